This design comes from an exercise in tuning for small area and a short achievable clock period on the open sky130 flow, not from production work.
RTL that was checked went through simulation tests only; none was proved equivalent to the original.
Order is by start time. A run may have started before the one above it ended, and the first run may already hold edits.
Not every run is shown, and edits may drop behaviour that the tests do not exercise.
For runs 7 to 9, 11 and 13, only the layout was checked, not whether the RTL still works.
No activity file was given, so power comes from the tool's default toggle rates.

**run.sh**
```bash
#!/bin/bash
# synth_recipe.tcl (not shown) runs the flow's synth.tcl, then flattens the netlist and writes it again
# the make line also repeats each setting of config.mk as NAME=value (left out here)
make -C /OpenROAD-flow-scripts/flow DESIGN_CONFIG=/design/flow/config.mk WORK_HOME=/design/flow/orfs CLKGATE_MAP_FILE= SYNTH_SCRIPT=/design/flow/synth_recipe.tcl finish
```
**config.mk**
```make
export PLATFORM = sky130hd
export DESIGN_NAME = data_mem_ctrl
export DESIGN_NICKNAME = data_mem_ctrl
export VERILOG_FILES = /design/flow/design.v
export SDC_FILE = /design/flow/constraint.sdc
export NUM_CORES = 4
export LEC_CHECK = 0
export CAP_MARGIN = 20
export CORE_MARGIN = 2
export CORE_UTILIZATION = 40
export SLEW_MARGIN = 20
```
**constraint.sdc**
```tcl
create_clock -name core_clock -period 5.2 [get_ports {clk}]
set_input_delay 1.0400 -clock core_clock [delete_from_list [all_inputs] [get_ports {clk}]]
set_output_delay 1.0400 -clock core_clock [all_outputs]
set_load 0.01 [all_outputs]
```
**design.v**
```verilog
package dmem_pkg;
    typedef enum logic [1:0] {
        IDLE = 2'd0,
        WAIT = 2'd1,
        RESP = 2'd2
    } dmem_state_e;
    localparam int DMEM_DEPTH   = 256;
    localparam int DMEM_LATENCY = 2;
    localparam int DMEM_CNT_W   = 4;
endpackage
module dmem_array #(
    parameter int DWIDTH = 16,
    parameter int DEPTH  = 256,
    localparam int IW    = (DEPTH > 1) ? $clog2(DEPTH) : 1
) (
    input  logic              clk,
    input  logic              we,
    input  logic [IW-1:0]     idx,
    input  logic [DWIDTH-1:0] wdata,
    output logic [DWIDTH-1:0] rdata
);
    logic [DWIDTH-1:0] mem_q [DEPTH];
    always_ff @(posedge clk) begin
        if (we) begin
            mem_q[idx] <= wdata;
        end
    end
    assign rdata = mem_q[idx];
endmodule
import dmem_pkg::*;
module data_mem_ctrl #(
    parameter int DWIDTH  = 16,
    parameter int AWIDTH  = 16,
    parameter int DEPTH   = DMEM_DEPTH,
    parameter int LATENCY = DMEM_LATENCY
) (
    input  logic              clk,
    input  logic              rst,
    input  logic              ram_en,
    input  logic              wen,
    input  logic [AWIDTH-1:0] ram_addr,
    input  logic [DWIDTH-1:0] w_ram_data,
    output logic [DWIDTH-1:0] r_ram_data,
    output logic              ram_valid,
    output logic              busy,
    output logic              addr_err,
    output logic [1:0]        dbg_state
);
    localparam int IW = (DEPTH > 1) ? $clog2(DEPTH) : 1;
    localparam logic [DMEM_CNT_W-1:0] LAT_M1 = DMEM_CNT_W'(LATENCY - 1);
    dmem_pkg::dmem_state_e state_q, state_d;
    logic [DMEM_CNT_W-1:0] cnt_q, cnt_d;
    logic                  wen_q, wen_d;
    logic [IW-1:0]         idx_q, idx_d;
    logic [DWIDTH-1:0]     wdata_q, wdata_d;
    logic                  err_q, err_d;
    logic [DWIDTH-1:0]     rdata_q, rdata_d;
    logic                  accept;
    logic                  in_err;
    logic                  rd_load;
    logic                  arr_we;
    logic [IW-1:0]         arr_idx;
    logic [DWIDTH-1:0]     arr_rdata;
    logic                  unused_addr_bits;
    localparam logic [AWIDTH:0] DEPTH_A = (AWIDTH + 1)'(DEPTH);
    assign in_err = ({1'b0, ram_addr} >= DEPTH_A);
    assign unused_addr_bits = ^ram_addr;
    assign accept = (state_q == IDLE) && ram_en;
    always_ff @(posedge clk) begin
        if (rst) begin
            state_q <= IDLE;
            cnt_q   <= '0;
            err_q   <= 1'b0;
            rdata_q <= '0;
        end else begin
            state_q <= state_d;
            cnt_q   <= cnt_d;
            err_q   <= err_d;
            rdata_q <= rdata_d;
        end
    end
    always_ff @(posedge clk) begin
        wen_q   <= wen_d;
        idx_q   <= idx_d;
        wdata_q <= wdata_d;
    end
    always_comb begin
        state_d = state_q;
        cnt_d   = cnt_q;
        wen_d   = wen_q;
        idx_d   = idx_q;
        wdata_d = wdata_q;
        err_d   = err_q;
        case (state_q)
            IDLE: begin
                if (ram_en) begin
                    cnt_d   = LAT_M1;
                    state_d = (LATENCY == 1) ? RESP : WAIT;
                    wen_d   = wen;
                    idx_d   = ram_addr[IW-1:0];
                    wdata_d = w_ram_data;
                    err_d   = in_err;
                end
            end
            WAIT: begin
                cnt_d = cnt_q - 1'b1;
                if (cnt_q <= 1) begin
                    state_d = RESP;
                end
            end
            RESP:    state_d = IDLE;
            default: state_d = IDLE;
        endcase
    end
    always_comb begin
        rd_load = (state_d == RESP) && (state_q != RESP) && !wen_d;
        rdata_d = rdata_q;
        if (rd_load) begin
            rdata_d = err_d ? '0 : arr_rdata;
        end
        arr_idx   = accept ? ram_addr[IW-1:0] : idx_q;
        arr_we    = (state_q == RESP) && wen_q && !err_q && !rst;
        ram_valid = (state_q == RESP);
        busy      = (state_q != IDLE);
        dbg_state = state_q;
    end
    assign addr_err = (state_q == RESP) && err_q;
    assign r_ram_data = rdata_q;
    dmem_array #(
        .DWIDTH(DWIDTH),
        .DEPTH (DEPTH)
    ) u_array (
        .clk  (clk),
        .we   (arr_we),
        .idx  (arr_idx),
        .wdata(wdata_q),
        .rdata(arr_rdata)
    );
endmodule
```
==> results of run 1 <==
## worst paths after layout
path                                    end  cells past startpoint
worst max-delay path            rdata_q[11]                     15
worst min-delay path                  wen_q                      2
worst max register to register  rdata_q[11]                     14
worst min register to register        wen_q                      2
## per-layer routing
metal	wire (um)	GRT usage, %	vias to the layer above
met4	22730	10.14	8
met2	228400	37.71	5980
met1	199900	34.09	50580
met5	45	0	-
met3	52560	4.476	910
li1	-	-	40940
## through the flow
stage	area, um^2	power, uW	worst slack [ps]
6_report	187400	74220	307.4
5_1_grt	187400	76010	263.0
4_1_cts	187300	74290	441.2
3_5_place_dp	174100	45420	-536.4
3_3_place_gp	174100	45310	-835.1
2_1_floorplan	158500	41660	777.8
## power by group
| group | internal [uW] | total, uW | switching [uW] | leakage (uW) |
|---|---|---|---|---|
| registers | 37000 | 37100 | 93.7 | 0.0372 |
| clock network | 16600 | 29300 | 12700 | 0.00644 |
| logic | 2480 | 7790 | 5320 | 0.0175 |
## cells by family (layout without fill, tap and decap cells)
kind of cell / count (synthesis) / in the layout / share of synthesized area (%)
flip-flops: 4144 / 4144 / 78.36
AND/OR/NAND/NOR: 2522 / 2522 / 6.242
AO/OA/AOI/OAI: 1942 / 1942 / 8.839
multiplexers: 736 / 736 / 4.788
buffers and inverters: 670 / 1807 / 1.757
adder cells (fa/ha/maj): 2 / 2 / 0.01579
other: 0 / 10 / 0
## registers in the layout, summed over array words and instances, names as in the netlist
name	flops
cnt_q	4
wen_q	1
err_q	1
state_q	2
idx_q	8
wdata_q	16
u_array.mem_q	4096
rdata_q	16
## cell usage in the layout, fill, tap and decap left out, types with 8 or more instances in the layout
cell             count
nor4_1              31
bufinv_16           36
clkdlybuf4s50_1     56
a32oi_1            682
clkbuf_1            85
dfxtp_1             24
a31oi_1             11
mux4_2              16
nand3_1             14
a41oi_1            163
o21ai_1              9
nor2_4              14
nor2_2             210
edfxtp_1          4120
nor2_1              66
a22oi_1            336
nand2_2             16
a32o_1               9
o22ai_1             16
nand2_1           2050
o41ai_1             11
mux2i_1            706
nand4_1             79
clkbuf_16          422
a21oi_1            650
buf_12             237
clkinv_2            74
clkinv_1           108
o21ai_0              8
buf_4              752
diode_2             10
a221oi_1            10
## critical path: stages
cell and delay, ps:
clkdlybuf4s50_1 520, or3b_2 490, buf_12 180, a21o_4 350
buf_12 240, buf_4 270, buf_4 280, mux2i_1 160
a32oi_1 320, a41oi_1 350, nor4_1 790, buf_4 280
o22ai_1 90, buf_4 180, o21ai_1 120
## area by class of cell
type | instances | share of cell area (%)
antenna | 10 | 0.01336
inverter | 7 | 0.01402
timing repair buffer | 1047 | 5.874
clock inverter | 246 | 1.219
tap | 5242 | 3.500
clock buffer | 507 | 5.806
sequential | 4144 | 66.29
multi-input combinational | 5202 | 17.29
==> results.yml, run 1 <==
synth:
  seq_area_frac_synth_pct: 78.36
  ys_types: 53
  ys_top_cells_by_area: "edfxtp_1, nand2_1, mux2i_1"
  synth_top_cell_by_area: "edfxtp_1"
  syn_area_per_cell_um2: 15.83
  synth_top_area_share_pct: 78.05
  ys_ff_latch: 4144
  yosys-top-cells-count: "edfxtp_1, nand2_1, mux2i_1"
  synth_flop_cell: "edfxtp_1"
  syn_inst: 10020
  synth_edf_count: 4120
  syn_area_mm2: 0.1585
  synthesis.nets: 10050
  ys_warn_count: 2
  async_flop_share_pct: 0
  yosysMostFrequentCell: "edfxtp_1"
timing:
  finalMaxSlewViolations: 0
  fin_tns_setup_ps: 0
  min_period_ps: 4893
  finalHoldViolCount: 0
  whs_ps: 473.9
  rsz0062_at_grt: "no"
  worst_pin_slew_ps: 1388
  fin_skew_ps: 87.13
  relSlewSlack_pct: 7.444
  finalCritPeriodShare_pct: 94.09
  finalSetupViolations: 0
  fmax_mhz: 204.4
placement:
  hpwl_um: 300700
  portBuffers: 56
  place_congestion: 0.8870
  dpl.cell_count: 15640
pwr:
  p_per_area_mw_per_mm2: 396.1
  leakage_uw: 0.06121
  vdd.ir_drop.worst_mv: 0.2681
flow_run:
  cap_violations: 0
cts:
  cts_made_buffers: 414
  cts_tree: "done"
  cts_setup_buffers: 0
  clkTransAtPathRegs_ps: 60
  insertion_delay_ps: 1010
  clk_path_buf_depth: 4
  htree_levels: 5
  cts_root_buf: "clkbuf_16"
  cts_hold_buf: 0
  cts_num_sinks: 4144
  cts-resized-gates: 0
critical_path:
  worstPathRequired_ps: 6060
  cp-startpoint: "ram_en"
  crit_type: "input port to flop"
  reg2reg_from: "state_q[0]"
  worst_setup_path_end_kind: "flop"
  critPathLaunchType: "input port"
  cp_max_fo: 28
  ff2ff_setup_slack_ps: 430
  critPathArrivalTime_ps: 5750
global_route:
  grt_max_degree: 205
  grt_overflow: 0
  grt_pass1_wl_um: 703100
  grt_pass1_vias: 93970
  track_usage_pct: 24.43
  antenna_found_initial: 20
final_layout:
  area_delta_synth_final_pct: 18.21
  multi_input_area_mm2: 0.03239
  drive_above_1_share_pct: 16.58
  regArea_mm2: 0.1242
  final_net_count: 10850
  fin_cells: 16410
  fillers: 32960
  fin_util_pct: 47.42
floorplan:
  start_util_pct: 40.12
  dieHeight_um: 633.5
  core_region_area_mm2: 0.3951
  die_w_um: 633.5
  fp.dieArea_mm2: 0.4013
  rows: 231
  io_pins: 57
status:
  status: "no timing/DRC/antenna violations"
route:
  routed_wl_um: 503600
  drtPass1Iterations: 8
  drt.antenna.violating_nets: 0
  vias: 98410
  drt-wirelength-per-cell_um: 30.70
  route.detailed.drc: 0
  drtIter0Drc: 14660
  detail_route.vias_per_cell: 5.999
min_path:
  hold_class: "flop to flop"
  hold_path.startpoint: "wen_q"
==> inputs of run 2 (changes only) <==
==> design.v (replaced) <==
package dmem_pkg;
    typedef enum logic [1:0] {
        IDLE = 2'd0,
        WAIT = 2'd1,
        RESP = 2'd2
    } dmem_state_e;
    localparam int DMEM_DEPTH   = 256;
    localparam int DMEM_LATENCY = 2;
endpackage
module dmem_array #(
    parameter int DWIDTH = 16,
    parameter int DEPTH  = 256
) (
    input  logic              clk,
    input  logic              we,
    input  logic [DEPTH-1:0]  sel,
    input  logic [DWIDTH-1:0] wdata,
    output logic [DWIDTH-1:0] rdata
);
    logic [DWIDTH-1:0] word_q [DEPTH];
    for (genvar w = 0; w < DEPTH; w++) begin : g_word
        always_ff @(posedge clk) begin
            if (we && sel[w]) begin
                word_q[w] <= wdata;
            end
        end
    end
    always_comb begin
        rdata = '0;
        for (int w = 0; w < DEPTH; w++) begin
            rdata = rdata | (word_q[w] & {DWIDTH{sel[w]}});
        end
    end
endmodule
import dmem_pkg::*;
module data_mem_ctrl #(
    parameter int DWIDTH  = 16,
    parameter int AWIDTH  = 16,
    parameter int DEPTH   = DMEM_DEPTH,
    parameter int LATENCY = DMEM_LATENCY
) (
    input  logic              clk,
    input  logic              rst,
    input  logic              ram_en,
    input  logic              wen,
    input  logic [AWIDTH-1:0] ram_addr,
    input  logic [DWIDTH-1:0] w_ram_data,
    output logic [DWIDTH-1:0] r_ram_data,
    output logic              ram_valid,
    output logic              busy,
    output logic              addr_err,
    output logic [1:0]        dbg_state
);
    localparam int IW = (DEPTH > 1) ? $clog2(DEPTH) : 1;
    logic [1:0]        state_q, state_d;
    logic              busy_q, busy_d;
    logic              aerr_q, aerr_d;
    logic [DWIDTH-1:0] rdata_q;
    logic              wen_q;
    logic              err_q;
    logic [DWIDTH-1:0] wdata_q;
    logic [DEPTH-1:0]  sel_q, sel_d;
    logic              pend_q, pend_d;
    logic              idle, in_wait, in_resp;
    logic              in_err;
    logic [DWIDTH-1:0] arr_rdata;
    localparam logic [AWIDTH:0] DEPTH_A = (AWIDTH + 1)'(DEPTH);
    assign in_err = ({1'b0, ram_addr} >= DEPTH_A);
    assign idle    = !busy_q;
    assign in_wait = state_q[0];
    assign in_resp = state_q[1];
    always_comb begin
        state_d = 2'b00;
        if (!rst) begin
            if (idle) state_d = {1'b0, ram_en};
            else if (in_wait) state_d = 2'b10;
        end
        busy_d = (state_d != 2'b00);
        aerr_d = !rst && in_wait && err_q;
        pend_d = !rst && in_resp && wen_q && !err_q;
    end
    always_comb begin
        for (int w = 0; w < DEPTH; w++) begin
            sel_d[w] = (ram_addr[IW-1:0] == IW'(w));
        end
    end
    always_ff @(posedge clk) begin
        state_q <= state_d;
        busy_q  <= busy_d;
        aerr_q  <= aerr_d;
        pend_q  <= pend_d;
    end
    always_ff @(posedge clk) begin
        if (idle) begin
            wen_q   <= wen;
            err_q   <= in_err;
            wdata_q <= w_ram_data;
            sel_q   <= sel_d;
        end
    end
    always_ff @(posedge clk) begin
        if (rst) begin
            rdata_q <= '0;
        end else if (in_wait && !wen_q) begin
            rdata_q <= err_q ? '0 : arr_rdata;
        end
    end
    assign r_ram_data = rdata_q;
    assign ram_valid  = in_resp;
    assign busy       = busy_q;
    assign dbg_state  = state_q;
    assign addr_err   = aerr_q;
    dmem_array #(
        .DWIDTH(DWIDTH),
        .DEPTH (DEPTH)
    ) u_array (
        .clk  (clk),
        .we   (pend_q),
        .sel  (sel_q),
        .wdata(wdata_q),
        .rdata(arr_rdata)
    );
endmodule
==> run 2 against run 1 <==
  * Clock skew shrank 47 ps
  * Largest power group unchanged
  * Hold slack improved by 3.4 ps
  * Die area down 0.25%
  * Fmax grew 30%
  * Clock-buffer cell count increased by 29
  * Power decreased by 2.1%
  * Routed wire length decreased by 16%
  * Critical path type is now flop to flop
==> results.yml, run 2 <==
timing:
  fmax_mhz: 266.7
  finalCritPeriodShare_pct: 72.11
  worst_pin_slew_ps: 1289
  min_period_ps: 3750
  rsz0062_at_grt: "no"
  finalSetupViolations: 0
  finalHoldViolCount: 0
  fin_tns_setup_ps: 0
  finalMaxSlewViolations: 0
  fin_skew_ps: 40.14
  relSlewSlack_pct: 13.82
synth:
  muxShareOfSynthArea_pct: 0
  seq_area_frac_synth_pct: 83.27
  ys_top_cells_by_area: "edfxtp_1, a22o_1, a221oi_1"
  synth-simple-area-share_pct: 3.154
  ys_types: 25
  ys_ff_latch: 4391
  syn_inst: 7938
  yosys.area_share.adder_pct: 0
  synth_flop_cell: "edfxtp_1"
  synth_compound_gate_area_share_pct: 11.47
  synth_top_area_share_pct: 83.00
  synth_top_cell_by_area: "edfxtp_1"
  synthesis.nets: 7974
  synth_edf_count: 4370
  syn_area_per_cell_um2: 19.92
  synth_xor_area_share_pct: 0
  ys_warn_count: 3
  synth_comb_area_leader: "compound AO/OA/AOI/OAI gates"
  async_flop_share_pct: 0
  yosysMostFrequentCell: "edfxtp_1"
  syn_area_mm2: 0.1581
  yosys-top-cells-count: "edfxtp_1, a22o_1, a221oi_1"
min_path:
  hold_class: "flop to flop"
floorplan:
  fp.dieArea_mm2: 0.4003
  dieHeight_um: 632.7
  core_region_area_mm2: 0.3931
  rows: 230
  start_util_pct: 40.22
  die_w_um: 632.7
  io_pins: 57
placement:
  portBuffers: 56
  place_congestion: 0.8712
  hpwl_um: 255100
final_layout:
  layout.cells.most_common: "edfxtp_1"
  top_regs: "u_array.word_q x4096, sel_q x256"
  layout_common_cells: "edfxtp_1, a22o_1, a221oi_1, clkbuf_16, nand4_1"
  area_delta_synth_final_pct: 11.85
  largest_reg_flops: 4096
  fillers: 32810
  drive_above_1_share_pct: 8.998
  top_register: "u_array.word_q"
  final_net_count: 8007
  fin_util_pct: 44.99
status:
  status: "no timing/DRC/antenna violations"
global_route:
  grt_pass1_wl_um: 595300
  antenna_found_initial: 23
  grt_max_degree: 181
  grt_pass1_vias: 79400
  grt_overflow: 0
  track_usage_pct: 20.58
route:
  drtIter0Drc: 11310
  detail_route.vias_per_cell: 6.059
  routed_wl_um: 424500
  drt.antenna.violating_nets: 0
  drt-wirelength-per-cell_um: 31.29
  route.detailed.drc: 0
  vias: 82190
  drtPass1Iterations: 6
pwr:
  design_power_total_uw: 72670
  p_per_area_mw_per_mm2: 410.9
  leakage_uw: 0.05409
  vdd.ir_drop.worst_mv: 0.3094
critical_path:
  critPathArrivalTime_ps: 4590
  crit_top_cell: "nand4_1"
  crit_type: "flop to flop"
  worst_setup_path_end_kind: "flop"
  critPathSlowestCell: "nor4_4"
  cp_max_fo: 17
  path_cells: "a22o_1, a221oi_1, nand4_1, nor4_4, nand4_1, a32o_1"
  slowest_delay_ps: 980
  worstPathRequired_ps: 6040
  critPathLaunchType: "flop"
cts:
  cts_made_buffers: 434
  cts_hold_buf: 0
  cts_setup_buffers: 0
  htree_levels: 5
  clkTransAtPathRegs_ps: 60
  clk_path_buf_depth: 4
  cts_root_buf: "clkbuf_16"
  cts_num_sinks: 4391
  cts_tree: "done"
  cts-resized-gates: 0
  insertion_delay_ps: 970
flow_run:
  cap_violations: 0
[run 2: cell type report]
| cell class | count | area, um^2 | area share (%) |
|---|---|---|---|
| multi-input combinational | 2967 | 23500 | 13.29 |
| sequential | 4391 | 131700 | 74.44 |
| clock inverter | 253 | 1913 | 1.082 |
| tap | 5220 | 6531 | 3.693 |
| inverter | 2 | 11.26 | 0.006368 |
| antenna | 22 | 55.05 | 0.03113 |
| timing repair buffer | 175 | 1847 | 1.044 |
| clock buffer | 536 | 11340 | 6.411 |
[run 2: worst paths after layout]
path / startpoint / to / slack (ps) / cells after the start
setup / recovery: sel_q[208] / rdata_q[13] / 1450 / 6
hold / removal: err_q / pend_q / 480 / 1
setup reg to reg: sel_q[208] / rdata_q[13] / 1450 / 6
hold reg to reg: err_q / pend_q / 480 / 1
[run 2: where the power goes]
part           switching (uW)  total (uW)  internal (uW)
combinational            2200        3080            872
clock                   12900       29500          16600
sequential                736       40100          39300
[run 2: cell families after synthesis]
logic type             after synthesis
AOI/OAI and AO/OA                 2065
and+or+nand+nor                    902
buffers and inverters              580
DFF                               4391
[run 2: critical path: cells and delay by family, from the launching register on]
family	cells	cell delay (ps)
compound gates	3	1080
flops	1	770
simple gates	3	1750
[run 2: stage by stage]
stage	cells	hold WS (ps)	setup WS, ps	instance area [um^2]
6_report	13570	477.4	1450	176800
5_1_grt	13550	494.3	1459	176800
4_1_cts	13540	473.8	1378	176800
3_5_place_dp	12760	461.0	1204	163500
3_3_place_gp	12750	453.1	783.0	163300
2_1_floorplan	7938	431.2	240.8	158100
[run 2: routing by layer]
layer	GRT usage (%)	share of wire [%]	vias to the layer above
met1	28.58	40	43280
met2	32.94	47	4051
li1	-	-	34210
met4	7.277	3.7	4
met5	0	0.0064	-
met3	3.330	8.5	656
==> inputs of run 3 (changes only) <==
--- a/config.mk
+++ b/config.mk
@@ -7,5 +7,6 @@
 export LEC_CHECK = 0
 export CAP_MARGIN = 20
 export CORE_MARGIN = 2
-export CORE_UTILIZATION = 40
+export CORE_UTILIZATION = 65
+export CTS_BUF_LIST = sky130_fd_sc_hd__clkbuf_4 sky130_fd_sc_hd__clkbuf_8
 export SLEW_MARGIN = 20
==> run 3 against run 2 <==
  * Still clean on timing, DRC and antenna
  * Clock skew increased by 24 ps
  * Design area decreased by 1.7%
  * Clock-buffer cell count up 397
  * Clock power is 7.8% lower
  * Hold slack got worse by 13 ps
  * Sequential power about the same
  * Synthesized cell count unchanged
  * Critical endpoint is now rdata_q[14]
  * Largest power group unchanged
==> results.yml, run 3 <==
cts:
  htree_levels: 6
  cts_setup_buffers: 0
  clk_path_buf_depth: 4
  cts_tree: "done"
  cts-resized-gates: 0
  cts_hold_buf: 0
  cts_num_sinks: 4391
  cts_root_buf: "clkbuf_8"
  cts_made_buffers: 680
  clkTransAtPathRegs_ps: 60
  insertion_delay_ps: 1160
global_route:
  grt_pass1_vias: 80990
  grt_pass1_wl_um: 592300
  antenna_found_initial: 21
  grt_max_degree: 188
  grt_overflow: 0
  track_usage_pct: 33.77
synth:
  seq_area_frac_synth_pct: 83.27
  ys_types: 25
  syn_area_mm2: 0.1581
  syn_area_per_cell_um2: 19.92
  ys_top_cells_by_area: "edfxtp_1, a22o_1, a221oi_1"
  ys_ff_latch: 4391
  synth_edf_count: 4370
  synth_top_area_share_pct: 83.00
  synth_comb_area_leader: "compound AO/OA/AOI/OAI gates"
  muxShareOfSynthArea_pct: 0
  yosys.area_share.adder_pct: 0
  yosys-top-cells-count: "edfxtp_1, a22o_1, a221oi_1"
  yosysMostFrequentCell: "edfxtp_1"
  synth-simple-area-share_pct: 3.154
  synthesis.nets: 7974
  syn_inst: 7938
  synth_flop_cell: "edfxtp_1"
  async_flop_share_pct: 0
  synth_compound_gate_area_share_pct: 11.47
  ys_warn_count: 3
  synth_top_cell_by_area: "edfxtp_1"
  synth_xor_area_share_pct: 0
route:
  drt.antenna.violating_nets: 0
  drt-wirelength-per-cell_um: 35.39
  drtPass1Iterations: 6
  routed_wl_um: 422500
  route.detailed.drc: 0
  drtIter0Drc: 11740
  vias: 84150
  detail_route.vias_per_cell: 7.048
floorplan:
  io_pins: 57
  fp.dieArea_mm2: 0.2472
  rows: 181
  die_w_um: 497.2
  dieHeight_um: 497.2
  start_util_pct: 65.18
  core_region_area_mm2: 0.2425
timing:
  finalHoldViolCount: 0
  finalSetupViolations: 0
  fin_skew_ps: 63.87
  relSlewSlack_pct: 11.45
  setup_slack_ps: 1274
  finalMaxSlewViolations: 0
  fin_tns_setup_ps: 0
  rsz0062_at_grt: "no"
  min_period_ps: 3926
  finalCritPeriodShare_pct: 75.51
  fmax_mhz: 254.7
  worst_pin_slew_ps: 1317
pwr:
  vdd.ir_drop.worst_mv: 0.2631
  switchingPower_uw: 15800
  leakage_uw: 0.05439
  p_sw_share_pct: 22.46
  intPower_uw: 54540
  design_power_total_uw: 70340
  combPwrFrac_pct: 4.5
  p_per_area_mw_per_mm2: 404.5
  clockPowerShare_pct: 38.6
  seq_power_share_pct: 56.9
final_layout:
  top_regs: "u_array.word_q x4096, sel_q x256"
  area_delta_synth_final_pct: 9.990
  layout_common_cells: "edfxtp_1, a22o_1, a221oi_1, clkbuf_8, nand4_1"
  layout.cells.most_common: "edfxtp_1"
  largest_reg_flops: 4096
  regArea_mm2: 0.1317
  fin_util_pct: 71.70
  top_register: "u_array.word_q"
  multi_input_area_mm2: 0.02352
  drive_above_1_share_pct: 13.97
  fillers: 14760
  final_net_count: 8275
critical_path:
  slowest_delay_ps: 940
  crit_family: "simple AND/OR/NAND/NOR gates"
  critPathSlowestCell: "nor4_2"
  cp_num_buf_inv: 0
  critPathArrivalTime_ps: 4940
  critPathLaunchType: "flop"
  cp_max_fo: 17
  worst_setup_path_end_kind: "flop"
  crit_top_cell: "nand4_1"
  cp-startpoint: "sel_q[93]"
  reg2reg_from: "sel_q[93]"
  crit_type: "flop to flop"
  worstPathRequired_ps: 6210
  path_cells: "a22o_1, a221oi_1, nand4_1, nor4_2, nand4_1, a32o_1"
flow_run:
  cap_violations: 0
min_path:
  hold_path.startpoint: "w_ram_data[10]"
  hold_class: "input port to flop"
placement:
  place_congestion: 0.8573
  hpwl_um: 248700
  portBuffers: 56
  pre_cts_ws_ps: 1333
status:
  status: "no timing/DRC/antenna violations"
==> run 3: path summary, 6_finish.rpt <==
kind	cells past startpoint	endpoint	slack, ps
max	6	rdata_q[14]	1270
min	1	wdata_q[10]	460
max reg2reg	6	rdata_q[14]	1270
min reg2reg	1	pend_q	470
==> run 3: area by class of cell <==
class / instances / share of cell area (%)
diodes: 16 / 0.02302
clock buffers: 933 / 6.514
clock inverters: 231 / 0.7209
inverters: 2 / 0.006476
multi-input cells: 2967 / 13.53
flip-flops and latches: 4391 / 75.71
well taps: 3202 / 2.304
repair buffers: 197 / 1.199
==> run 3: logic make-up after synthesis <==
kind of cell | after synthesis
flops | 4391
compound gates | 2065
simple gates | 902
buf+inv | 580
==> run 3: power groups by stage <==
stage / Sequential, uW / Clock [uW] / Combinational [uW]
6_report: 40000 / 27200 / 3140
3_5_place_dp: 40700 / 0 / 3100
2_1_floorplan: 40600 / 0 / 1670
3_3_place_gp: 40700 / 0 / 3020
4_1_cts: 40000 / 27400 / 3110
5_1_grt: 40000 / 28900 / 3240
==> run 3: worst register-to-register path, delay by kind of cell (launching register included) <==
| family | cells | cell delay (ps) |
|---|---|---|
| compound gates | 3 | 1450 |
| simple gates | 3 | 1710 |
| flops | 1 | 650 |
==> run 3: layer usage <==
metal | routed length, um | vias to the layer above | track usage (%)
li1 | - | 34770 | -
met1 | 165300 | 43780 | 49.14
met2 | 196500 | 4819 | 50.81
met3 | 41070 | 775 | 6.682
met4 | 19550 | 4 | 14.56
met5 | 30 | - | 0
==> run 3: through the flow <==
stage                     hold WS [ps]  area [um^2]  std cells
after global placement           454.6       160900      10740
final                            464.4       173900      11940
after global routing             409.7       173900      11930
after CTS                        399.8       173800      11920
after floorplan                  431.2       158100       7938
after detailed placement         450.3       161200      10760
==> inputs of run 4 (changes only) <==
--- a/config.mk
+++ b/config.mk
@@ -9,4 +9,5 @@
 export CORE_MARGIN = 2
 export CORE_UTILIZATION = 65
 export CTS_BUF_LIST = sky130_fd_sc_hd__clkbuf_4 sky130_fd_sc_hd__clkbuf_8
+export SETUP_SLACK_MARGIN = 1.5
 export SLEW_MARGIN = 20
==> run 4 against run 3 <==
  * Register-to-register slack better by 180 ps
  * Die area unchanged
  * Critical path type unchanged
  * Clock-buffer cell count down 13
  * Final cell count about the same
  * Fmax up 4.9%
  * Sequential power about the same
==> results.yml, run 4 <==
status:
  status: "no timing/DRC/antenna violations"
min_path:
  hold_class: "input port to flop"
  hold_depth: 1
  hold_path.startpoint: "w_ram_data[11]"
critical_path:
  r2r_end: "rdata_q[8]"
  path_cells: "a22o_1, a221oi_1, nand4_1, nor4_2, nand4_1, a32o_1"
  crit_family: "simple AND/OR/NAND/NOR gates"
  critPathLaunchType: "flop"
  cp-startpoint: "sel_q[93]"
  ff2ff_setup_slack_ps: 1460
  critPathArrivalTime_ps: 4730
  slowest_delay_ps: 1030
  worstPathRequired_ps: 6190
  critPathSlowestCell: "nor4_2"
  r2r_cells: 6
  crit_end: "rdata_q[8]"
  reg2reg_from: "sel_q[93]"
  crit_top_cell: "nand4_1"
  cp_max_fo: 17
  path_depth: 6
  worst_setup_path_end_kind: "flop"
  cp_num_buf_inv: 0
  crit_type: "flop to flop"
route:
  routed_wl_um: 416200
  drt.antenna.violating_nets: 0
  drtIter0Drc: 11940
  detail_route.vias_per_cell: 7.032
  drtPass1Iterations: 8
  route.detailed.drc: 0
  vias: 83930
  drt-wirelength-per-cell_um: 34.87
timing:
  rsz0062_at_grt: "no"
  fin_skew_ps: 72.29
  finalSetupViolations: 0
  worst_pin_slew_ps: 1278
  setup_slack_ps: 1456
  min_period_ps: 3744
  fmax_mhz: 267.1
  fin_tns_setup_ps: 0
  finalCritPeriodShare_pct: 72.00
  finalHoldViolCount: 0
  whs_ps: 447.9
  finalMaxSlewViolations: 0
  relSlewSlack_pct: 14.83
cts:
  cts_hold_buf: 0
  cts_root_buf: "clkbuf_8"
  htree_levels: 6
  cts_tree: "done"
  clk_path_buf_depth: 4
  cts_made_buffers: 677
  insertion_delay_ps: 1160
  clkTransAtPathRegs_ps: 60
  cts_num_sinks: 4391
synth:
  synth_top_cell_by_area: "edfxtp_1"
  syn_inst: 7938
  syn_area_mm2: 0.1581
  synth_flop_cell: "edfxtp_1"
  yosysMostFrequentCell: "edfxtp_1"
  async_flop_share_pct: 0
  synth_edf_count: 4370
  ys_warn_count: 3
  seq_area_frac_synth_pct: 83.27
  yosys-top-cells-count: "edfxtp_1, a22o_1, a221oi_1"
  ys_ff_latch: 4391
  ys_top_cells_by_area: "edfxtp_1, a22o_1, a221oi_1"
  ys_types: 25
  synth_top_area_share_pct: 83.00
  synthesis.nets: 7974
  syn_area_per_cell_um2: 19.92
final_layout:
  layout_common_cells: "edfxtp_1, a22o_1, a221oi_1, clkbuf_8, nand4_1"
  largest_reg_flops: 4096
  top_register: "u_array.word_q"
  layout.cells.most_common: "edfxtp_1"
  drive_above_1_share_pct: 14.04
  fin_cells: 11940
  top_regs: "u_array.word_q x4096, sel_q x256"
  area_delta_synth_final_pct: 10.04
  final_net_count: 8261
  final_area_mm2: 0.1740
global_route:
  grt_overflow: 0
  track_usage_pct: 33.29
  grt_pass1_wl_um: 586100
  antenna_found_initial: 16
  grt_max_degree: 178
  grt_pass1_vias: 80620
floorplan:
  io_pins: 57
  dieHeight_um: 497.2
  core_region_area_mm2: 0.2425
  die_w_um: 497.2
  rows: 181
  fp.dieArea_mm2: 0.2472
  start_util_pct: 65.18
pwr:
  leakage_uw: 0.05439
  vdd.ir_drop.worst_mv: 0.3505
  p_per_area_mw_per_mm2: 403.8
flow_run:
  cap_violations: 0
placement:
  hpwl_um: 248800
  portBuffers: 56
  postPlaceCellArea_mm2: 0.1613
  dpl.cell_count: 10750
  pre_cts_ws_ps: 1349
  place_congestion: 0.8809
-- run 4: cell counts after synthesis --
No cell type changed its count.
-- run 4: report_power, final --
group / switching, uW / leakage, uW / total, uW / internal [uW]
sequential: 725 / 0.0400 / 40100 / 39300
combinational: 2230 / 0.00767 / 3100 / 874
clock: 12800 / 0.00668 / 27100 / 14300
-- run 4: routing by layer --
metal	wire length [um]	GRT usage [%]	share of wire, %	vias to the layer above
met1	164300	48.89	39	43700
met3	40200	6.207	9.7	657
met5	23	0	0.0055	-
met2	195000	50.30	47	4835
met4	16780	13.49	4.0	4
li1	-	-	-	34740
-- run 4: worst min path at each step --
stage / end / slack (ps)
floorplan: pend_q / 430
global placement: state_q[0] / 460
detailed placement: state_q[0] / 460
CTS: wdata_q[0] / 350
global route: wdata_q[14] / 410
finish: wdata_q[11] / 450
-- run 4: kinds of logic after synthesis --
kind of cell	count (synthesis)	synth area share, %
AOI/OAI and AO/OA	2065	11.47
buffers and inverters	580	2.113
DFF	4391	83.27
and+or+nand+nor	902	3.154
-- run 4: layout make-up --
| class | count | area (um^2) |
|---|---|---|
| tap | 3202 | 4006 |
| sequential | 4391 | 131700 |
| fill | 14530 | 68570 |
| clock buffer | 920 | 11220 |
| antenna | 14 | 35.03 |
| clock inverter | 253 | 1408 |
| inverter | 2 | 11.26 |
| timing repair buffer | 186 | 2004 |
| multi-input combinational | 2967 | 23630 |
-- run 4: timing repair --
action                                  in CTS  in global routing
setup buffers                                0                  0
pin swaps                                    0                  1
endpoints found under the setup margin       6                  3
gates resized for setup                      6                  3
-- run 4: metrics by stage --
step                      total power (uW)  util, %
after detailed placement             43830    66.49
after global placement               43730    66.31
final                                70240    71.73
after floorplan                      42260        -
after CTS                            70440    71.70
after global routing                 72110    71.72
==> inputs of run 5 (changes only) <==
==> design.v (replaced) <==
package dmem_pkg;
    typedef enum logic [1:0] {
        IDLE = 2'd0,
        WAIT = 2'd1,
        RESP = 2'd2
    } dmem_state_e;
    localparam int DMEM_DEPTH   = 256;
    localparam int DMEM_LATENCY = 2;
    localparam int DMEM_LO_BITS = 4;
endpackage
module dmem_array #(
    parameter int DWIDTH = 16,
    parameter int NL     = 16,
    parameter int NH     = 16
) (
    input  logic                      clk,
    input  logic [NH*NL-1:0]          wsel,
    input  logic [DWIDTH-1:0]         wdata,
    input  logic [NL-1:0]             lo_sel,
    output logic [NH-1:0][DWIDTH-1:0] cand
);
    logic [DWIDTH-1:0] word_q [NH][NL];
    for (genvar j = 0; j < NH; j++) begin : g_grp
        for (genvar i = 0; i < NL; i++) begin : g_word
            always_ff @(posedge clk) begin
                if (wsel[j*NL+i]) begin
                    word_q[j][i] <= wdata;
                end
            end
        end
        always_comb begin
            logic [DWIDTH-1:0] acc;
            acc = '0;
            for (int i = 0; i < NL; i++) begin
                acc = acc | (word_q[j][i] & {DWIDTH{lo_sel[i]}});
            end
            cand[j] = acc;
        end
    end
endmodule
import dmem_pkg::*;
module data_mem_ctrl #(
    parameter int DWIDTH  = 16,
    parameter int AWIDTH  = 16,
    parameter int DEPTH   = DMEM_DEPTH,
    parameter int LATENCY = DMEM_LATENCY
) (
    input  logic              clk,
    input  logic              rst,
    input  logic              ram_en,
    input  logic              wen,
    input  logic [AWIDTH-1:0] ram_addr,
    input  logic [DWIDTH-1:0] w_ram_data,
    output logic [DWIDTH-1:0] r_ram_data,
    output logic              ram_valid,
    output logic              busy,
    output logic              addr_err,
    output logic [1:0]        dbg_state
);
    localparam int IW = (DEPTH > 1) ? $clog2(DEPTH) : 1;
    localparam int LB = DMEM_LO_BITS;
    localparam int HB = IW - LB;
    localparam int NL = 2**LB;
    localparam int NH = 2**HB;
    logic [1:0]        state_q, state_d;
    logic              busy_q, busy_d;
    logic              aerr_q, aerr_d;
    logic [DWIDTH-1:0] rdata_q;
    logic              wen_q;
    logic              err_q;
    logic [IW-1:0]     idx_q;
    logic [DWIDTH-1:0] wdata_q;
    logic [NH-1:0][DWIDTH-1:0] cand_q;
    logic [NH-1:0][DWIDTH-1:0] cand_d;
    logic              idle, in_wait, in_resp;
    logic              in_err;
    logic [NL-1:0]     lo_hot, wlo_d, wlo_q;
    logic [NH-1:0]     hi_hot, whi_d, whi_q, whi_ok;
    logic [DEPTH-1:0]  wsel;
    logic [DWIDTH-1:0] arr_rdata;
    localparam logic [AWIDTH:0] DEPTH_A = (AWIDTH + 1)'(DEPTH);
    assign in_err = ({1'b0, ram_addr} >= DEPTH_A);
    assign idle    = !busy_q;
    assign in_wait = state_q[0];
    assign in_resp = state_q[1];
    always_comb begin
        state_d = 2'b00;
        if (!rst) begin
            if (idle) state_d = {1'b0, ram_en};
            else if (in_wait) state_d = 2'b10;
        end
        busy_d = (state_d != 2'b00);
        aerr_d = !rst && in_wait && err_q;
    end
    always_ff @(posedge clk) begin
        state_q <= state_d;
        busy_q  <= busy_d;
        aerr_q  <= aerr_d;
    end
    always_ff @(posedge clk) begin
        if (idle) begin
            wen_q   <= wen;
            err_q   <= in_err;
            idx_q   <= ram_addr[IW-1:0];
            wdata_q <= w_ram_data;
        end
    end
    always_ff @(posedge clk) begin
        cand_q <= cand_d;
    end
    always_ff @(posedge clk) begin
        if (rst) begin
            rdata_q <= '0;
        end else if (in_wait && !wen_q) begin
            rdata_q <= err_q ? '0 : arr_rdata;
        end
    end
    always_ff @(posedge clk) begin
        whi_q <= whi_d;
        wlo_q <= wlo_d;
    end
    assign r_ram_data = rdata_q;
    assign ram_valid  = in_resp;
    assign busy       = busy_q;
    assign dbg_state  = state_q;
    assign addr_err   = aerr_q;
    for (genvar k = 0; k < NL; k++) begin : g_lo
        assign lo_hot[k]  = (ram_addr[LB-1:0] == LB'(k));
        assign wlo_d[k]   = (idx_q[LB-1:0] == LB'(k));
    end
    for (genvar k = 0; k < NH; k++) begin : g_hi
        assign hi_hot[k]  = (idx_q[IW-1:LB] == HB'(k));
        assign whi_d[k]   = in_wait && wen_q && !err_q && !rst && hi_hot[k];
        assign whi_ok[k]  = whi_q[k] && !rst;
    end
    for (genvar w = 0; w < DEPTH; w++) begin : g_wsel
        assign wsel[w] = whi_ok[w / NL] && wlo_q[w % NL];
    end
    always_comb begin
        logic [DWIDTH-1:0] acc;
        acc = '0;
        for (int j = 0; j < NH; j++) begin
            acc = acc | (cand_q[j] & {DWIDTH{hi_hot[j]}});
        end
        arr_rdata = acc;
    end
    dmem_array #(
        .DWIDTH(DWIDTH),
        .NL    (NL),
        .NH    (NH)
    ) u_array (
        .clk   (clk),
        .wsel  (wsel),
        .wdata (wdata_q),
        .lo_sel(lo_hot),
        .cand  (cand_d)
    );
endmodule
--- a/config.mk
+++ b/config.mk
@@ -7,7 +7,10 @@
 export LEC_CHECK = 0
 export CAP_MARGIN = 20
 export CORE_MARGIN = 2
-export CORE_UTILIZATION = 65
-export CTS_BUF_LIST = sky130_fd_sc_hd__clkbuf_4 sky130_fd_sc_hd__clkbuf_8
-export SETUP_SLACK_MARGIN = 1.5
+export CORE_UTILIZATION = 72
+export CTS_BUF_LIST = sky130_fd_sc_hd__clkbuf_16
+export CTS_CLUSTER_DIAMETER = 80
+export CTS_CLUSTER_SIZE = 25
+export SETUP_SLACK_MARGIN = 3
 export SLEW_MARGIN = 20
+export SYNTH_HIERARCHICAL = 1
==> run 5 against run 4 <==
  * Still clean on timing, DRC and antenna
  * First-iteration DRC count rose by 31%
  * Worst setup slack gained 1200 ps
  * Combinational power about the same
  * Hold slack better by 33 ps
  * Clock power fell by 35%
  * Area after synthesis shrank 0.94%
  * Fmax is 47% higher
  * Power shrank 14%
  * Global-route usage grew 5.7 points
  * Highest routed layer unchanged
==> results.yml, run 5 <==
critical_path:
  critPathArrivalTime_ps: 1500
  path_cells: "buf_6"
  worstPathRequired_ps: 4160
  critPathSlowestCell: "dfxtp_4"
  crit_family: "flip-flops"
  r2r_cells: 6
  ff2ff_setup_slack_ps: 2730
  critPathLaunchType: "flop"
  cp_max_fo: 2
  worst_setup_path_end_kind: "output port"
  cp_num_buf_inv: 1
  reg2reg_from: "idx_q[7]"
  slowest_delay_ps: 470
  crit_type: "flop to output port"
  r2r_end: "rdata_q[3]"
synth:
  ys_top_cells_by_area: "edfxtp_1, a22o_1, a221oi_1"
  syn_inst: 7878
  seq_area_frac_synth_pct: 82.97
  syn_area_per_cell_um2: 19.88
  ys_ff_latch: 4430
  syn_area_mm2: 0.1566
  synth_edf_count: 4122
  synth_top_area_share_pct: 79.03
  ys_types: 50
  ys_warn_count: 9
  synth_flop_cell: "edfxtp_1"
  yosys-top-cells-count: "edfxtp_1, a22o_1, a221oi_1"
  synth_top_cell_by_area: "edfxtp_1"
  synthesis.nets: 7914
  async_flop_share_pct: 0
  yosysMostFrequentCell: "edfxtp_1"
floorplan:
  core_region_area_mm2: 0.2167
  rows: 171
  dieHeight_um: 470.4
  fp.dieArea_mm2: 0.2213
  start_util_pct: 72.26
  die_w_um: 470.4
  io_pins: 57
timing:
  whs_ps: 481.0
  finalHoldViolCount: 0
  relSlewSlack_pct: 9.133
  worst_pin_slew_ps: 1363
  finalSetupViolations: 0
  fin_tns_setup_ps: 0
  fmax_mhz: 393.6
  rsz0062_at_grt: "yes"
  fin_skew_ps: 29.27
  finalCritPeriodShare_pct: 48.86
  finalMaxSlewViolations: 0
  min_period_ps: 2541
status:
  status: "no timing/DRC/antenna violations"
cts:
  clk_path_buf_depth: 3
  clkTransAtPathRegs_ps: 100
  cts_num_sinks: 4430
  cts_hold_buf: 0
  htree_levels: 4
  insertion_delay_ps: 890
  cts_tree: "done"
  cts_made_buffers: 195
  cts_root_buf: "clkbuf_16"
flow_run:
  cap_violations: 0
final_layout:
  drive_above_1_share_pct: 13.64
  layout.cells.most_common: "edfxtp_1"
  layout_common_cells: "edfxtp_1, a22o_1, a221oi_1, dfxtp_1, nand4_1"
  fillers: 11250
  regArea_mm2: 0.1300
  top_regs: "u_array.word_q x4096, cand_q x256"
  final_net_count: 7913
  area_delta_synth_final_pct: 8.589
  fin_util_pct: 78.47
  largest_reg_flops: 4096
  top_register: "u_array.word_q"
  fin_cells: 10910
  multi_input_area_mm2: 0.02662
global_route:
  grt_pass1_wl_um: 603800
  antenna_found_initial: 19
  grt_overflow: 0
  grt_max_degree: 177
  grt_pass1_vias: 79230
  track_usage_pct: 39.00
pwr:
  vdd.ir_drop.worst_mv: 0.3921
  leakage_uw: 0.05309
  p_per_area_mw_per_mm2: 355.0
  design_power_total_uw: 60370
min_path:
  hold_class: "flop to flop"
  hold_end: "cand_q[127]"
  hold_depth: 2
  hold_path.startpoint: "u_array.word_q[115][15]"
route:
  detail_route.vias_per_cell: 7.789
  routed_wl_um: 436500
  drtIter0Drc: 15670
  route.detailed.drc: 0
  drt-wirelength-per-cell_um: 40.00
  vias: 85000
  drtPass1Iterations: 10
  drt.antenna.violating_nets: 0
placement:
  place_congestion: 1.107
  hpwl_um: 240600
  portBuffers: 56
  dpl.cell_count: 10450
run 5: area by class of cell:
| type | count | share of cell area (%) |
|---|---|---|
| Clock inverter | 161 | 0.3855 |
| Multi-Input combinational cell | 2920 | 15.65 |
| Sequential cell | 4430 | 76.46 |
| Inverter | 7 | 0.01545 |
| Antenna cell | 15 | 0.02207 |
| Timing Repair Buffer | 323 | 2.374 |
| Tap cell | 2854 | 2.100 |
| Clock buffer | 203 | 2.987 |
run 5: how the worst max path moves through the flow:
stage,startpoint,to,cells after the start
6_report,rdata_q[2],r_ram_data[2],1
5_1_grt,rdata_q[2],r_ram_data[2],1
4_1_cts,rdata_q[15],r_ram_data[15],1
3_5_place_dp,ram_addr[0],cand_q[0],7
3_3_place_gp,ram_addr[0],cand_q[35],7
2_1_floorplan,wdata_q[0],u_array.word_q[0][0],0
run 5: report_power, final:
| part | switching, uW | internal, uW |
|---|---|---|
| Combinational | 2240 | 853 |
| Clock | 10300 | 7170 |
| Sequential | 387 | 39400 |
run 5: kinds of logic (layout without fill, tap and decap cells):
kind of cell,count (synthesis),after routing,share of synthesized area (%)
DFF,4430,4430,82.97
AOI/OAI and AO/OA,2179,2179,12.15
and+or+nand+nor,660,663,2.537
buffers and inverters,531,694,1.847
muxes,78,78,0.4985
other,0,15,0
run 5: stage by stage:
stage,cell area (um^2),setup slack (ps)
finish,170100,2659
global placement,160900,1030
global route,170000,2639
CTS,169000,2691
detailed placement,160900,986.5
floorplan,157300,1154
run 5: repair_timing:
action	4_1_cts	5_1_grt
gates cloned	9	6
pin swaps	8	5
setup buffers	62	7
setup endpoints to repair	2206	1040
gates resized for setup	450	130
run 5: metal layers:
layer	vias up	global-route usage, %	wire (um)
met1	43680	55.38	153600
met2	6704	58.73	203600
met5	-	0	112
met4	16	17.53	21860
li1	33700	-	-
met3	913	9.532	57310
==> inputs of run 6 (changes only) <==
--- a/config.mk
+++ b/config.mk
@@ -7,7 +7,7 @@
 export LEC_CHECK = 0
 export CAP_MARGIN = 20
 export CORE_MARGIN = 2
-export CORE_UTILIZATION = 72
+export CORE_UTILIZATION = 65
 export CTS_BUF_LIST = sky130_fd_sc_hd__clkbuf_16
 export CTS_CLUSTER_DIAMETER = 80
 export CTS_CLUSTER_SIZE = 25
==> run 6 against run 5 <==
  * Utilization shrank 7.6 points
  * Area after synthesis is the same
  * Clock-buffer cell count is the same
  * Synthesized cell count is the same
  * Via count shrank 3.1%
  * Sequential power is essentially flat
  * Sequential cell count is the same
  * Die area grew 11%
  * Hold slack lost 42 ps
==> results.yml, run 6 <==
synth:
  syn_area_per_cell_um2: 19.88
  seq_area_frac_synth_pct: 82.97
  synth_top_cell_by_area: "edfxtp_1"
  async_flop_share_pct: 0
  ys_ff_latch: 4430
  ys_warn_count: 9
  ys_types: 50
  synth_edf_count: 4122
  syn_area_mm2: 0.1566
  yosysMostFrequentCell: "edfxtp_1"
  syn_inst: 7878
  synth_flop_cell: "edfxtp_1"
  synth_top_area_share_pct: 79.03
  synthesis.nets: 7914
  ys_top_cells_by_area: "edfxtp_1, a22o_1, a221oi_1"
  yosys-top-cells-count: "edfxtp_1, a22o_1, a221oi_1"
final_layout:
  top_regs: "u_array.word_q x4096, cand_q x256"
  multi_input_area_mm2: 0.02621
  layout_common_cells: "edfxtp_1, a22o_1, a221oi_1, dfxtp_1, nand4_1"
  largest_reg_flops: 4096
  top_register: "u_array.word_q"
  regArea_mm2: 0.1300
  area_delta_synth_final_pct: 8.579
  fillers: 14690
  final_net_count: 7922
  layout.cells.most_common: "edfxtp_1"
  fin_cells: 11250
  drive_above_1_share_pct: 13.27
timing:
  finalSetupViolations: 0
  min_period_ps: 2519
  relSlewSlack_pct: 21.78
  rsz0062_at_grt: "yes"
  finalHoldViolCount: 0
  worst_pin_slew_ps: 1173
  finalMaxSlewViolations: 0
  fin_tns_setup_ps: 0
  finalCritPeriodShare_pct: 48.44
  fin_skew_ps: 19.29
  fmax_mhz: 397.0
route:
  drtIter0Drc: 12980
  drtPass1Iterations: 6
  detail_route.vias_per_cell: 7.321
  vias: 82360
  drt.antenna.violating_nets: 0
  drt-wirelength-per-cell_um: 37.76
  routed_wl_um: 424700
  route.detailed.drc: 0
critical_path:
  critPathLaunchType: "flop"
  cp_max_fo: 3
  crit_family: "flip-flops"
  critPathArrivalTime_ps: 1480
  worst_setup_path_end_kind: "output port"
  critPathSlowestCell: "dfxtp_4"
  cp_num_buf_inv: 1
  slowest_delay_ps: 450
  worstPathRequired_ps: 4160
  crit_type: "flop to output port"
  path_cells: "buf_6"
cts:
  cts_hold_buf: 0
  clk_path_buf_depth: 3
  cts_root_buf: "clkbuf_16"
  cts_tree: "done"
  cts_made_buffers: 196
  insertion_delay_ps: 910
  clkTransAtPathRegs_ps: 100
  htree_levels: 4
  cts_num_sinks: 4430
global_route:
  grt_busiest_layer: "met2"
  track_usage_pct: 34.31
  met2_usage_pct: 52.15
  grt_pass1_vias: 76830
  grt_max_degree: 173
  antenna_found_initial: 15
  grt_pass1_wl_um: 588900
  grt_use_met3_pct: 5.354
  grt_overflow: 0
  use_met1_pct: 51.81
pwr:
  vdd.ir_drop.worst_mv: 0.3979
  p_per_area_mw_per_mm2: 354.7
  leakage_uw: 0.05300
floorplan:
  die_w_um: 494.9
  core_region_area_mm2: 0.2401
  fp.dieArea_mm2: 0.2449
  dieHeight_um: 494.9
  start_util_pct: 65.23
  rows: 180
  io_pins: 57
placement:
  place_congestion: 0.9602
  dpl.cell_count: 10800
  hpwl_um: 238400
  portBuffers: 56
status:
  status: "no timing/DRC/antenna violations"
flow_run:
  cap_violations: 0
min_path:
  hold_class: "input port to flop"
[run 6: cell counts after synthesis]
Identical to the previous run, type by type.
[run 6: report_power, final]
group          switching (uW)  leakage [uW]  total, uW  internal, uW
clock network           10400       0.00334      17600          7190
registers                 381        0.0397      39800         39400
logic                    2140        0.0100       2990           842
total                   12900        0.0530      60300         47400
[run 6: kinds of logic after synthesis]
kind of cell	after synthesis	share of synthesized area (%)
DFF	4430	82.97
muxes	78	0.4985
buffers and inverters	531	1.847
AOI/OAI and AO/OA	2179	12.15
and+or+nand+nor	660	2.537
[run 6: stage by stage]
step                worst slack [ps]  total power, uW  utilization [%]  area (um^2)  hold WS, ps
detailed placement             915.1            43230            67.21       161400        455.0
floorplan                       1154            41820                -       157300        443.3
global placement                1023            43160            67.21       161400        451.2
finish                          2681            60320            70.83       170000        438.9
CTS                             2650            60310            70.44       169100        427.2
global route                    2672            61720            70.82       170000        412.6
[run 6: final timing paths]
kind | slack (ps) | cells past startpoint | endpoint | start
setup / recovery | 2680 | 1 | r_ram_data[15] | rdata_q[15]
hold / removal | 440 | 1 | idx_q[0] | ram_addr[0]
setup reg to reg | 2920 | 5 | rdata_q[1] | idx_q[7]
hold reg to reg | 480 | 2 | cand_q[174] | u_array.word_q[172][14]
[run 6: worst register-to-register path, cell delays in order, from the launching register on]
cell and delay [ps]:
edfxtp_1 470, buf_12 320, mux2i_1 750, o22ai_2 310, nand2_1 190, a32oi_1 110
[run 6: what timing repair did]
item,CTS,global route
setup buffers,56,11
pin swaps,14,7
gates resized for setup,413,140
endpoints found under the setup margin,1458,843
gates cloned,6,4
[run 6: routing by layer]
metal	wire length (um)	up-vias
li1	-	33710
met1	167900	43260
met2	197400	4857
met3	43580	532
met4	15820	4
met5	20	-
[run 6: final cells by class]
type	instances	area share, %
Timing Repair Buffer	333	2.366
Sequential cell	4430	76.47
Multi-Input combinational cell	2918	15.41
Clock inverter	162	0.3914
Tap cell	3185	2.343
Clock buffer	203	2.987
Antenna cell	12	0.01766
Inverter	7	0.01545
==> inputs of run 7 (changes only) <==
--- a/design.v
+++ b/design.v
@@ -68,7 +68,8 @@
     logic [DWIDTH-1:0] rdata_q;
     logic              wen_q;
     logic              err_q;
-    logic [IW-1:0]     idx_q;
+    logic [LB-1:0]     lo_q;
+    logic [NH-1:0]     hi_q;
     logic [DWIDTH-1:0] wdata_q;
     logic [NH-1:0][DWIDTH-1:0] cand_q;
     logic [NH-1:0][DWIDTH-1:0] cand_d;
@@ -101,7 +102,8 @@
         if (idle) begin
             wen_q   <= wen;
             err_q   <= in_err;
-            idx_q   <= ram_addr[IW-1:0];
+            lo_q    <= ram_addr[LB-1:0];
+            hi_q    <= in_err ? '0 : hi_hot;
             wdata_q <= w_ram_data;
         end
     end
@@ -112,7 +114,7 @@
         if (rst) begin
             rdata_q <= '0;
         end else if (in_wait && !wen_q) begin
-            rdata_q <= err_q ? '0 : arr_rdata;
+            rdata_q <= arr_rdata;
         end
     end
     always_ff @(posedge clk) begin
@@ -126,11 +128,11 @@
     assign addr_err   = aerr_q;
     for (genvar k = 0; k < NL; k++) begin : g_lo
         assign lo_hot[k]  = (ram_addr[LB-1:0] == LB'(k));
-        assign wlo_d[k]   = (idx_q[LB-1:0] == LB'(k));
+        assign wlo_d[k]   = (lo_q == LB'(k));
     end
     for (genvar k = 0; k < NH; k++) begin : g_hi
-        assign hi_hot[k]  = (idx_q[IW-1:LB] == HB'(k));
-        assign whi_d[k]   = in_wait && wen_q && !err_q && !rst && hi_hot[k];
+        assign hi_hot[k]  = (ram_addr[IW-1:LB] == HB'(k));
+        assign whi_d[k]   = in_wait && wen_q && !rst && hi_q[k];
         assign whi_ok[k]  = whi_q[k] && !rst;
     end
     for (genvar w = 0; w < DEPTH; w++) begin : g_wsel
@@ -140,7 +142,7 @@
         logic [DWIDTH-1:0] acc;
         acc = '0;
         for (int j = 0; j < NH; j++) begin
-            acc = acc | (cand_q[j] & {DWIDTH{hi_hot[j]}});
+            acc = acc | (cand_q[j] & {DWIDTH{hi_q[j]}});
         end
         arr_rdata = acc;
     end
==> run 7 against run 6 <==
  * Still clean on timing, DRC and antenna
  * Hold slack gained 29 ps
  * Sequential share of layout area grew 0.56 points
  * Worst setup slack lost 40 ps
  * Sequential cell count grew 12
  * Critical endpoint is now r_ram_data[1]
  * Largest cell class unchanged
==> results.yml, run 7 <==
status:
  status: "no timing/DRC/antenna violations"
cts:
  clk_path_buf_depth: 3
  cts_num_sinks: 4442
  cts_hold_buf: 0
  insertion_delay_ps: 920
  cts_made_buffers: 198
  cts_tree: "done"
  cts_root_buf: "clkbuf_16"
  htree_levels: 4
  clkTransAtPathRegs_ps: 110
critical_path:
  worst_setup_path_end_kind: "output port"
  worstPathRequired_ps: 4160
  r2r_cells: 6
  cp_num_buf_inv: 1
  reg2reg_from: "hi_q[6]"
  path_cells: "buf_6"
  slowest_delay_ps: 460
  crit_type: "flop to output port"
  r2r_end: "rdata_q[6]"
  ff2ff_setup_slack_ps: 2700
  critPathLaunchType: "flop"
  crit_family: "flip-flops"
  cp_max_fo: 2
  critPathArrivalTime_ps: 1520
  critPathSlowestCell: "dfxtp_4"
timing:
  finalSetupViolations: 0
  relSlewSlack_pct: 17.81
  min_period_ps: 2559
  finalCritPeriodShare_pct: 49.21
  finalMaxSlewViolations: 0
  fin_tns_setup_ps: 0
  fin_skew_ps: 47.86
  finalHoldViolCount: 0
  whs_ps: 467.7
  rsz0062_at_grt: "yes"
  worst_pin_slew_ps: 1233
  fmax_mhz: 390.8
route:
  route.detailed.drc: 0
  vias: 83530
  drt.antenna.violating_nets: 0
  drtPass1Iterations: 8
  drt-wirelength-per-cell_um: 39.70
  routed_wl_um: 445800
  drtIter0Drc: 13540
  detail_route.vias_per_cell: 7.439
synth:
  ys_types: 35
  synth_flop_cell: "edfxtp_1"
  syn_area_mm2: 0.1563
  syn_area_per_cell_um2: 19.98
  seq_area_frac_synth_pct: 83.36
  ys_warn_count: 9
  ys_top_cells_by_area: "edfxtp_1, a221oi_1, a22o_1"
  ys_ff_latch: 4442
  synth_top_cell_by_area: "edfxtp_1"
  synth_top_area_share_pct: 79.41
  yosys-top-cells-count: "edfxtp_1, a221oi_1, a22o_1"
  synth_edf_count: 4134
  yosysMostFrequentCell: "edfxtp_1"
  syn_inst: 7826
  async_flop_share_pct: 0
  synthesis.nets: 7862
final_layout:
  drive_above_1_share_pct: 12.34
  largest_reg_flops: 4096
  top_register: "u_array.word_q"
  multi_input_area_mm2: 0.02470
  area_delta_synth_final_pct: 8.255
  fin_util_pct: 70.55
  layout.cells.most_common: "edfxtp_1"
  top_regs: "u_array.word_q x4096, cand_q x256"
  fillers: 14730
  layout_common_cells: "edfxtp_1, a22o_1, a221oi_1, dfxtp_1, nand4_1"
  final_net_count: 7891
  final_area_mm2: 0.1692
  regArea_mm2: 0.1304
floorplan:
  dieHeight_um: 494.4
  rows: 180
  die_w_um: 494.4
  core_region_area_mm2: 0.2399
  io_pins: 57
  start_util_pct: 65.17
  fp.dieArea_mm2: 0.2444
global_route:
  grt_pass1_wl_um: 612700
  grt_pass1_vias: 77270
  grt_overflow: 0
  track_usage_pct: 36.10
  grt_max_degree: 194
  antenna_found_initial: 31
placement:
  postPlaceCellArea_mm2: 0.1611
  place_congestion: 0.9964
  portBuffers: 56
  hpwl_um: 247800
min_path:
  hold_class: "flop to flop"
  hold_depth: 2
  hold_end: "cand_q[213]"
  hold_path.startpoint: "u_array.word_q[220][5]"
flow_run:
  cap_violations: 0
pwr:
  vdd.ir_drop.worst_mv: 0.4061
  leakage_uw: 0.05271
  p_per_area_mw_per_mm2: 359.6
==> run 7: cell types whose count changed in the layout (fill, tap and decap cells not counted), sizes merged, moves of 19 or more <==
cell	before	now
a22oi	1	96
mux2i	78	0
nand2	40	5
o22ai	31	0
a22o	1054	1024
a221oi	1052	1024
buf	293	312
==> run 7: power breakdown <==
part / leakage, uW / total, uW / internal, uW / switching (uW)
registers: 0.0398 / 40200 / 39500 / 620
clock network: 0.00337 / 17900 / 7330 / 10600
logic: 0.00953 / 2790 / 754 / 2040
total: 0.0527 / 60900 / 47600 / 13200
==> run 7: cells by family (layout without fill, tap and decap cells) <==
family,after synthesis,after routing,share of synthesized area (%)
AOI/OAI and AO/OA,2176,2176,12.18
other,0,22,0
DFF,4442,4442,83.36
and+or+nand+nor,685,685,2.635
buffers and inverters,523,718,1.830
==> run 7: layout make-up <==
class / count / share of cell area, %
clock buffers: 203 / 3.002
diodes: 22 / 0.03253
repair buffers: 350 / 2.503
flip-flops and latches: 4442 / 77.03
multi-input cells: 2861 / 14.60
clock inverters: 163 / 0.4769
well taps: 3185 / 2.355
inverters: 2 / 0.004436
==> run 7: how the worst max path moves through the flow <==
stage	slack (ps)	from	depth (start not counted)	endpoint
after global placement	1060	ram_addr[2]	6	cand_q[170]
after global routing	2640	rdata_q[1]	1	r_ram_data[1]
final	2640	rdata_q[1]	1	r_ram_data[1]
after detailed placement	1070	ram_addr[2]	7	cand_q[209]
after floorplan	1150	wdata_q[0]	0	u_array.word_q[0][0]
after CTS	2610	rdata_q[1]	1	r_ram_data[1]
==> run 7: layer usage <==
layer  GRT usage [%]  wire length [um]  vias to the layer above
li1                -                 -                    33590
met1           53.21            169900                    43580
met2           54.14            204500                     5590
met3           7.563             52010                      757
met4           13.46             19180                       20
met5               0               139                        -
==> run 7: worst min-delay path: cells and delay by family (launching register included) <==
kind	cells	cell delay, ps
AND/OR/NAND/NOR	1	60
AO/OA/AOI/OAI	1	70
flip-flops	1	330
==> run 7: per-stage QoR <==
step / cells / power [uW] / worst slack (ps)
floorplan: 7826 / 41890 / 1154
global placement: 10750 / 43420 / 1059
detailed placement: 10760 / 43490 / 1071
CTS: 11180 / 60830 / 2612
global route: 11210 / 62240 / 2645
finish: 11230 / 60860 / 2641
==> run 7: timing repair <==
item                       4_1_cts  5_1_grt
pin swaps                       30       29
setup endpoints to repair     1574      807
setup buffers                   54       19
resized for setup              322       76
gates cloned                     6        3
==> inputs of run 8 (changes only) <==
--- a/design.v
+++ b/design.v
@@ -19,6 +19,8 @@
     input  logic [NL-1:0]             lo_sel,
     output logic [NH-1:0][DWIDTH-1:0] cand
 );
+    localparam int NT = NL / 3;
+    localparam int NR = NL - 3 * NT;
     logic [DWIDTH-1:0] word_q [NH][NL];
     for (genvar j = 0; j < NH; j++) begin : g_grp
         for (genvar i = 0; i < NL; i++) begin : g_word
@@ -28,15 +30,30 @@
                 end
             end
         end
-        always_comb begin
-            logic [DWIDTH-1:0] acc;
-            acc = '0;
-            for (int i = 0; i < NL; i++) begin
-                acc = acc | (word_q[j][i] & {DWIDTH{lo_sel[i]}});
+        for (genvar b = 0; b < DWIDTH; b++) begin : g_bit
+            logic [NT-1:0] term_n;
+            logic [NR:0]   rest;
+            for (genvar t = 0; t < NT; t++) begin : g_term
+                dmem_aoi3 u_aoi (
+                    .s (lo_sel[3*t +: 3]),
+                    .d ({word_q[j][3*t+2][b], word_q[j][3*t+1][b], word_q[j][3*t][b]}),
+                    .yn(term_n[t])
+                );
             end
-            cand[j] = acc;
+            assign rest[0] = 1'b0;
+            for (genvar r = 0; r < NR; r++) begin : g_rest
+                assign rest[r+1] = rest[r] | (lo_sel[3*NT+r] & word_q[j][3*NT+r][b]);
+            end
+            assign cand[j][b] = ~&term_n | rest[NR];
         end
     end
+endmodule
+module dmem_aoi3 (
+    input  logic [2:0] s,
+    input  logic [2:0] d,
+    output logic       yn
+);
+    assign yn = ~|(s & d);
 endmodule
 import dmem_pkg::*;
 module data_mem_ctrl #(
==> run 8 against run 7 <==
  * Register-to-register slack worse by 210 ps
  * First-iteration DRC count up 42%
  * Clock power down 2%
  * Hold slack worse by 50 ps
  * Sequential power about the same
  * Routed wire length down 4.6%
  * Critical endpoint is now rdata_q[14]
  * Via count down 1.7%
  * Area after synthesis down 3.1%
  * Still clean on timing, DRC and antenna
==> results.yml, run 8 <==
global_route:
  grt_pass1_vias: 75760
  grt_max_degree: 207
  antenna_found_initial: 36
  grt_pass1_wl_um: 586400
  track_usage_pct: 35.38
  grt_overflow: 0
timing:
  worst_pin_slew_ps: 1327
  finalSetupViolations: 0
  min_period_ps: 2714
  finalCritPeriodShare_pct: 52.20
  setup_slack_ps: 2486
  fmax_mhz: 368.4
  finalMaxSlewViolations: 0
  fin_skew_ps: 39.48
  finalHoldViolCount: 0
  relSlewSlack_pct: 11.51
  rsz0062_at_grt: "yes"
synth:
  synthesis.nets: 7187
  synth_flop_cell: "edfxtp_1"
  syn_area_mm2: 0.1516
  yosysMostFrequentCell: "edfxtp_1"
  muxShareOfSynthArea_pct: 0
  synth_top_cell_by_area: "edfxtp_1"
  seq_area_frac_synth_pct: 85.98
  synth_comb_area_leader: "compound AO/OA/AOI/OAI gates"
  ys_ff_latch: 4442
  synth_edf_count: 4134
  syn_inst: 7151
  ys_top_cells_by_area: "edfxtp_1, a222oi_1, dfxtp_1"
  ys_warn_count: 9
  yosys-top-cells-count: "edfxtp_1, a222oi_1, dfxtp_1"
  synth_xor_area_share_pct: 0
  synth_top_area_share_pct: 81.91
  yosys.area_share.adder_pct: 0
  syn_area_per_cell_um2: 21.19
  synth_compound_gate_area_share_pct: 9.177
  synth-simple-area-share_pct: 4.406
  ys_types: 32
  async_flop_share_pct: 0
final_layout:
  drive_above_1_share_pct: 12.28
  fillers: 13980
  final_net_count: 7653
  largest_reg_flops: 4096
  area_delta_synth_final_pct: 9.526
  layout_common_cells: "edfxtp_1, a222oi_1, nand4_1, dfxtp_1, nand2_1"
  top_register: "u_array.word_q"
  final_area_mm2: 0.1660
  layout.cells.most_common: "edfxtp_1"
  top_regs: "u_array.word_q x4096, cand_q x256"
  fin_cells: 10850
cts:
  insertion_delay_ps: 890
  cts_num_sinks: 4442
  cts_made_buffers: 196
  cts_hold_buf: 0
  cts_tree: "done"
  clk_path_buf_depth: 3
  cts_root_buf: "clkbuf_16"
  htree_levels: 4
  clkTransAtPathRegs_ps: 100
critical_path:
  path_cells: "buf_6, buf_12, a222oi_1, nand3_1, a2111oi_4, nor3_1"
  slowest_delay_ps: 1020
  worst_setup_path_end_kind: "flop"
  ff2ff_setup_slack_ps: 2490
  worstPathRequired_ps: 5940
  reg2reg_from: "hi_q[8]"
  crit_type: "flop to flop"
  critPathSlowestCell: "a222oi_1"
  r2r_end: "rdata_q[14]"
  cp_num_buf_inv: 2
  cp_max_fo: 8
  critPathArrivalTime_ps: 3450
  r2r_cells: 6
  critPathLaunchType: "flop"
  crit_family: "compound AO/OA/AOI/OAI gates"
route:
  vias: 82140
  drtIter0Drc: 19210
  drt.antenna.violating_nets: 0
  route.detailed.drc: 0
  drtPass1Iterations: 10
  routed_wl_um: 425100
  detail_route.vias_per_cell: 7.571
  drt-wirelength-per-cell_um: 39.18
floorplan:
  dieHeight_um: 486.9
  fp.dieArea_mm2: 0.2370
  die_w_um: 486.9
  start_util_pct: 65.24
  rows: 177
  core_region_area_mm2: 0.2323
  io_pins: 57
pwr:
  leakage_uw: 0.05079
  vdd.ir_drop.worst_mv: 0.4132
  p_per_area_mw_per_mm2: 364.1
flow_run:
  cap_violations: 0
min_path:
  hold_class: "input port to flop"
  hold_end: "lo_q[2]"
  hold_path.startpoint: "ram_addr[2]"
  hold_depth: 1
placement:
  place_congestion: 0.8778
  dpl.cell_count: 10380
  postPlaceCellArea_mm2: 0.1582
  hpwl_um: 242000
  portBuffers: 56
  pre_cts_ws_ps: 934.6
status:
  status: "no timing/DRC/antenna violations"
-- run 8: changes by cell type after synthesis, moves of 130 or more --
| cell | previous run | this run |
|---|---|---|
| and3_1 | 15 | 271 |
| a22o_1 | 1024 | 0 |
| buf_2 | 157 | 27 |
| a221oi_1 | 1024 | 0 |
| a222oi_1 | 16 | 1296 |
| nand2_1 | 5 | 261 |
| clkbuf_1 | 237 | 38 |
-- run 8: metrics by stage --
stage	util, %	setup TNS, ps	hold WS, ps	total power (uW)
floorplan	-	-595420	420.3	41840
global placement	68.10	0	432.1	43420
detailed placement	68.10	0	444.7	43490
CTS	71.19	0	404.2	60460
global route	71.44	0	383.1	61810
finish	71.45	0	417.9	60430
-- run 8: repair_timing --
action,in CTS,in global routing
pin swaps,46,28
endpoints found under the setup margin,4529,3439
gates cloned,2,2
gates resized for setup,502,179
setup buffers,59,14
-- run 8: area by class of cell --
type	count	area (um^2)	area share, %
Antenna cell	17	42.54	0.02563
Inverter	2	7.507	0.004523
Tap cell	3043	3807	2.294
Timing Repair Buffer	369	4273	2.574
Clock buffer	201	5030	3.030
Multi-Input combinational cell	2606	21750	13.10
Clock inverter	170	730.7	0.4402
Sequential cell	4442	130400	78.53
-- run 8: cells by family (layout without fill, tap and decap cells) --
logic type             Yosys count  count (layout)
AOI/OAI and AO/OA             1408            1408
other                            0              17
buffers and inverters          104             742
and+or+nand+nor               1197            1198
DFF                           4442            4442
-- run 8: power breakdown --
part | switching (uW) | internal, uW
Sequential | 605 | 39500
Clock | 10400 | 7110
Combinational | 2010 | 739
Total | 13100 | 47400
-- run 8: Yosys stat by module (local to each module, per instance), excerpt --
module,copies in the design,flip-flops and latches,cells inside,area [um^2]
dmem_aoi3,1280,0,1,10.01
data_mem_ctrl,1,346,979,11310
-- run 8: layer usage --
layer	wire [um]	up-vias	GRT usage (%)
met1	157200	42400	53.06
li1	-	33100	-
met3	54330	562	6.608
met4	15710	14	11.77
met5	98	-	0
met2	197800	6069	53.54
-- run 8: worst register-to-register path, delay by kind of cell, from the launching register on --
family / cells / cell delay, ps
compound gates: 2 / 1510
flops: 1 / 390
simple gates: 2 / 380
buf+inv: 2 / 300
-- run 8: worst max-delay path by stage --
stage / from / end / slack, ps / cells after the start
floorplan: ram_addr[2] / cand_q[0] / -2380 / 4
global placement: ram_addr[0] / cand_q[128] / 1010 / 6
detailed placement: ram_addr[1] / cand_q[43] / 930 / 8
CTS: rst / u_array.word_q[8][9] / 2650 / 4
global route: hi_q[8] / rdata_q[1] / 2710 / 6
finish: hi_q[8] / rdata_q[14] / 2490 / 6
==> inputs of run 9 (changes only) <==
--- a/design.v
+++ b/design.v
@@ -51,6 +51,13 @@
 module dmem_aoi3 (
     input  logic [2:0] s,
     input  logic [2:0] d,
+    output logic       yn
+);
+    assign yn = ~|(s & d);
+endmodule
+module dmem_aoi2 (
+    input  logic [1:0] s,
+    input  logic [1:0] d,
     output logic       yn
 );
     assign yn = ~|(s & d);
@@ -155,13 +162,16 @@
     for (genvar w = 0; w < DEPTH; w++) begin : g_wsel
         assign wsel[w] = whi_ok[w / NL] && wlo_q[w % NL];
     end
-    always_comb begin
-        logic [DWIDTH-1:0] acc;
-        acc = '0;
-        for (int j = 0; j < NH; j++) begin
-            acc = acc | (cand_q[j] & {DWIDTH{hi_q[j]}});
+    for (genvar b = 0; b < DWIDTH; b++) begin : g_rd
+        logic [NH/2-1:0] term_n;
+        for (genvar t = 0; t < NH / 2; t++) begin : g_term
+            dmem_aoi2 u_aoi (
+                .s ({hi_q[2*t+1], hi_q[2*t]}),
+                .d ({cand_q[2*t+1][b], cand_q[2*t][b]}),
+                .yn(term_n[t])
+            );
         end
-        arr_rdata = acc;
+        assign arr_rdata[b] = ~&term_n;
     end
     dmem_array #(
         .DWIDTH(DWIDTH),
==> run 9 against run 8 <==
  * Sequential share of layout area rose by 0.076 points
  * Combinational power about the same
  * Area after synthesis rose by 0.30%
  * Non-clock buffer count is 77 lower
  * Global-route usage shrank 0.11 points
  * Routed wire length about the same
  * Final cell count fell by 0.29%
  * Largest cell class unchanged
  * Die area grew 0.30%
  * Synthesized cell count decreased by 0.21%
  * Critical endpoint is now r_ram_data[12]
  * Hold slack gained 34 ps
  * First-iteration DRC count is 2.8% lower
  * Worst setup slack improved by 260 ps
  * Still clean on timing, DRC and antenna
  * Critical path type is now flop to output port
==> results.yml, run 9 <==
global_route:
  track_usage_pct: 35.27
  grt_pass1_wl_um: 586600
  antenna_found_initial: 28
  grt_pass1_vias: 77020
  grt_max_degree: 221
  grt_overflow: 0
pwr:
  seq_power_share_pct: 66.1
  p_per_area_mw_per_mm2: 364.0
  combPwrFrac_pct: 4.5
  leakage_uw: 0.05040
  vdd.ir_drop.worst_mv: 0.3857
  intPower_uw: 47580
  switchingPower_uw: 12820
  clockPowerShare_pct: 29.4
  p_sw_share_pct: 21.23
final_layout:
  regArea_mm2: 0.1304
  top_register: "u_array.word_q"
  layout.cells.most_common: "edfxtp_1"
  fin_util_pct: 71.34
  multi_input_area_mm2: 0.02193
  layout_common_cells: "edfxtp_1, a222oi_1, nand4_1, dfxtp_1, and3_1"
  largest_reg_flops: 4096
  drive_above_1_share_pct: 12.33
  fillers: 13970
  final_net_count: 7592
  fin_cells: 10820
  top_regs: "u_array.word_q x4096, cand_q x256"
  area_delta_synth_final_pct: 9.137
cts:
  htree_levels: 4
  cts_num_sinks: 4442
  cts_root_buf: "clkbuf_16"
  clkTransAtPathRegs_ps: 100
  clk_path_buf_depth: 3
  cts_made_buffers: 197
  insertion_delay_ps: 880
  cts_tree: "done"
floorplan:
  io_pins: 57
  rows: 177
  dieHeight_um: 487.6
  fp.dieArea_mm2: 0.2377
  die_w_um: 487.6
  core_region_area_mm2: 0.2325
  start_util_pct: 65.37
synth:
  yosys-top-cells-count: "edfxtp_1, a222oi_1, dfxtp_1"
  ys_top_cells_by_area: "edfxtp_1, a222oi_1, dfxtp_1"
  syn_inst: 7136
  syn_area_per_cell_um2: 21.30
  ys_warn_count: 9
  synth_flop_cell: "edfxtp_1"
  yosysMostFrequentCell: "edfxtp_1"
  synth_top_area_share_pct: 81.66
  seq_area_frac_synth_pct: 85.72
  synth_top_cell_by_area: "edfxtp_1"
  synth_edf_count: 4134
  synthesis.nets: 7172
  async_flop_share_pct: 0
  syn_area_mm2: 0.1520
  ys_types: 28
  ys_ff_latch: 4442
timing:
  fin_tns_setup_ps: 0
  relSlewSlack_pct: 15.83
  worst_pin_slew_ps: 1262
  setup_slack_ps: 2748
  whs_ps: 451.7
  finalMaxSlewViolations: 0
  finalSetupViolations: 0
  min_period_ps: 2452
  fin_skew_ps: 29.59
  fmax_mhz: 407.8
  finalHoldViolCount: 0
  finalCritPeriodShare_pct: 47.15
  rsz0062_at_grt: "yes"
route:
  drt.antenna.violating_nets: 0
  route.detailed.drc: 0
  detail_route.vias_per_cell: 7.632
  drtPass1Iterations: 11
  vias: 82570
  drt-wirelength-per-cell_um: 39.26
  drtIter0Drc: 18670
  routed_wl_um: 424700
placement:
  portBuffers: 56
  hpwl_um: 224800
  place_congestion: 0.8318
  dpl.cell_count: 10340
  pre_cts_ws_ps: 1053
critical_path:
  worstPathRequired_ps: 4160
  worst_setup_path_end_kind: "output port"
  critPathSlowestCell: "dfxtp_4"
  cp_max_fo: 2
  cp_num_buf_inv: 1
  crit_type: "flop to output port"
  critPathLaunchType: "flop"
  path_cells: "buf_6"
  critPathArrivalTime_ps: 1410
  crit_family: "flip-flops"
  reg2reg_from: "hi_q[12]"
  slowest_delay_ps: 420
  cp-startpoint: "rdata_q[12]"
min_path:
  hold_path.startpoint: "ram_addr[1]"
  hold_class: "input port to flop"
status:
  status: "no timing/DRC/antenna violations"
flow_run:
  cap_violations: 0
==> run 9: power groups by stage <==
stage	sequential (uW)	combinational, uW	clock (uW)
final	39900	2740	17700
after global routing	39900	2840	19000
after CTS	39900	2670	17800
after detailed placement	40700	2580	0
after global placement	40700	2510	0
after floorplan	41000	928	0
==> run 9: timing repair <==
action,in CTS,in global routing
setup endpoints to repair,4537,1756
gates resized for setup,473,82
setup buffers,43,9
hold buffers,0,0
gates cloned,5,2
pin swaps,39,44
hold endpoints to repair,0,0
==> run 9: per-module statistics from Yosys, one instance, submodules excluded, excerpt <==
| module | cells | flops+latches | area [um^2] |
|---|---|---|---|
| dmem_aoi3 | 1 | 0 | 10.01 |
| dmem_aoi2 | 1 | 0 | 12.51 |
| data_mem_ctrl | 836 | 346 | 10160 |
==> run 9: worst paths after layout <==
check / end / slack, ps / depth (start not counted)
max: r_ram_data[12] / 2750 / 1
min: lo_q[1] / 450 / 1
max reg2reg: rdata_q[5] / 2840 / 5
min reg2reg: cand_q[194] / 460 / 2
==> run 9: kinds of logic after synthesis <==
logic type             synth area share, %
AOI/OAI and AO/OA                    9.482
buffers and inverters               0.3120
and+or+nand+nor                      4.486
DFF                                  85.72
==> run 9: final cells by class <==
type	count	area share, %
timing repair buffer	292	2.271
tap	3043	2.295
multi-input combinational	2622	13.22
clock buffer	209	3.152
inverter	1	0.002263
sequential	4442	78.61
clock inverter	154	0.3703
antenna	56	0.08447
==> run 9: per-stage QoR <==
| stage | instance area (um^2) | power, uW |
|---|---|---|
| 6_report | 165900 | 60390 |
| 5_1_grt | 165800 | 61740 |
| 4_1_cts | 165400 | 60360 |
| 3_5_place_dp | 158300 | 43320 |
| 3_3_place_gp | 158300 | 43250 |
| 2_1_floorplan | 152100 | 41920 |
==> run 9: routing by layer <==
metal | vias up | routed length [um] | track usage (%)
met4 | 12 | 15930 | 13.45
met2 | 6047 | 201100 | 54.50
met1 | 42790 | 155400 | 50.67
met3 | 683 | 52200 | 7.029
met5 | - | 94 | 0
li1 | 33040 | - | -
==> inputs of run 10 (changes only) <==
==> design.v: back to that of run 5 <==
--- a/config.mk
+++ b/config.mk
@@ -11,6 +11,6 @@
 export CTS_BUF_LIST = sky130_fd_sc_hd__clkbuf_16
 export CTS_CLUSTER_DIAMETER = 80
 export CTS_CLUSTER_SIZE = 25
-export SETUP_SLACK_MARGIN = 3
+export SETUP_SLACK_MARGIN = 2.7
 export SLEW_MARGIN = 20
 export SYNTH_HIERARCHICAL = 1
==> run 10 against run 9 <==
  * Largest cell class unchanged
  * Highest routed layer unchanged
  * Routed wire length about the same
  * Critical endpoint is now u_array.word_q[14][4]
  * Via count increased by 0.41%
  * Combinational power up 3%
  * Register-to-register slack lost 210 ps
  * Worst setup slack got worse by 120 ps
  * Die area increased by 3.0%
  * Largest power group unchanged
  * First-iteration DRC count down 31%
  * Clock skew about the same
  * Design area rose by 1.4%
  * Critical path type is now flop to flop
  * Synthesized cell count increased by 10%
  * Critical path depth increased by 1
==> results.yml, run 10 <==
status:
  status: "no timing/DRC/antenna violations"
final_layout:
  drive_above_1_share_pct: 10.35
  fin_util_pct: 70.08
  layout.cells.most_common: "edfxtp_1"
  final_net_count: 7892
  top_register: "u_array.word_q"
  area_delta_synth_final_pct: 7.424
  largest_reg_flops: 4096
  top_regs: "u_array.word_q x4096, cand_q x256"
  layout_common_cells: "edfxtp_1, a22o_1, a221oi_1, dfxtp_1, nand4_1"
pwr:
  p_per_area_mw_per_mm2: 357.8
  vdd.ir_drop.worst_mv: 0.3428
  leakage_uw: 0.05235
floorplan:
  start_util_pct: 65.23
  die_w_um: 494.9
  io_pins: 57
  core_region_area_mm2: 0.2401
  fp.dieArea_mm2: 0.2449
  rows: 180
  dieHeight_um: 494.9
cts:
  insertion_delay_ps: 900
  cts_made_buffers: 196
  cts_hold_buf: 0
  clk_path_buf_depth: 3
  cts_num_sinks: 4430
  clkTransAtPathRegs_ps: 100
  cts_root_buf: "clkbuf_16"
  cts_tree: "done"
  htree_levels: 4
route:
  drtIter0Drc: 12830
  drt-wirelength-per-cell_um: 37.64
  vias: 82910
  drtPass1Iterations: 6
  drt.antenna.violating_nets: 0
  routed_wl_um: 424400
  route.detailed.drc: 0
  detail_route.vias_per_cell: 7.352
synth:
  synth_flop_cell: "edfxtp_1"
  ys_types: 50
  syn_inst: 7878
  synth_edf_count: 4122
  syn_area_mm2: 0.1566
  seq_area_frac_synth_pct: 82.97
  ys_top_cells_by_area: "edfxtp_1, a22o_1, a221oi_1"
  syn_area_per_cell_um2: 19.88
  ys_ff_latch: 4430
  synth_top_cell_by_area: "edfxtp_1"
  yosys-top-cells-count: "edfxtp_1, a22o_1, a221oi_1"
  ys_warn_count: 9
  async_flop_share_pct: 0
  synth_top_area_share_pct: 79.03
  synthesis.nets: 7914
  yosysMostFrequentCell: "edfxtp_1"
timing:
  worst_pin_slew_ps: 1367
  rsz0062_at_grt: "yes"
  relSlewSlack_pct: 8.869
  min_period_ps: 2574
  finalCritPeriodShare_pct: 49.49
  fin_tns_setup_ps: 0
  finalMaxSlewViolations: 0
  fin_skew_ps: 29.88
  fmax_mhz: 388.6
  finalHoldViolCount: 0
  finalSetupViolations: 0
global_route:
  grt_pass1_vias: 76690
  track_usage_pct: 34.19
  antenna_found_initial: 24
  grt_pass1_wl_um: 588800
  grt_overflow: 0
  grt_max_degree: 195
placement:
  portBuffers: 56
  hpwl_um: 238700
  place_congestion: 0.9282
critical_path:
  reg2reg_from: "wlo_q[14]"
  worstPathRequired_ps: 5710
  r2r_cells: 2
  r2r_end: "u_array.word_q[14][4]"
  path_cells: "buf_4, and2_1"
  cp_max_fo: 16
  crit_family: "simple AND/OR/NAND/NOR gates"
  slowest_delay_ps: 910
  critPathSlowestCell: "and2_1"
  cp_num_buf_inv: 1
  critPathLaunchType: "flop"
  ff2ff_setup_slack_ps: 2630
  crit_type: "flop to flop"
  worst_setup_path_end_kind: "flop"
  critPathArrivalTime_ps: 3080
min_path:
  hold_end: "cand_q[52]"
  hold_depth: 2
  hold_class: "flop to flop"
  hold_path.startpoint: "u_array.word_q[60][4]"
flow_run:
  cap_violations: 0
-- run 10: area by class of cell --
cell class | count | area (um^2)
Fill cell | 14910 | 71840
Clock buffer | 203 | 5080
Inverter | 7 | 26.28
Clock inverter | 155 | 675.6
Multi-Input combinational cell | 2917 | 24630
Tap cell | 3185 | 3985
Sequential cell | 4430 | 130000
Timing Repair Buffer | 304 | 3620
Antenna cell | 76 | 190.2
-- run 10: how the worst max path moves through the flow --
stage | from | to | cells after the start
2_1_floorplan | wdata_q[0] | u_array.word_q[0][0] | 0
3_3_place_gp | ram_addr[1] | cand_q[25] | 8
3_5_place_dp | ram_addr[0] | cand_q[59] | 8
4_1_cts | rdata_q[8] | r_ram_data[8] | 1
5_1_grt | idx_q[7] | rdata_q[3] | 6
6_report | wlo_q[14] | u_array.word_q[14][4] | 2
-- run 10: per-stage QoR --
stage	power (uW)	cell area, um^2	hold WS (ps)	setup slack (ps)	std cells
floorplan	41810	156800	443.3	1154	7878
global placement	43180	161300	447.8	1239	10810
detailed placement	43250	161300	457.1	1172	10810
CTS	60280	167900	479.2	2522	11200
global route	61610	168100	498.3	2652	11210
finish	60190	168200	477.3	2626	11280
-- run 10: kinds of logic (layout without fill, tap and decap cells) --
family          after synthesis  in the layout  synth area share, %
flops                      4430           4430                82.97
compound gates             2179           2179                12.15
simple gates                660            660                2.537
buf+inv                     531            669                1.847
mux                          78             78               0.4985
other cells                   0             76                    0
-- run 10: worst reg2reg max path, cell delays in order (launching register included) --
cell and delay (ps):
dfxtp_2 830, buf_4 440, and2_1 920
-- run 10: what timing repair did --
action | in CTS | in global routing
pin swaps | 2 | 0
gates cloned | 1 | 1
setup buffers | 27 | 0
gates resized for setup | 263 | 38
endpoints found under the setup margin | 723 | 473
-- run 10: power breakdown --
part | switching [uW] | internal [uW]
Sequential | 316 | 39400
Clock | 10400 | 7230
Combinational | 2090 | 735
Total | 12800 | 47400
-- run 10: routing by layer --
metal	track usage (%)	vias to the layer above	share of wire (%)
met2	53.12	4895	48
met3	5.118	562	9.6
li1	-	33700	-
met4	11.94	2	3.4
met5	0	-	0.0031
met1	50.53	43750	39
==> inputs of run 11 (changes only) <==
--- a/design.v
+++ b/design.v
@@ -19,6 +19,8 @@
     input  logic [NL-1:0]             lo_sel,
     output logic [NH-1:0][DWIDTH-1:0] cand
 );
+    localparam int NT = NL / 3;
+    localparam int NR = NL - 3 * NT;
     logic [DWIDTH-1:0] word_q [NH][NL];
     for (genvar j = 0; j < NH; j++) begin : g_grp
         for (genvar i = 0; i < NL; i++) begin : g_word
@@ -28,15 +30,37 @@
                 end
             end
         end
-        always_comb begin
-            logic [DWIDTH-1:0] acc;
-            acc = '0;
-            for (int i = 0; i < NL; i++) begin
-                acc = acc | (word_q[j][i] & {DWIDTH{lo_sel[i]}});
+        for (genvar b = 0; b < DWIDTH; b++) begin : g_bit
+            logic [NT-1:0] term_n;
+            logic [NR:0]   rest;
+            for (genvar t = 0; t < NT; t++) begin : g_term
+                dmem_aoi3 u_aoi (
+                    .s (lo_sel[3*t +: 3]),
+                    .d ({word_q[j][3*t+2][b], word_q[j][3*t+1][b], word_q[j][3*t][b]}),
+                    .yn(term_n[t])
+                );
             end
-            cand[j] = acc;
+            assign rest[0] = 1'b0;
+            for (genvar r = 0; r < NR; r++) begin : g_rest
+                assign rest[r+1] = rest[r] | (lo_sel[3*NT+r] & word_q[j][3*NT+r][b]);
+            end
+            assign cand[j][b] = ~&term_n | rest[NR];
         end
     end
+endmodule
+module dmem_aoi3 (
+    input  logic [2:0] s,
+    input  logic [2:0] d,
+    output logic       yn
+);
+    assign yn = ~|(s & d);
+endmodule
+module dmem_aoi2 (
+    input  logic [1:0] s,
+    input  logic [1:0] d,
+    output logic       yn
+);
+    assign yn = ~|(s & d);
 endmodule
 import dmem_pkg::*;
 module data_mem_ctrl #(
@@ -68,14 +92,16 @@
     logic [DWIDTH-1:0] rdata_q;
     logic              wen_q;
     logic              err_q;
-    logic [IW-1:0]     idx_q;
+    logic [LB-1:0]     lo_q;
+    logic [NH-1:0]     hi_q;
     logic [DWIDTH-1:0] wdata_q;
     logic [NH-1:0][DWIDTH-1:0] cand_q;
     logic [NH-1:0][DWIDTH-1:0] cand_d;
     logic              idle, in_wait, in_resp;
     logic              in_err;
     logic [NL-1:0]     lo_hot, wlo_d, wlo_q;
-    logic [NH-1:0]     hi_hot, whi_d, whi_q, whi_ok;
+    logic [NH-1:0]     hi_hot, whi_d, whi_q;
+    logic              fwd_d, fwd_q;
     logic [DEPTH-1:0]  wsel;
     logic [DWIDTH-1:0] arr_rdata;
     localparam logic [AWIDTH:0] DEPTH_A = (AWIDTH + 1)'(DEPTH);
@@ -101,10 +127,17 @@
         if (idle) begin
             wen_q   <= wen;
             err_q   <= in_err;
-            idx_q   <= ram_addr[IW-1:0];
+            lo_q    <= ram_addr[LB-1:0];
+            hi_q    <= (in_err || fwd_d) ? '0 : hi_hot;
+            fwd_q   <= fwd_d;
+        end
+    end
+    always_ff @(posedge clk) begin
+        if (idle && ram_en && wen) begin
             wdata_q <= w_ram_data;
         end
     end
+    assign fwd_d = (|(whi_q & hi_hot)) && (|(wlo_q & lo_hot)) && !wen && !in_err;
     always_ff @(posedge clk) begin
         cand_q <= cand_d;
     end
@@ -112,7 +145,7 @@
         if (rst) begin
             rdata_q <= '0;
         end else if (in_wait && !wen_q) begin
-            rdata_q <= err_q ? '0 : arr_rdata;
+            rdata_q <= arr_rdata;
         end
     end
     always_ff @(posedge clk) begin
@@ -126,23 +159,25 @@
     assign addr_err   = aerr_q;
     for (genvar k = 0; k < NL; k++) begin : g_lo
         assign lo_hot[k]  = (ram_addr[LB-1:0] == LB'(k));
-        assign wlo_d[k]   = (idx_q[LB-1:0] == LB'(k));
+        assign wlo_d[k]   = (lo_q == LB'(k));
     end
     for (genvar k = 0; k < NH; k++) begin : g_hi
-        assign hi_hot[k]  = (idx_q[IW-1:LB] == HB'(k));
-        assign whi_d[k]   = in_wait && wen_q && !err_q && !rst && hi_hot[k];
-        assign whi_ok[k]  = whi_q[k] && !rst;
+        assign hi_hot[k]  = (ram_addr[IW-1:LB] == HB'(k));
+        assign whi_d[k]   = in_resp && wen_q && !rst && hi_q[k];
     end
     for (genvar w = 0; w < DEPTH; w++) begin : g_wsel
-        assign wsel[w] = whi_ok[w / NL] && wlo_q[w % NL];
+        assign wsel[w] = whi_q[w / NL] && wlo_q[w % NL];
     end
-    always_comb begin
-        logic [DWIDTH-1:0] acc;
-        acc = '0;
-        for (int j = 0; j < NH; j++) begin
-            acc = acc | (cand_q[j] & {DWIDTH{hi_hot[j]}});
+    for (genvar b = 0; b < DWIDTH; b++) begin : g_rd
+        logic [NH/2-1:0] term_n;
+        for (genvar t = 0; t < NH / 2; t++) begin : g_term
+            dmem_aoi2 u_aoi (
+                .s ({hi_q[2*t+1], hi_q[2*t]}),
+                .d ({cand_q[2*t+1][b], cand_q[2*t][b]}),
+                .yn(term_n[t])
+            );
         end
-        arr_rdata = acc;
+        assign arr_rdata[b] = ~&term_n || (fwd_q && wdata_q[b]);
     end
     dmem_array #(
         .DWIDTH(DWIDTH),
--- a/config.mk
+++ b/config.mk
@@ -11,6 +11,6 @@
 export CTS_BUF_LIST = sky130_fd_sc_hd__clkbuf_16
 export CTS_CLUSTER_DIAMETER = 80
 export CTS_CLUSTER_SIZE = 25
-export SETUP_SLACK_MARGIN = 2.7
+export SETUP_SLACK_MARGIN = 3
 export SLEW_MARGIN = 20
 export SYNTH_HIERARCHICAL = 1
==> run 11 against run 10 <==
  * Worst setup slack better by 80 ps
  * Combinational power is 7% lower
  * Area after synthesis is 2.6% lower
  * Utilization is 2.5 points higher
  * Register-to-register slack better by 80 ps
  * Global-route usage is 2.2 points higher
  * Synthesized cell count is 8.6% lower
  * Critical path type unchanged
  * Critical endpoint is now rdata_q[2]
  * Largest cell class unchanged
==> results.yml, run 11 <==
route:
  routed_wl_um: 448800
  detail_route.vias_per_cell: 7.623
  drtPass1Iterations: 13
  drtIter0Drc: 19820
  drt.antenna.violating_nets: 0
  route.detailed.drc: 0
  drt-wirelength-per-cell_um: 40.30
  vias: 84900
pwr:
  design_power_total_uw: 59870
  intPower_uw: 47150
  clockPowerShare_pct: 29.5
  vdd.ir_drop.worst_mv: 0.3810
  seq_power_share_pct: 66.1
  combPwrFrac_pct: 4.4
  switchingPower_uw: 12720
  p_sw_share_pct: 21.25
  p_per_area_mw_per_mm2: 354.0
  leakage_uw: 0.05167
cts:
  clkTransAtPathRegs_ps: 100
  insertion_delay_ps: 890
  clk_path_buf_depth: 3
  cts_num_sinks: 4443
  cts_root_buf: "clkbuf_16"
  htree_levels: 4
  cts_made_buffers: 197
  cts_tree: "done"
synth:
  ys_types: 52
  syn_area_mm2: 0.1526
  ys_top_cells_by_area: "edfxtp_1, a222oi_1, dfxtp_1"
  synth_top_area_share_pct: 81.39
  synthesis.nets: 7238
  yosysMostFrequentCell: "edfxtp_1"
  async_flop_share_pct: 0
  yosys-top-cells-count: "edfxtp_1, a222oi_1, dfxtp_1"
  synth_top_cell_by_area: "edfxtp_1"
  syn_area_per_cell_um2: 21.18
  ys_warn_count: 9
  syn_inst: 7202
  synth_edf_count: 4135
  ys_ff_latch: 4443
  seq_area_frac_synth_pct: 85.43
  synth_flop_cell: "edfxtp_1"
final_layout:
  largest_reg_flops: 4096
  final_area_mm2: 0.1691
  fin_cells: 11140
  final_net_count: 7815
  layout.cells.most_common: "edfxtp_1"
  top_register: "u_array.word_q"
  area_delta_synth_final_pct: 10.84
  layout_common_cells: "edfxtp_1, a222oi_1, nand4_1, dfxtp_1, nand2_1"
  top_regs: "u_array.word_q x4096, cand_q x256"
  drive_above_1_share_pct: 12.69
timing:
  finalCritPeriodShare_pct: 47.95
  fin_tns_setup_ps: 0
  worst_pin_slew_ps: 1201
  relSlewSlack_pct: 19.92
  fmax_mhz: 401.1
  min_period_ps: 2493
  finalHoldViolCount: 0
  finalMaxSlewViolations: 0
  finalSetupViolations: 0
  rsz0062_at_grt: "yes"
  whs_ps: 460.0
  fin_skew_ps: 38.54
critical_path:
  critPathSlowestCell: "a22oi_2"
  cp_max_fo: 7
  slowest_delay_ps: 560
  critPathLaunchType: "flop"
  crit_type: "flop to flop"
  path_cells: "buf_6, buf_12, a22oi_2, nand4_1, a2111oi_4, nor3_1"
  worst_setup_path_end_kind: "flop"
  critPathArrivalTime_ps: 3220
  worstPathRequired_ps: 5930
global_route:
  track_usage_pct: 36.41
  grt_pass1_wl_um: 603300
  antenna_found_initial: 33
  grt_pass1_vias: 77730
  grt_overflow: 0
  grt_max_degree: 162
floorplan:
  die_w_um: 488.5
  rows: 177
  start_util_pct: 65.48
  io_pins: 57
  dieHeight_um: 488.5
  core_region_area_mm2: 0.2330
  fp.dieArea_mm2: 0.2386
placement:
  dpl.cell_count: 10530
  portBuffers: 56
  postPlaceCellArea_mm2: 0.1595
  hpwl_um: 240300
  place_congestion: 0.8930
min_path:
  hold_class: "flop to flop"
flow_run:
  cap_violations: 0
status:
  status: "no timing/DRC/antenna violations"
## run 11: cell count changes in the layout (fill, tap and decap cells not counted), sizes merged, moves of 121 or more
| cell | previous run | this run |
|---|---|---|
| a222oi | 1 | 1280 |
| a221oi | 1052 | 1 |
| buf | 270 | 391 |
| nand2 | 40 | 268 |
| and3 | 0 | 258 |
| a22oi | 1 | 128 |
| a22o | 1054 | 0 |
## run 11: per-module statistics from Yosys (local to each module, per instance), excerpt
| module | cell area, um^2 | cells inside |
|---|---|---|
| dmem_aoi3 | 10.01 | 1 |
| dmem_aoi2 | 12.51 | 1 |
| data_mem_ctrl | 10710 | 902 |
## run 11: path summary, 6_finish.rpt
kind / startpoint / endpoint / slack, ps / cells past startpoint
worst min register to register: u_array.word_q[207][5] / cand_q[197] / 460 / 2
worst max register to register: hi_q[6] / rdata_q[2] / 2710 / 6
worst min-delay path: u_array.word_q[207][5] / cand_q[197] / 460 / 2
worst max-delay path: hi_q[6] / rdata_q[2] / 2710 / 6
## run 11: power by group through the flow
stage / Sequential (uW) / Clock (uW) / Combinational, uW
finish: 39600 / 17600 / 2640
global route: 39600 / 18900 / 2690
CTS: 39600 / 17700 / 2450
detailed placement: 40400 / 0 / 2260
global placement: 40400 / 0 / 2210
floorplan: 40300 / 0 / 951
## run 11: critical path: cells and delay by family, from the launching register on
kind | cells | cell delay (ps)
and+or+nand+nor | 2 | 620
AOI/OAI and AO/OA | 2 | 970
buffers and inverters | 2 | 320
DFF | 1 | 390
## run 11: routing by layer
| layer | wire [um] | up-vias | global-route usage (%) |
|---|---|---|---|
| li1 | - | 33670 | - |
| met1 | 161600 | 43830 | 52.39 |
| met2 | 208200 | 6580 | 55.33 |
| met3 | 57750 | 819 | 7.630 |
| met4 | 21260 | 2 | 15.03 |
| met5 | 13 | - | 0 |
## run 11: cell type report
cell class                      count  area (um^2)
Antenna cell                       57        142.6
Clock buffer                      200         5005
Clock inverter                    169        794.5
Fill cell                       14020        63880
Inverter                            6        26.28
Multi-Input combinational cell   2672        22360
Sequential cell                  4443       130400
Tap cell                         3132         3919
Timing Repair Buffer              459         6445
## run 11: timing repair
item,in CTS,in global routing
gates resized for setup,415,105
cloned,25,21
hold buffers,0,0
pin swaps,103,101
hold endpoints to repair,0,0
setup buffers,67,64
setup endpoints to repair,3609,1171
## run 11: stage by stage
stage,util [%],setup slack (ps)
floorplan,-,-2549
global placement,68.44,956.6
detailed placement,68.45,907.2
CTS,71.89,2749
global route,72.54,2741
finish,72.58,2707
## run 11: cells by family (layout without fill, tap and decap cells)
group / after synthesis / after routing / share of synthesized area [%]
compound gates: 1461 / 1461 / 9.750
flops: 4443 / 4443 / 85.43
buf+inv: 88 / 834 / 0.3682
mux: 5 / 5 / 0.03281
other cells: 0 / 57 / 0
simple gates: 1205 / 1206 / 4.417
==> inputs of run 12 (changes only) <==
--- a/design.v
+++ b/design.v
@@ -21,7 +21,10 @@
 );
     localparam int NT = NL / 3;
     localparam int NR = NL - 3 * NT;
+    localparam int SW = 4;
     logic [DWIDTH-1:0] word_q [NH][NL];
+    logic [DWIDTH-1:0] term_n [NH][NT];
+    logic [DWIDTH-1:0] rest   [NH];
     for (genvar j = 0; j < NH; j++) begin : g_grp
         for (genvar i = 0; i < NL; i++) begin : g_word
             always_ff @(posedge clk) begin
@@ -30,37 +33,55 @@
                 end
             end
         end
-        for (genvar b = 0; b < DWIDTH; b++) begin : g_bit
-            logic [NT-1:0] term_n;
-            logic [NR:0]   rest;
-            for (genvar t = 0; t < NT; t++) begin : g_term
-                dmem_aoi3 u_aoi (
+        for (genvar t = 0; t < NT; t++) begin : g_term
+            for (genvar k = 0; k < DWIDTH / SW; k++) begin : g_slice
+                dmem_aoi3 #(.W(SW)) u_aoi (
                     .s (lo_sel[3*t +: 3]),
-                    .d ({word_q[j][3*t+2][b], word_q[j][3*t+1][b], word_q[j][3*t][b]}),
-                    .yn(term_n[t])
+                    .d0(word_q[j][3*t][k*SW +: SW]),
+                    .d1(word_q[j][3*t+1][k*SW +: SW]),
+                    .d2(word_q[j][3*t+2][k*SW +: SW]),
+                    .yn(term_n[j][t][k*SW +: SW])
                 );
             end
-            assign rest[0] = 1'b0;
-            for (genvar r = 0; r < NR; r++) begin : g_rest
-                assign rest[r+1] = rest[r] | (lo_sel[3*NT+r] & word_q[j][3*NT+r][b]);
-            end
-            assign cand[j][b] = ~&term_n | rest[NR];
-        end
-    end
-endmodule
-module dmem_aoi3 (
-    input  logic [2:0] s,
-    input  logic [2:0] d,
-    output logic       yn
-);
-    assign yn = ~|(s & d);
-endmodule
-module dmem_aoi2 (
-    input  logic [1:0] s,
-    input  logic [1:0] d,
-    output logic       yn
-);
-    assign yn = ~|(s & d);
+        end
+        always_comb begin
+            logic [DWIDTH-1:0] acc;
+            acc = '0;
+            for (int r = 0; r < NR; r++) begin
+                acc = acc | (word_q[j][3*NT+r] & {DWIDTH{lo_sel[3*NT+r]}});
+            end
+            rest[j] = acc;
+        end
+        always_comb begin
+            logic [DWIDTH-1:0] all_n;
+            all_n = '1;
+            for (int t = 0; t < NT; t++) begin
+                all_n = all_n & term_n[j][t];
+            end
+            cand[j] = ~all_n | rest[j];
+        end
+    end
+endmodule
+module dmem_aoi3 #(
+    parameter int W = 16
+) (
+    input  logic [2:0]   s,
+    input  logic [W-1:0] d0,
+    input  logic [W-1:0] d1,
+    input  logic [W-1:0] d2,
+    output logic [W-1:0] yn
+);
+    assign yn = ~((d0 & {W{s[0]}}) | (d1 & {W{s[1]}}) | (d2 & {W{s[2]}}));
+endmodule
+module dmem_aoi2 #(
+    parameter int W = 16
+) (
+    input  logic [1:0]   s,
+    input  logic [W-1:0] d0,
+    input  logic [W-1:0] d1,
+    output logic [W-1:0] yn
+);
+    assign yn = ~((d0 & {W{s[0]}}) | (d1 & {W{s[1]}}));
 endmodule
 import dmem_pkg::*;
 module data_mem_ctrl #(
@@ -100,10 +121,10 @@
     logic              idle, in_wait, in_resp;
     logic              in_err;
     logic [NL-1:0]     lo_hot, wlo_d, wlo_q;
-    logic [NH-1:0]     hi_hot, whi_d, whi_q;
-    logic              fwd_d, fwd_q;
+    logic [NH-1:0]     hi_hot, whi_d, whi_q, whi_ok;
     logic [DEPTH-1:0]  wsel;
     logic [DWIDTH-1:0] arr_rdata;
+    logic [DWIDTH-1:0] rd_term_n [NH/2];
     localparam logic [AWIDTH:0] DEPTH_A = (AWIDTH + 1)'(DEPTH);
     assign in_err = ({1'b0, ram_addr} >= DEPTH_A);
     assign idle    = !busy_q;
@@ -128,16 +149,10 @@
             wen_q   <= wen;
             err_q   <= in_err;
             lo_q    <= ram_addr[LB-1:0];
-            hi_q    <= (in_err || fwd_d) ? '0 : hi_hot;
-            fwd_q   <= fwd_d;
-        end
-    end
-    always_ff @(posedge clk) begin
-        if (idle && ram_en && wen) begin
+            hi_q    <= in_err ? '0 : hi_hot;
             wdata_q <= w_ram_data;
         end
     end
-    assign fwd_d = (|(whi_q & hi_hot)) && (|(wlo_q & lo_hot)) && !wen && !in_err;
     always_ff @(posedge clk) begin
         cand_q <= cand_d;
     end
@@ -163,21 +178,27 @@
     end
     for (genvar k = 0; k < NH; k++) begin : g_hi
         assign hi_hot[k]  = (ram_addr[IW-1:LB] == HB'(k));
-        assign whi_d[k]   = in_resp && wen_q && !rst && hi_q[k];
+        assign whi_d[k]   = in_wait && wen_q && !rst && hi_q[k];
+        assign whi_ok[k]  = whi_q[k] && !rst;
     end
     for (genvar w = 0; w < DEPTH; w++) begin : g_wsel
-        assign wsel[w] = whi_q[w / NL] && wlo_q[w % NL];
-    end
-    for (genvar b = 0; b < DWIDTH; b++) begin : g_rd
-        logic [NH/2-1:0] term_n;
-        for (genvar t = 0; t < NH / 2; t++) begin : g_term
-            dmem_aoi2 u_aoi (
-                .s ({hi_q[2*t+1], hi_q[2*t]}),
-                .d ({cand_q[2*t+1][b], cand_q[2*t][b]}),
-                .yn(term_n[t])
-            );
-        end
-        assign arr_rdata[b] = ~&term_n || (fwd_q && wdata_q[b]);
+        assign wsel[w] = whi_ok[w / NL] && wlo_q[w % NL];
+    end
+    for (genvar t = 0; t < NH / 2; t++) begin : g_rd
+        dmem_aoi2 #(.W(DWIDTH)) u_aoi (
+            .s ({hi_q[2*t+1], hi_q[2*t]}),
+            .d0(cand_q[2*t]),
+            .d1(cand_q[2*t+1]),
+            .yn(rd_term_n[t])
+        );
+    end
+    always_comb begin
+        logic [DWIDTH-1:0] all_n;
+        all_n = '1;
+        for (int t = 0; t < NH / 2; t++) begin
+            all_n = all_n & rd_term_n[t];
+        end
+        arr_rdata = ~all_n;
     end
     dmem_array #(
         .DWIDTH(DWIDTH),
==> run 12 against run 11 <==
  * Via count is 1.5% lower
  * Synthesized cell count is 0.49% lower
  * Largest cell class unchanged
  * Largest power group unchanged
  * Area after synthesis decreased by 0.19%
  * Critical path depth shrank 5
  * Clock skew shrank 10 ps
  * Hold slack worse by 4.8 ps
  * Sequential cell count fell by 1
  * Utilization shrank 0.36 points
==> results.yml, run 12 <==
critical_path:
  r2r_cells: 5
  reg2reg_from: "hi_q[6]"
  cp_num_buf_inv: 1
  worst_setup_path_end_kind: "output port"
  path_cells: "buf_12"
  r2r_end: "rdata_q[7]"
  critPathSlowestCell: "dfxtp_4"
  path_depth: 1
  cp_max_fo: 4
  ff2ff_setup_slack_ps: 2830
  slowest_delay_ps: 400
  worstPathRequired_ps: 4160
  crit_family: "flip-flops"
  critPathLaunchType: "flop"
  critPathArrivalTime_ps: 1440
  crit_type: "flop to output port"
final_layout:
  largest_reg_flops: 4096
  layout.cells.most_common: "edfxtp_1"
  fin_util_pct: 72.22
  drive_above_1_share_pct: 13.36
  layout_common_cells: "edfxtp_1, a222oi_1, nand4_1, dfxtp_1, and3_1"
  top_regs: "u_array.word_q x4096, cand_q x256"
  final_net_count: 7731
  area_delta_synth_final_pct: 10.39
  fin_cells: 11040
  fillers: 13890
  top_register: "u_array.word_q"
synth:
  synth_top_area_share_pct: 81.52
  seq_area_frac_synth_pct: 85.57
  syn_inst: 7167
  synth_flop_cell: "edfxtp_1"
  synth_top_cell_by_area: "edfxtp_1"
  yosysMostFrequentCell: "edfxtp_1"
  ys_ff_latch: 4442
  ys_types: 30
  synth_edf_count: 4134
  ys_warn_count: 14
  yosys-top-cells-count: "edfxtp_1, a222oi_1, dfxtp_1"
  async_flop_share_pct: 0
  syn_area_mm2: 0.1523
  synthesis.nets: 7203
  ys_top_cells_by_area: "edfxtp_1, a222oi_1, dfxtp_1"
  syn_area_per_cell_um2: 21.25
route:
  drtPass1Iterations: 13
  route.detailed.drc: 0
  wl_met1_um: 155800
  routed-wl-met3_um: 53530
  top_layer: "met5"
  routed_wl_um: 439400
  drt.antenna.violating_nets: 0
  vias: 83600
  drtIter0Drc: 19160
  drt-wirelength-per-cell_um: 39.82
  detail_route.vias_per_cell: 7.575
  route.met2.wl_um: 211900
timing:
  finalSetupViolations: 0
  rsz0062_at_grt: "yes"
  min_period_ps: 2481
  finalCritPeriodShare_pct: 47.72
  whs_ps: 455.2
  fin_skew_ps: 28.59
  fmax_mhz: 403.0
  finalHoldViolCount: 0
  finalMaxSlewViolations: 0
  worst_pin_slew_ps: 1219
  fin_tns_setup_ps: 0
  setup_slack_ps: 2719
  relSlewSlack_pct: 18.71
floorplan:
  fp.dieArea_mm2: 0.2382
  io_pins: 57
  die_w_um: 488.0
  dieHeight_um: 488.0
  rows: 177
  start_util_pct: 65.42
  core_region_area_mm2: 0.2328
status:
  status: "no timing/DRC/antenna violations"
pwr:
  p_per_area_mw_per_mm2: 359.8
  vdd.ir_drop.worst_mv: 0.3996
  leakage_uw: 0.05179
global_route:
  grt_max_degree: 225
  track_usage_pct: 36.40
  grt_overflow: 0
  grt_pass1_vias: 77810
  grt_pass1_wl_um: 601200
  antenna_found_initial: 29
cts:
  htree_levels: 4
  cts_tree: "done"
  insertion_delay_ps: 890
  cts_hold_buf: 0
  clk_path_buf_depth: 3
  clkTransAtPathRegs_ps: 90
  cts_made_buffers: 197
  cts_root_buf: "clkbuf_16"
  cts_num_sinks: 4442
min_path:
  hold_depth: 1
  hold_path.startpoint: "err_q"
  hold_class: "flop to flop"
  hold_end: "aerr_q"
placement:
  place_congestion: 0.9101
  hpwl_um: 230000
  dpl.cell_count: 10480
  portBuffers: 56
  pre_cts_ws_ps: 1107
flow_run:
  cap_violations: 0
[run 12: cell families (layout without fill, tap and decap cells)]
family,Yosys count,count (layout),share of synthesized area (%)
AND/OR/NAND/NOR,1213,1213,4.478
flip-flops,4442,4442,85.57
buffers and inverters,104,789,0.5957
AO/OA/AOI/OAI,1408,1408,9.354
other,0,52,0
[run 12: worst max path at each step]
stage | from | to | slack [ps]
finish | state_q[0] | dbg_state[0] | 2720
global route | state_q[0] | dbg_state[0] | 2680
CTS | state_q[0] | dbg_state[0] | 2640
detailed placement | ram_addr[0] | cand_q[41] | 1110
global placement | ram_addr[0] | cand_q[240] | 920
floorplan | ram_addr[1] | cand_q[254] | -2410
[run 12: what timing repair did]
item,CTS,global route
setup endpoints to repair,4374,1045
pin swaps,70,42
gates cloned,31,8
gates resized for setup,512,71
setup buffers,82,29
[run 12: through the flow]
stage | power [uW] | cell area (um^2)
floorplan | 41930 | 152400
global placement | 43200 | 158600
detailed placement | 43270 | 158800
CTS | 60420 | 167300
global route | 61750 | 168000
finish | 60480 | 168100
[run 12: cell type report]
| type | count | area, um^2 | share of cell area (%) |
|---|---|---|---|
| clock buffer | 203 | 5080 | 3.022 |
| tap | 3132 | 3919 | 2.331 |
| inverter | 1 | 3.754 | 0.002233 |
| timing repair buffer | 432 | 6036 | 3.591 |
| clock inverter | 153 | 693.2 | 0.4124 |
| sequential | 4442 | 130400 | 77.56 |
| multi-input combinational | 2621 | 21870 | 13.01 |
| antenna | 52 | 130.1 | 0.07741 |
[run 12: layer usage]
layer / GRT usage (%) / vias up
met4: 14.50 / 10
met5: 0 / -
met3: 6.848 / 761
li1: - / 33320
met1: 50.72 / 43390
met2: 57.81 / 6120
[run 12: report_power, final]
part	switching (uW)	internal [uW]	total (uW)
Clock	10500	7200	17700
Combinational	2050	816	2870
Sequential	407	39500	39900
Total	12900	47600	60500
==> inputs of run 13 (changes only) <==
--- a/design.v
+++ b/design.v
@@ -6,7 +6,7 @@
     } dmem_state_e;
     localparam int DMEM_DEPTH   = 256;
     localparam int DMEM_LATENCY = 2;
-    localparam int DMEM_LO_BITS = 4;
+    localparam int DMEM_LO_BITS = 5;
 endpackage
 module dmem_array #(
     parameter int DWIDTH = 16,
==> run 13 against run 12 <==
  * Via count is 5.2% higher
  * Fmax is 13% lower
  * Critical path depth is 9 higher
  * Highest routed layer unchanged
  * Critical endpoint is now cand_q[64]
  * Synthesized cell count down 4.7%
  * Hold slack worse by 110 ps
  * Sequential power decreased by 3%
  * Utilization up 2.3 points
  * Global-route usage increased by 6.5 points
  * Routed wire length is 16% higher
==> results.yml, run 13 <==
final_layout:
  layout.cells.most_common: "edfxtp_1"
  largest_reg_flops: 4096
  layout_common_cells: "edfxtp_1, a222oi_1, buf_4, nand4_1, clkbuf_16"
  area_delta_synth_final_pct: 13.88
  top_regs: "u_array.word_q x4096, cand_q x128, wlo_q x32"
  drive_above_1_share_pct: 16.36
  fillers: 12830
  top_register: "u_array.word_q"
  final_net_count: 7788
  final_area_mm2: 0.1698
route:
  drt-wirelength-per-cell_um: 46.20
  wl_met1_um: 172000
  route.detailed.drc: 0
  routed-wl-met3_um: 92280
  routed_wl_um: 508800
  detail_route.vias_per_cell: 7.989
  drtPass1Iterations: 17
  route.met2.wl_um: 214900
  drtIter0Drc: 24590
  vias: 87990
  top_layer: "met5"
  drt.antenna.violating_nets: 0
pwr:
  seq_power_share_pct: 65.9
  switchingPower_uw: 12660
  vdd.ir_drop.worst_mv: 0.3668
  clockPowerShare_pct: 29.5
  intPower_uw: 46350
  leakage_uw: 0.05426
  p_per_area_mw_per_mm2: 347.6
  p_sw_share_pct: 21.46
  combPwrFrac_pct: 4.6
synth:
  ys_ff_latch: 4315
  async_flop_share_pct: 0
  synthesis.nets: 6865
  synth_top_area_share_pct: 83.14
  syn_inst: 6829
  ys_top_cells_by_area: "edfxtp_1, a222oi_1, dfxtp_1"
  syn_area_per_cell_um2: 21.83
  yosys-top-cells-count: "edfxtp_1, a222oi_1, nand4_1"
  seq_area_frac_synth_pct: 85.66
  ys_warn_count: 14
  synth_edf_count: 4127
  synth_flop_cell: "edfxtp_1"
  ys_types: 39
  syn_area_mm2: 0.1491
  yosysMostFrequentCell: "edfxtp_1"
  synth_top_cell_by_area: "edfxtp_1"
critical_path:
  reg2reg_from: "wlo_q[0]"
  crit_type: "input port to flop"
  r2r_end: "u_array.word_q[0][7]"
  ff2ff_setup_slack_ps: 2900
  r2r_cells: 2
  worst_setup_path_end_kind: "flop"
  critPathArrivalTime_ps: 3630
  cp_max_fo: 16
  critPathLaunchType: "input port"
  worstPathRequired_ps: 5970
global_route:
  antenna_found_initial: 68
  grt_overflow: 0
  grt_max_degree: 229
  grt_pass1_vias: 79580
  grt_pass1_wl_um: 671000
  track_usage_pct: 42.87
timing:
  whs_ps: 347.4
  fmax_mhz: 349.3
  finalHoldViolCount: 0
  rsz0062_at_grt: "yes"
  fin_skew_ps: 38.38
  worst_pin_slew_ps: 1357
  relSlewSlack_pct: 9.529
  finalSetupViolations: 0
  fin_tns_setup_ps: 0
  finalCritPeriodShare_pct: 55.06
  finalMaxSlewViolations: 0
  min_period_ps: 2863
floorplan:
  rows: 175
  io_pins: 57
  core_region_area_mm2: 0.2277
  die_w_um: 482.9
  dieHeight_um: 482.9
  fp.dieArea_mm2: 0.2332
  start_util_pct: 65.46
cts:
  htree_levels: 4
  cts_num_sinks: 4315
  insertion_delay_ps: 900
  clkTransAtPathRegs_ps: 100
  cts_root_buf: "clkbuf_16"
  cts_made_buffers: 191
  cts_hold_buf: 0
  clk_path_buf_depth: 3
  cts_tree: "done"
min_path:
  hold_depth: 1
  hold_class: "input port to flop"
  hold_end: "lo_q[3]"
  hold_path.startpoint: "ram_addr[3]"
placement:
  hpwl_um: 237800
  place_congestion: 0.9187
  portBuffers: 56
  postPlaceCellArea_mm2: 0.1566
status:
  status: "no timing/DRC/antenna violations"
flow_run:
  cap_violations: 0
run 13: cell types whose count changed after synthesis, moves of 19 or more:
cell and change:
nor2_1 +54, and3_1 -264, a22oi_1 -24, dfxtp_1 -120, nand2_1 -128, a22oi_2 -36
a22o_1 +128, nor3_1 -28, or4_4 +109, or4_1 +19
run 13: timing repair:
| item | 4_1_cts | 5_1_grt |
|---|---|---|
| pin swaps | 305 | 203 |
| cloned | 112 | 13 |
| setup buffers | 202 | 51 |
| resized for setup | 467 | 55 |
| setup endpoints to repair | 4293 | 549 |
| hold endpoints to repair | 0 | 0 |
run 13: logic make-up (layout without fill, tap and decap cells):
kind of cell / count (synthesis) / count (layout) / share of synthesized area, %
other: 0 / 96 / 0
and+or+nand+nor: 959 / 962 / 4.042
buffers and inverters: 83 / 1160 / 0.4675
DFF: 4315 / 4315 / 85.66
AOI/OAI and AO/OA: 1472 / 1472 / 9.827
run 13: power by group through the flow:
| stage | combinational [uW] | clock [uW] | sequential (uW) |
|---|---|---|---|
| floorplan | 771 | 0 | 39800 |
| global placement | 2180 | 0 | 39600 |
| detailed placement | 2240 | 0 | 39600 |
| CTS | 2560 | 17300 | 38800 |
| global route | 2740 | 18500 | 38900 |
| finish | 2730 | 17400 | 38900 |
run 13: how the worst max path moves through the flow:
stage	from	endpoint	slack, ps	depth (start not counted)
after floorplan	wdata_q[0]	u_array.word_q[0][0]	1150	0
after global placement	ram_addr[0]	cand_q[115]	820	8
after detailed placement	ram_addr[0]	cand_q[127]	770	8
after CTS	ram_addr[4]	cand_q[54]	2630	10
after global routing	ram_addr[4]	cand_q[52]	2480	11
final	ram_addr[3]	cand_q[64]	2340	10
run 13: worst max-delay path, stage by stage:
cell and delay (ps):
buf_12 100, buf_6 110, nand3b_1 150, buf_12 160, buf_6 100, nor2_4 150, buf_16 230, a222oi_1 290
nand4_1 540, or4_4 700
run 13: area by class of cell:
cell class                 instances  area [um^2]  area share [%]
antenna                           96        240.2          0.1415
inverter                           1        3.754        0.002211
timing repair buffer             809        11240           6.623
multi-input combinational       2434        21120           12.44
sequential                      4315       127700           75.24
clock buffer                     200         5005           2.948
clock inverter                   150        653.1          0.3847
tap                             3009         3765           2.218
run 13: routing by layer:
metal | up-vias | GRT usage (%)
li1 | 33280 | -
met1 | 44690 | 60.70
met2 | 8783 | 58.72
met3 | 1201 | 16.75
met4 | 38 | 21.17
met5 | - | 0.6332
run 13: stage by stage:
stage          total power [uW]  std cells  worst slack [ps]  utilization (%)
3_5_place_dp              41850      10190             774.0            68.76
2_1_floorplan             40570       6829              1154                -
6_report                  59010      11010              2337            74.55
4_1_cts                   58690      10850              2625            73.99
3_3_place_gp              41790      10190             818.2            68.76
5_1_grt                   60080      10960              2477            74.49

-- re-timing with driven ports --
No port has a modelled driver above. Below, the same layouts with a new extraction and two added sets of constraints.
Step 1: set_driving_cell puts a clkbuf_16 on clk and a buf_2 on each other input, an assumption about the parent block.
Step 2 adds t to the input delays and takes it off the output delays; t is the mean of the earliest and latest rising clock arrival at the registers after step 1. Input paths then give back, and output paths get back, about the clock's delay inside the block.
Slacks: ideal ports / drivers / drivers and shift; pairs: ideal ports / drivers.
run	shift t [ns]	setup slack, ns	hold slack, ns
run 1	1.075	0.307 / 0.397 / -0.679	0.474 / 0.474 / 0.474
run 2	1.046	1.450 / 1.450 / 0.971	0.477 / 0.477 / 0.477
run 3	1.204	1.274 / 1.274 / 1.244	0.464 / 0.408 / 0.466
run 4	1.216	1.456 / 1.456 / 1.278	0.448 / 0.378 / 0.474
run 5	0.977	2.659 / 2.558 / 2.002	0.481 / 0.449 / 0.481
run 6	0.983	2.681 / 2.600 / 1.981	0.439 / 0.432 / 0.480
run 7	0.994	2.641 / 2.544 / 1.955	0.468 / 0.460 / 0.468
run 8	0.964	2.486 / 2.486 / 1.911	0.418 / 0.379 / 0.453
run 9	0.973	2.748 / 2.643 / 1.918	0.452 / 0.429 / 0.463
run 10	0.977	2.626 / 2.598 / 1.765	0.477 / 0.477 / 0.477
run 11	0.985	2.707 / 2.697 / 1.869	0.460 / 0.460 / 0.460
run 12	0.972	2.719 / 2.621 / 2.025	0.455 / 0.399 / 0.455
run 13	0.978	2.337 / 2.351 / 1.373	0.347 / 0.335 / 0.466
With both steps, setup timing fails in run 1, where it was met with ideal ports. The setup slack of run 1, which loses most, moves by +0.090 ns with the drivers and by -0.986 ns with both steps.
